Context: an optimization exercise on an open-source flow, tuned for small area, a short achievable clock period and few clock cycles per item. The choices shown serve that exercise and are no tape-out recipe.
The RTL was checked by simulation tests, not by an equivalence proof against the original design.
Runs are listed by start time; runs that overlapped did not see each other's results, and the first one shown may already differ from the original design.
The series may have gaps, and a smaller design here may also do less where the tests do not look.
Power and IR drop assume default switching activity.

### flow/design.v
package smrc_pkg;
   localparam int BUCKETS_DEF = 60;
   localparam int SECOND_CODES = 64;
   localparam logic [6:0] MINUTE_AT_RESET = 7'd61;
   localparam logic [62:0] TOTAL_MAX = {63{1'b1}};
   localparam logic [31:0] PENDING_MAX = 32'hFFFF_FFFF;
   localparam logic [30:0] RATE_MAX = {31{1'b1}};
   localparam logic [1:0] STEP_IDLE  = 2'd0;
   localparam logic [1:0] STEP_PREP  = 2'd1;
   localparam logic [1:0] STEP_SWEEP = 2'd2;
   localparam logic [1:0] STEP_EMIT  = 2'd3;
   localparam logic [1:0] COND_ALWAYS   = 2'd0;
   localparam logic [1:0] COND_REQ      = 2'd1;
   localparam logic [1:0] COND_LAST     = 2'd2;
   localparam logic [1:0] COND_OUT_FREE = 2'd3;
   localparam int UC_COND_HI = 9;
   localparam int UC_HIT_HI  = 7;
   localparam int UC_MISS_HI = 5;
   localparam int UC_TAKE    = 3;
   localparam int UC_PREP    = 2;
   localparam int UC_SWEEP   = 1;
   localparam int UC_EMIT    = 0;
   localparam int FL_CLEAR_ALL = 2;
   localparam int FL_CHANGED   = 1;
   localparam int FL_WRAP      = 0;
endpackage
import smrc_pkg::*;
module smrc_window #(
   parameter int   BUCKETS = smrc_pkg::BUCKETS_DEF,
   parameter int   SEC_W   = $clog2(BUCKETS)
) (
   input  logic             clock,
   input  logic             reset,
   input  logic [9:0]       uc,
   input  logic [2:0]       flags,
   input  logic [SEC_W-1:0] sec,
   input  logic [SEC_W-1:0] from,
   input  logic [31:0]      wr_val,
   output logic             sweep_last,
   output logic [30:0]      window_sum
);
   localparam logic [SEC_W-1:0] LAST_IDX = SEC_W'(BUCKETS - 1);
   logic [31:0]      mem [BUCKETS];
   logic [31:0]      rd_data_ff;
   logic [SEC_W-1:0] rd_addr;
   logic [SEC_W-1:0] idx_ff, idx_in;
   logic [30:0]      acc_ff, acc_in;
   logic             live_ff, live_in;
   logic [31:0]      old_val, new_val;
   logic             in_skip;
   logic [32:0]      sum_wide;
   assign sweep_last = (idx_ff == LAST_IDX);
   assign window_sum = acc_ff;
   assign rd_addr = (uc[UC_SWEEP] && !sweep_last) ? idx_ff + 1'b1 : '0;
   assign old_val = live_ff ? rd_data_ff : '0;
   assign in_skip = flags[FL_WRAP] ? (idx_ff > from || idx_ff < sec)
                               : (idx_ff > from && idx_ff < sec);
   always_comb begin
      if (flags[FL_CHANGED] && idx_ff == sec) begin
         new_val = wr_val;
      end else if (flags[FL_CLEAR_ALL] || (flags[FL_CHANGED] && in_skip)) begin
         new_val = '0;
      end else begin
         new_val = old_val;
      end
   end
   assign sum_wide = {2'b00, acc_ff} + {1'b0, new_val};
   always_comb begin
      idx_in  = idx_ff;
      acc_in  = acc_ff;
      live_in = live_ff;
      if (uc[UC_PREP]) begin
         idx_in = '0;
         acc_in = '0;
      end else if (uc[UC_SWEEP]) begin
         acc_in = (sum_wide > {2'b00, RATE_MAX}) ? RATE_MAX : sum_wide[30:0];
         if (sweep_last) begin
            live_in = 1'b1;
         end else begin
            idx_in = idx_ff + 1'b1;
         end
      end
   end
   always_ff @(posedge clock) begin
      if (reset) begin
         idx_ff  <= '0;
         acc_ff  <= '0;
         live_ff <= 1'b0;
      end else begin
         idx_ff  <= idx_in;
         acc_ff  <= acc_in;
         live_ff <= live_in;
      end
   end
   always_ff @(posedge clock) begin
      if (uc[UC_SWEEP]) begin
         mem[idx_ff] <= new_val;
      end
      rd_data_ff <= mem[rd_addr];
   end
endmodule
import smrc_pkg::*;
module sliding_minute_rate_counter #(
   parameter int BUCKETS = smrc_pkg::BUCKETS_DEF
) (
   input  logic    clock,
   input  logic    reset,
   input  logic    req_valid,
   output logic    req_stall,
   input  logic [75:0] req_data,
   output logic    rsp_valid,
   input  logic    rsp_stall,
   output logic [93:0] rsp_data
);
   localparam int SEC_W = $clog2(BUCKETS);
   logic [1:0]      step_ff, step_in;
   logic [9:0]      uc;
   logic            uc_take, uc_prep, uc_emit;
   logic [1:0]      uc_cond, uc_hit, uc_miss;
   logic            cond_hit;
   logic            out_free;
   logic            req_take;
   logic [75:0]     req_ff;
   logic [63:0]     req_inc;
   logic [5:0]      req_sec, req_min;
   logic [62:0]     total_ff;
   logic [31:0]     pending_ff;
   logic [SEC_W-1:0] last_sec_ff;
   logic [6:0]      last_min_ff;
   logic [SEC_W-1:0] sec_ff, from_ff;
   logic [31:0]     wr_val_ff;
   logic [2:0]      flags_ff;
   logic            rsp_valid_ff;
   logic [93:0]     rsp_data_ff;
   logic            sweep_last;
   logic [30:0]     window_sum;
   logic [SEC_W-1:0] sec_lut [SECOND_CODES];
   logic            inc_pos;
   logic [63:0]     total_sum, pend_sum;
   logic [62:0]     total_new;
   logic [31:0]     pend_new;
   logic [SEC_W-1:0] sec_now;
   logic [7:0]      min_diff;
   logic            clear_all, changed, wrap;
   for (genvar g = 0; g < SECOND_CODES; g++) begin : g_sec_lut
      assign sec_lut[g] = SEC_W'(g % BUCKETS);
   end
   function automatic logic [9:0] ucode_rom(input logic [1:0] step);
      logic [9:0] w;
      case (step)
         STEP_IDLE:  w = {COND_REQ,      STEP_PREP,  STEP_IDLE,  1'b1, 1'b0, 1'b0, 1'b0};
         STEP_PREP:  w = {COND_ALWAYS,   STEP_SWEEP, STEP_SWEEP, 1'b0, 1'b1, 1'b0, 1'b0};
         STEP_SWEEP: w = {COND_LAST,     STEP_EMIT,  STEP_SWEEP, 1'b0, 1'b0, 1'b1, 1'b0};
         STEP_EMIT:  w = {COND_OUT_FREE, STEP_IDLE,  STEP_EMIT,  1'b0, 1'b0, 1'b0, 1'b1};
         default:    w = {COND_ALWAYS,   STEP_IDLE,  STEP_IDLE,  1'b0, 1'b0, 1'b0, 1'b0};
      endcase
      ucode_rom = w;
   endfunction
   assign uc = ucode_rom(step_ff);
   assign uc_cond = uc[UC_COND_HI -: 2];
   assign uc_hit  = uc[UC_HIT_HI -: 2];
   assign uc_miss = uc[UC_MISS_HI -: 2];
   assign uc_take = uc[UC_TAKE];
   assign uc_prep = uc[UC_PREP];
   assign uc_emit = uc[UC_EMIT];
   assign out_free = !rsp_valid_ff || !rsp_stall;
   assign req_stall = !uc_take;
   assign req_take  = req_valid && uc_take;
   always_comb begin
      case (uc_cond)
         COND_ALWAYS:   cond_hit = 1'b1;
         COND_REQ:      cond_hit = req_valid;
         COND_LAST:     cond_hit = sweep_last;
         COND_OUT_FREE: cond_hit = out_free;
         default:       cond_hit = 1'b1;
      endcase
      step_in = cond_hit ? uc_hit : uc_miss;
   end
   always_ff @(posedge clock) begin
      if (reset) begin
         step_ff <= STEP_IDLE;
      end else begin
         step_ff <= step_in;
      end
   end
   always_ff @(posedge clock) begin
      if (req_take) begin
         req_ff <= req_data;
      end
   end
   assign req_inc = req_ff[75:12];
   assign req_sec = req_ff[11:6];
   assign req_min = req_ff[5:0];
   assign inc_pos   = !req_inc[63] && (req_inc != '0);
   assign total_sum = {1'b0, total_ff} + {1'b0, req_inc[62:0]};
   assign pend_sum  = {32'b0, pending_ff} + {1'b0, req_inc[62:0]};
   assign total_new = !inc_pos ? total_ff
                    : (total_sum[63] ? TOTAL_MAX : total_sum[62:0]);
   assign pend_new  = !inc_pos ? pending_ff
                    : ((pend_sum >= {32'b0, PENDING_MAX}) ? PENDING_MAX : pend_sum[31:0]);
   assign sec_now   = sec_lut[req_sec];
   assign min_diff  = {2'b00, req_min} - {1'b0, last_min_ff};
   assign clear_all = $signed(min_diff) > 8'sd1;
   assign changed   = (sec_now != last_sec_ff);
   assign wrap      = (sec_now < last_sec_ff);
   always_ff @(posedge clock) begin
      if (reset) begin
         total_ff    <= '0;
         pending_ff  <= '0;
         last_sec_ff <= '0;
         last_min_ff <= MINUTE_AT_RESET;
      end else if (uc_prep) begin
         total_ff <= total_new;
         if (changed) begin
            pending_ff  <= '0;
            last_sec_ff <= sec_now;
            last_min_ff <= {1'b0, req_min};
         end else begin
            pending_ff <= pend_new;
         end
      end
   end
   always_ff @(posedge clock) begin
      if (uc_prep) begin
         sec_ff    <= sec_now;
         from_ff   <= last_sec_ff;
         wr_val_ff <= pend_new;
         flags_ff  <= {clear_all, changed, wrap};
      end
   end
   smrc_window #(
      .BUCKETS (BUCKETS)
   ) u_window (
      .clock      (clock),
      .reset      (reset),
      .uc         (uc),
      .flags      (flags_ff),
      .sec        (sec_ff),
      .from       (from_ff),
      .wr_val     (wr_val_ff),
      .sweep_last (sweep_last),
      .window_sum (window_sum)
   );
   always_ff @(posedge clock) begin
      if (reset) begin
         rsp_valid_ff <= 1'b0;
      end else if (uc_emit && out_free) begin
         rsp_valid_ff <= 1'b1;
      end else if (!rsp_stall) begin
         rsp_valid_ff <= 1'b0;
      end
   end
   always_ff @(posedge clock) begin
      if (uc_emit && out_free) begin
         rsp_data_ff <= {total_ff, window_sum};
      end
   end
   assign rsp_valid = rsp_valid_ff;
   assign rsp_data  = rsp_data_ff;
endmodule
### flow/run.sh
#!/bin/bash
# synth_recipe.tcl (not shown) runs the flow's synth.tcl, then flattens the netlist and writes it again
# the make line also repeats each setting of config.mk as NAME=value (left out here)
make -C /OpenROAD-flow-scripts/flow DESIGN_CONFIG=/design/flow/config.mk WORK_HOME=/design/flow/orfs CLKGATE_MAP_FILE= SYNTH_SCRIPT=/design/flow/synth_recipe.tcl finish
### flow/config.mk
export PLATFORM = sky130hd
export DESIGN_NAME = sliding_minute_rate_counter
export DESIGN_NICKNAME = sliding_minute_rate_counter
export VERILOG_FILES = /design/flow/design.v
export SDC_FILE = /design/flow/constraint.sdc
export NUM_CORES = 4
export LEC_CHECK = 0
export CAP_MARGIN = 20
export CORE_MARGIN = 2
export CORE_UTILIZATION = 40
export SLEW_MARGIN = 20
### flow/constraint.sdc
create_clock -name core_clock -period 8.0 [get_ports {clock}]
set_input_delay 1.6000 -clock core_clock [delete_from_list [all_inputs] [get_ports {clock}]]
set_output_delay 1.6000 -clock core_clock [all_outputs]
set_load 0.01 [all_outputs]
==> run_results.csv, run 1 <==
group,metric,value,unit
power_and_ir_drop,ir_drop,254,uV
clock_network,clk_latency,910,ps
route,route.met3.wl,24000,um
clock_network,cts_resized,0,
synthesis,synth_edf_count,2137,
final_layout,syn_to_final_growth,14.4,%
clock_network,clk_pin_slew,70,ps
grt,antenna_found_initial,9,
hold_path,hold_end,"rsp_data_ff[78]",
sta,post-route-period-util,85.7,%
synthesis,synth.area.top_cells,"edfxtp_1 (66%), mux4_2 (6.7%), dfxtp_1 (3.7%)",
route,routed_wirelength,293000,um
synthesis,yosysSeqAreaShare,69.8,%
power_and_ir_drop,powerDensity,282,nW/um^2
clock_network,hold_buffers,0,
route,drtIter0Drc,7379,
critical_path,worstSetupStartpointType,"register",
clock_network,cts_tree,"done",
synthesis,avgSynthCellArea,15.3,sq um
synthesis,synth_warnings,3,
placed_design,globalplace.congestion,0.934,
clock_network,postCtsSetupBuffers,0,
die,io_pins,176,
synthesis,syn-num-nets,6600,
critical_path,max_stage_delay,740,ps
route,top_layer_used,"met5",
final_layout,nNetsFinal,6755,
critical_path,arrival,7640,ps
critical_path,crit_chain,"ha_1 > and4_1 > and4_1 > buf_4 > or3b_2 > a311oi_4 > a22o_2 > ha_1 > a21o_1 > a21oi_1 > nor2_1 > a21oi_1 > a21boi_0 > o2111ai_1 > a31oi_1 > a41o_1 > o21ai_0 > a21oi_1 > o31ai_4 > buf_8 > a21oi_1",
final_layout,fin_cells,9897,
die,die_w,497,um
power_and_ir_drop,p_leak,34.4,nW
sta,finalSetupViolations,0,
sta,final.setup.tns,0,ps
power_and_ir_drop,p_clk_share,34.9,%
synthesis,yosysTopAreaCellShare,66.1,%
sta,worst_pin_slew,1100,ps
hold_path,hold_class,"reg2reg",
hold_path,hold_depth,0,
grt,grt_pass1_wl,419000,um
route,route.vias.total,60234,
sta,slew_violations,0,
sta,fin_ws,1140,ps
clock_network,cts-root-buf,"clkbuf_16",
clock_network,cts_sinks,2317,
route,wl_per_cell,29.6,um
route,antenna_left,0,
die,start_util,40.3,%
run_status,status,"timing/DRC/antenna clean",
sta,skew,73.0,ps
route,wl_met1,122000,um
sta,rsz0062_at_grt,"no",
critical_path,critPathMaxFanout,33,
route,drt_pass1_iterations,5,
die,die_area,247000,sq um
synthesis,synthCells,6358,
grt,grt_max_degree,175,
critical_path,crit_required,8780,ps
clock_network,htree_levels,4,
hold_path,hold_start,"total_ff[47]",
critical_path,critPathKind,"reg2reg",
critical_path,r2r_start,"u_window.idx_ff[2]",
power_and_ir_drop,power_frac_comb,19.4,%
clock_network,cts_made_buffers,234,
synthesis,synth_top_area_cell,"edfxtp_1",
synthesis,async_reset_ff_share,0,%
placed_design,dp_hpwl,170000,um
grt,grt_pass1_vias,58256,
die,rows,180,
power_and_ir_drop,net-switching-power,0.00911,W
critical_path,reg2reg_slack,1140,ps
die,fp.dieH,497,um
critical_path,r2r_end,"u_window.acc_ff[7]",
synthesis,synth-seq-cells,2317,
flow_run,maxCapViolations,0,
sta,whs,466,ps
synthesis,ys_types,90,
route,viasPerCell,6.09,
critical_path,cp_slowest_cell,"a311oi_4",
route,wl_met2,136000,um
placed_design,port_buffers,175,
sta,slew_headroom,25.9,%
grt,grt_usage,23.3,%
clock_network,cts_max_path_buffers,3,
final_layout,layout-drive-gt1-share,14.7,%
sta,fmax,146,MHz
route,drcViolationCount,0,
critical_path,cp_common_cell,"a21oi_1",
grt,grt-ovfl-total,0,
sta,finalCriticalPeriod,6860,ps
critical_path,reg2reg_depth,21,
synthesis,synth_top_flop_cell,"edfxtp_1",
synthesis,syn-cell-area,97100,sq um
placed_design,dp_cells,9460,
power_and_ir_drop,seq_power_share,45.7,%
sta,final_hold_viol_count,0,
critical_path,end_kind,"register",
power_and_ir_drop,intPower,0.0222,W
placed_design,post-place-ws,908,ps
power_and_ir_drop,swShare,29.1,%
die,core,241000,sq um
[stage by stage]
step	instance area, sq um	utilization [%]	power, W
after detailed placement	103000	42.9	0.0206
after global placement	103000	42.9	0.0206
after global routing	111000	46.1	0.0324
after CTS	111000	46.1	0.0315
final	111000	46.1	0.0313
after floorplan	97100	-	0.0183
[Yosys cell counts, types with 58 or more instances]
| cell | instances |
|---|---|
| o22ai_1 | 228 |
| ha_1 | 158 |
| a21oi_1 | 377 |
| edfxtp_1 | 2137 |
| or3_1 | 237 |
| a211oi_1 | 148 |
| mux4_2 | 288 |
| o211ai_1 | 335 |
| nand4_1 | 58 |
| xor2_1 | 66 |
| xnor2_1 | 60 |
| clkbuf_1 | 372 |
| inv_1 | 73 |
| dfxtp_1 | 180 |
| nor2_1 | 280 |
| nand2_1 | 326 |
| a21o_1 | 77 |
| o21ai_0 | 271 |
[worst max path at each step]
stage                     cells past startpoint                   to                from
after floorplan                              26   u_window.acc_ff[0]  u_window.idx_ff[0]
after global placement                       20  u_window.acc_ff[29]  u_window.idx_ff[3]
after detailed placement                     20   u_window.acc_ff[0]  u_window.idx_ff[3]
after CTS                                    20   u_window.acc_ff[0]  u_window.idx_ff[2]
after global routing                         21   u_window.acc_ff[5]  u_window.idx_ff[2]
final                                        21   u_window.acc_ff[7]  u_window.idx_ff[2]
[flip-flops by register name, summed over array words and instances (netlist names), 2 cells and up]
| register | flops |
|---|---|
| u_window.acc_ff | 31 |
| flags_ff | 3 |
| from_ff | 6 |
| total_ff | 63 |
| last_sec_ff | 6 |
| sec_ff | 6 |
| u_window.idx_ff | 6 |
| req_ff | 76 |
| wr_val_ff | 32 |
| step_ff | 2 |
| u_window.rd_data_ff | 32 |
| last_min_ff | 6 |
| rsp_data_ff | 94 |
| pending_ff | 32 |
| u_window.mem | 1920 |
[worst max-delay path, delay by kind of cell (launching register included)]
family,cells,cell delay (ps)
adder cells (fa/ha/maj),2,680
buffers and inverters,2,480
AND/OR/NAND/NOR,4,950
AO/OA/AOI/OAI,13,3890
flip-flops,1,690
[area by class of cell]
class                           instances  area (sq um)
Antenna cell                            7          17.5
Inverter                               73           282
Sequential cell                      2317         67800
Timing Repair Buffer                  355          3360
Clock inverter                        145          1570
Fill cell                           20704        130000
Tap cell                             3185          3990
Clock buffer                          283          6100
Multi-Input combinational cell       3532         28000
[power groups by stage]
stage	sequential (W)	clock, W	combinational (W)
after floorplan	0.0142	0	0.00406
final	0.0143	0.0109	0.00608
after CTS	0.0143	0.0111	0.00608
after detailed placement	0.0145	0	0.00605
after global placement	0.0146	0	0.00601
after global routing	0.0143	0.0115	0.00655
[cell families after synthesis]
| group | synth area share, % |
|---|---|
| muxes | 7.11 |
| DFF | 69.8 |
| adders and majority gates | 2.12 |
| and+or+nand+nor | 6.46 |
| xor gates and xnor gates | 1.14 |
| buffers and inverters | 2.03 |
| AOI/OAI and AO/OA | 11.3 |
[cell usage in the layout (no fill, tap or decap), drive strengths merged, types with 148 or more instances in the layout]
| cell type | synthesis | layout |
|---|---|---|
| a211oi | 148 | 148 |
| a21oi | 377 | 377 |
| buf | 61 | 181 |
| clkbuf | 374 | 283 |
| clkdlybuf4s50 | 0 | 174 |
| dfxtp | 180 | 180 |
| edfxtp | 2137 | 2137 |
| ha | 158 | 158 |
| mux4 | 288 | 288 |
| nand2 | 326 | 326 |
| nor2 | 310 | 310 |
| o211ai | 335 | 335 |
| o21ai | 273 | 273 |
| o22ai | 228 | 228 |
| or3 | 238 | 238 |
[routing by layer]
layer,vias up,GRT usage [%]
met5,-,0
met4,4,8.37
met3,516,3.51
met2,2793,36.6
met1,31091,33.1
li1,25830,-
Testbench counts, summed over its fixed seeds: cycles 151,208, items 2,400.
==> run 2: changes to the inputs <==
==> flow/design.v (replaced) <==
package smrc_pkg;
   localparam int BUCKETS_DEF = 60;
   localparam logic [6:0] MINUTE_AT_RESET = 7'd61;
   localparam logic [30:0] RATE_MAX = {31{1'b1}};
   localparam int CW = 37;
endpackage
import smrc_pkg::*;
module smrc_window #(
   parameter int BUCKETS = smrc_pkg::BUCKETS_DEF,
   parameter int SEC_W   = $clog2(BUCKETS)
) (
   input  logic             clock,
   input  logic             reset,
   input  logic             en,         
   input  logic             changed,    
   input  logic             clear_all,  
   input  logic [SEC_W-1:0] from,       
   input  logic [SEC_W-1:0] sec,        
   input  logic [SEC_W-1:0] next_sec,   
   input  logic [CW-1:0]    cum,        
   output logic [CW-1:0]    mark        
);
   logic [CW-1:0]      mem   [BUCKETS];
   logic [BUCKETS-1:0] live;
   logic [BUCKETS-1:0] sweep;
   logic [BUCKETS-1:0] rd_sel;
   logic [CW-1:0]      rd_val;
   logic               rd_hit;
   always_comb begin
      for (int i = 0; i < BUCKETS; i++) begin
         if (sec >= from)
            sweep[i] = (i > from) && (i <= sec);
         else
            sweep[i] = (i > from) || (i <= sec);
         sweep[i] = sweep[i] && changed;
      end
   end
   always_comb begin
      rd_val = '0;
      rd_hit = 1'b0;
      for (int i = 0; i < BUCKETS; i++) begin
         rd_sel[i] = (next_sec == SEC_W'(i)) && live[i];
         rd_val = rd_val | (mem[i] & {CW{rd_sel[i]}});
         rd_hit = rd_hit | rd_sel[i];
      end
   end
   always_ff @(posedge clock) begin
      if (reset) begin
         live <= '0;
         mark <= '0;
      end else if (en) begin
         if (clear_all) begin
            live <= sweep;
            mark <= cum;
         end else begin
            live <= live | sweep;
            if (changed && rd_hit)
               mark <= rd_val;
         end
      end
   end
   always_ff @(posedge clock) begin
      for (int i = 0; i < BUCKETS; i++)
         if (en && sweep[i])
            mem[i] <= cum;
   end
endmodule
import smrc_pkg::*;
module sliding_minute_rate_counter #(
   parameter int BUCKETS = smrc_pkg::BUCKETS_DEF
) (
   input  logic    clock,
   input  logic    reset,
   input  logic    req_valid,
   output logic    req_stall,
   input  logic [75:0] req_data,
   output logic    rsp_valid,
   input  logic    rsp_stall,
   output logic [93:0] rsp_data
);
   localparam int SEC_W = $clog2(BUCKETS);
   logic            adv;
   logic            skid_vld, out_vld;
   logic [93:0]     skid_q, out_q, res;
   assign adv = !skid_vld;
   logic            in_vld;
   logic [75:0]     in_q;
   always_ff @(posedge clock) begin
      if (reset)
         in_vld <= 1'b0;
      else if (adv)
         in_vld <= req_valid;
   end
   always_ff @(posedge clock) begin
      if (adv)
         in_q <= req_data;
   end
   logic [63:0]      inc;
   logic [5:0]       sec_code, minute;
   logic [SEC_W-1:0] sec_now;
   logic             inc_pos, inc_big;
   logic [31:0]      pend_sum;
   logic [30:0]      pend_new;
   logic [7:0]       min_diff;
   logic             changed, clear_all;
   logic [30:0]      pend_q;
   logic [SEC_W-1:0] last_sec_q;
   logic [6:0]       last_min_q;
   logic             a_vld, a_chg, a_clr;
   logic [30:0]      a_wr;
   logic [SEC_W-1:0] a_sec, a_from, a_next;
   logic [62:0]      a_inc;
   assign inc      = in_q[75:12];
   assign sec_code = in_q[11:6];
   assign minute   = in_q[5:0];
   assign sec_now  = (sec_code >= 6'(BUCKETS)) ? SEC_W'(sec_code - 6'(BUCKETS)) : SEC_W'(sec_code);
   assign inc_pos  = !inc[63] && (inc != '0);
   assign inc_big  = |inc[62:31];
   assign pend_sum = {1'b0, pend_q} + {1'b0, inc[30:0]};
   assign pend_new = !inc_pos ? pend_q
                   : ((inc_big || pend_sum[31]) ? RATE_MAX : pend_sum[30:0]);
   assign min_diff  = {2'b00, minute} - {1'b0, last_min_q};
   assign clear_all = $signed(min_diff) > 8'sd1;
   assign changed   = (sec_now != last_sec_q);
   always_ff @(posedge clock) begin
      if (reset) begin
         pend_q     <= '0;
         last_sec_q <= '0;
         last_min_q <= MINUTE_AT_RESET;
      end else if (adv && in_vld) begin
         last_sec_q <= sec_now;
         if (changed) begin
            pend_q     <= '0;
            last_min_q <= {1'b0, minute};
         end else begin
            pend_q <= pend_new;
         end
      end
   end
   always_ff @(posedge clock) begin
      if (reset)
         a_vld <= 1'b0;
      else if (adv)
         a_vld <= in_vld;
   end
   always_ff @(posedge clock) begin
      if (adv) begin
         a_chg  <= changed;
         a_clr  <= clear_all;
         a_wr   <= pend_new;
         a_sec  <= sec_now;
         a_from <= last_sec_q;
         a_next <= (sec_now == SEC_W'(BUCKETS - 1)) ? '0 : sec_now + 1'b1;
         a_inc  <= inc_pos ? inc[62:0] : '0;
      end
   end
   logic [CW-1:0]    cum_q;
   logic [CW-1:0]    mark;
   logic [31:0]      tot_lo_q;
   logic [32:0]      lo_sum;
   logic             b_vld, b_cy;
   logic [30:0]      b_inc_hi;
   smrc_window #(
      .BUCKETS (BUCKETS)
   ) u_window (
      .clock     (clock),
      .reset     (reset),
      .en        (adv && a_vld),
      .changed   (a_chg),
      .clear_all (a_clr),
      .from      (a_from),
      .sec       (a_sec),
      .next_sec  (a_next),
      .cum       (cum_q),
      .mark      (mark)
   );
   assign lo_sum = {1'b0, tot_lo_q} + {1'b0, a_inc[31:0]};
   always_ff @(posedge clock) begin
      if (reset) begin
         cum_q    <= '0;
         tot_lo_q <= '0;
      end else if (adv && a_vld) begin
         if (a_chg)
            cum_q <= cum_q + CW'(a_wr);
         tot_lo_q <= lo_sum[31:0];
      end
   end
   always_ff @(posedge clock) begin
      if (reset)
         b_vld <= 1'b0;
      else if (adv)
         b_vld <= a_vld;
   end
   always_ff @(posedge clock) begin
      if (adv) begin
         b_cy     <= lo_sum[32];
         b_inc_hi <= a_inc[62:32];
      end
   end
   logic [CW-1:0]    win_full;
   logic [30:0]      c_win;
   logic [30:0]      tot_hi_q;
   logic [31:0]      c_tot_lo;
   logic             tot_sat_q;
   logic [31:0]      hi_sum;
   logic             c_vld;
   assign win_full = cum_q - mark;
   assign hi_sum   = {1'b0, tot_hi_q} + {1'b0, b_inc_hi} + 32'(b_cy);
   always_ff @(posedge clock) begin
      if (reset) begin
         tot_hi_q  <= '0;
         tot_sat_q <= 1'b0;
      end else if (adv && b_vld) begin
         tot_hi_q <= hi_sum[30:0];
         if (hi_sum[31])
            tot_sat_q <= 1'b1;
      end
   end
   always_ff @(posedge clock) begin
      if (reset)
         c_vld <= 1'b0;
      else if (adv)
         c_vld <= b_vld;
   end
   always_ff @(posedge clock) begin
      if (adv) begin
         c_win    <= (|win_full[CW-1:31]) ? RATE_MAX : win_full[30:0];
         c_tot_lo <= tot_lo_q;
      end
   end
   assign res = {{tot_hi_q, c_tot_lo} | {63{tot_sat_q}}, c_win};
   logic out_en, push;
   assign push   = adv && c_vld;
   assign out_en = !(out_vld && rsp_stall);
   always_ff @(posedge clock) begin
      if (reset) begin
         out_vld  <= 1'b0;
         skid_vld <= 1'b0;
      end else begin
         if (out_en)
            out_vld <= skid_vld || push;
         skid_vld <= out_vld && rsp_stall && (skid_vld || push);
      end
   end
   always_ff @(posedge clock) begin
      if (out_en)
         out_q <= skid_vld ? skid_q : res;
      if (!skid_vld)
         skid_q <= res;
   end
   assign req_stall = skid_vld;
   assign rsp_valid = out_vld;
   assign rsp_data  = out_q;
endmodule
==> run 2 against run 1 <==
Effect of this change:
- sequential share of layout area grew 3.4 points
- design area grew 19%
- synthesized area grew 18%
- combinational power shrank 64%
- synthesized cell count grew 18%
- worst setup slack gained 1800 ps
- clock skew grew 44 ps
- first-iteration DRC count grew 110%
- routed wire length grew 55%
- total power grew 7.6%
- largest power group unchanged
==> run_results.csv, run 2 <==
group,metric,value,unit
critical_path,cp-startpoint,"a_next[4]",
die,fp.dieH,539,um
sta,finalCriticalPeriod,5080,ps
hold_path,hold_class,"reg2reg",
sta,rsz0062_at_grt,"no",
clock_network,cts_resized,0,
synthesis,synth_edf_count,2599,
synthesis,synth_top_area_cell,"edfxtp_1",
sta,worst_pin_slew,1330,ps
final_layout,layout_commonest_cell,"edfxtp_1",
route,antenna_left,0,
critical_path,r2r_start,"a_next[4]",
route,route.vias.total,78434,
synthesis,yosys-top-cells-count,"edfxtp_1 (2599), a22oi_1 (420), a21oi_1 (401)",
die,start_util,40.2,%
synthesis,synthCells,7530,
grt,grt_usage,30.3,%
sta,fmax,197,MHz
placed_design,placed_cell_area,122000,sq um
final_layout,nNetsFinal,8133,
final_layout,syn_to_final_growth,15.3,%
sta,finalSetupViolations,0,
synthesis,yosysSeqAreaShare,74.2,%
grt,antenna_found_initial,21,
clock_network,cts_sinks,2940,
final_layout,regMostFlops,"u_window.mem",
final_layout,mostFrequentLayoutCells,"edfxtp_1 (2599), a22oi_1 (420), a21oi_1 (394)",
clock_network,cts_max_path_buffers,4,
power_and_ir_drop,total_power,0.0337,W
route,drtIter0Drc,15597,
die,core,285000,sq um
synthesis,yosysTopAreaCellShare,68.3,%
power_and_ir_drop,powerDensity,256,nW/um^2
clock_network,cts_made_buffers,308,
critical_path,crit_required,8670,ps
power_and_ir_drop,p_leak,45.1,nW
final_layout,layout-drive-gt1-share,11.9,%
placed_design,port_buffers,175,
synthesis,synth.area.top_cells,"edfxtp_1 (68%), dfxtp_1 (6.0%), a22oi_1 (2.8%)",
route,drcViolationCount,0,
final_layout,top_regs,"u_window.mem (2220), out_q (94), skid_q (94)",
sta,final_hold_viol_count,0,
synthesis,avgSynthCellArea,15.2,sq um
hold_path,hold_start,"a_inc[50]",
die,die_w,539,um
final_layout,largest_reg_flops,2220,
synthesis,syn-num-nets,7792,
critical_path,critPathMaxFanout,43,
die,die_area,290000,sq um
route,wl_per_cell,38.2,um
synthesis,ys_types,92,
sta,skew,117,ps
sta,fin_ws,2920,ps
critical_path,end_kind,"register",
critical_path,arrival,5750,ps
sta,final.setup.tns,0,ps
clock_network,hold_buffers,0,
clock_network,clk_latency,920,ps
synthesis,synth-seq-cells,2940,
critical_path,critPathKind,"reg2reg",
synthesis,synth_top_flop_cell,"edfxtp_1",
clock_network,postCtsSetupBuffers,0,
grt,grt_pass1_vias,72672,
synthesis,async_reset_ff_share,0,%
synthesis,syn-cell-area,114000,sq um
sta,whs,417,ps
route,drt_pass1_iterations,13,
final_layout,finish.instance_area,132000,sq um
sta,post-route-period-util,63.5,%
grt,grt_max_degree,193,
clock_network,cts-root-buf,"clkbuf_16",
die,rows,196,
sta,slew_violations,0,
run_status,status,"timing/DRC/antenna clean",
synthesis,synth_most_common_cell,"edfxtp_1",
critical_path,worstSetupStartpointType,"register",
placed_design,post-place-ws,3150,ps
placed_design,globalplace.congestion,0.928,
route,viasPerCell,6.60,
flow_run,maxCapViolations,0,
sta,slew_headroom,11.1,%
grt,grt-ovfl-total,0,
placed_design,dp_hpwl,264000,um
clock_network,clk_pin_slew,60,ps
power_and_ir_drop,ir_drop,225,uV
die,io_pins,176,
synthesis,synth_warnings,3,
grt,grt_pass1_wl,609000,um
clock_network,cts_tree,"done",
clock_network,htree_levels,5,
route,routed_wirelength,454000,um
-- run 2: stage by stage --
| step | cells | util [%] |
|---|---|---|
| 5_1_grt | 11873 | 46.3 |
| 3_3_place_gp | 11311 | 42.8 |
| 4_1_cts | 11869 | 46.3 |
| 6_report | 11880 | 46.3 |
| 2_1_floorplan | 7530 | - |
| 3_5_place_dp | 11320 | 42.9 |
-- run 2: kinds of logic after synthesis --
logic type | share of synthesized area [%]
adder cells (fa/ha/maj) | 2.45
XOR/XNOR | 1.21
AO/OA/AOI/OAI | 12.9
AND/OR/NAND/NOR | 6.88
buffers and inverters | 1.95
flip-flops | 74.2
multiplexers | 0.349
-- run 2: per-layer routing --
metal / up-vias / track usage [%] / part of all wire, %
li1: 30653 / - / -
met1: 39228 / 39.9 / 36
met2: 7118 / 44.2 / 43
met3: 1415 / 9.83 / 15
met4: 20 / 16.3 / 6.5
met5: - / 0.542 / 0.068
-- run 2: worst max-delay path, stage by stage, from the launching register on --
cell and delay [ps]:
edfxtp_1 320, buf_4 370, nor2b_2 780, and3_2 940, buf_12 340, nor4_1 100
nand4_1 150, nor4_2 80, o21ai_4 880, buf_4 550, nor2_1 80, a21oi_1 160
nor2_1 60
-- run 2: final timing paths --
path / end / slack, ps / cells after the start
setup reg to reg: u_window.mark[29] / 2920 / 12
hold / removal: b_inc_hi[18] / 420 / 0
hold reg to reg: b_inc_hi[18] / 420 / 0
setup / recovery: u_window.mark[29] / 2920 / 12
-- run 2: final cells by class --
cell class                 count  area (sq um)
antenna                        8          20.0
inverter                     119           450
timing repair buffer         465          4260
tap                         3762          4710
clock buffer                 407          8480
fill                       24280        153000
clock inverter               142          1170
multi-input combinational   4037         27800
sequential                  2940         84900
-- run 2: power by group --
group | total (W) | internal [W] | switching [W]
Combinational | 0.00221 | 0.000609 | 0.00161
Clock | 0.0140 | 0.00800 | 0.00600
Sequential | 0.0175 | 0.0173 | 0.000233
Total | 0.0337 | 0.0259 | 0.00784
Testbench counts for the RTL of run 2, summed over its fixed seeds: cycles 2,440, items 2,400.
==> run 3: changes to the inputs <==
==> flow/design.v (replaced) <==
package smrc_pkg;
   localparam int BUCKETS_DEF = 60;
   localparam logic [6:0] MINUTE_AT_RESET = 7'd61;
   localparam logic [30:0] RATE_MAX = {31{1'b1}};
   localparam int CW = 37;
endpackage
module smrc_add #(
   parameter int W = 32
) (
   input  logic [W-1:0] a,
   input  logic [W-1:0] b,
   input  logic         cin,
   output logic [W-1:0] sum,
   output logic         cout
);
   localparam int L = $clog2(W + 1);
   logic [W:0] g [L+1];
   logic [W:0] p [L+1];
   always_comb begin
      g[0][0] = cin;
      p[0][0] = 1'b0;
      for (int i = 0; i < W; i++) begin
         g[0][i+1] = a[i] & b[i];
         p[0][i+1] = a[i] ^ b[i];
      end
      for (int l = 0; l < L; l++) begin
         for (int i = 0; i <= W; i++) begin
            if (((i >> l) & 1) == 1) begin
               g[l+1][i] = g[l][i] | (p[l][i] & g[l][((i >> l) << l) - 1]);
               p[l+1][i] = p[l][i] & p[l][((i >> l) << l) - 1];
            end else begin
               g[l+1][i] = g[l][i];
               p[l+1][i] = p[l][i];
            end
         end
      end
      for (int i = 0; i < W; i++)
         sum[i] = p[0][i+1] ^ g[L][i];
      cout = g[L][W];
   end
endmodule
import smrc_pkg::*;
module smrc_window #(
   parameter int BUCKETS = smrc_pkg::BUCKETS_DEF
) (
   input  logic               clock,
   input  logic               reset,
   input  logic [BUCKETS-1:0] rd_sel,
   output logic [CW-1:0]      rd_mark,
   input  logic               en,         
   input  logic               changed,    
   input  logic               clear_all,  
   input  logic [BUCKETS-1:0] sweep,      
   input  logic [CW-1:0]      rd_in,      
   input  logic [CW-1:0]      cum         
);
   logic [CW-1:0]      mem [BUCKETS];
   logic [BUCKETS-1:0] live;
   logic [CW-1:0]      mark, mark_new;
   logic [CW-1:0]      rd_val;
   logic               rd_live, rd_fwd;
   always_comb begin
      mark_new = mark;
      if (en) begin
         if (clear_all)
            mark_new = cum;
         else if (changed)
            mark_new = rd_in;
      end
   end
   always_comb begin
      rd_val  = '0;
      rd_live = 1'b0;
      for (int i = 0; i < BUCKETS; i++) begin
         rd_val  = rd_val | (mem[i] & {CW{rd_sel[i] && live[i]}});
         rd_live = rd_live | (rd_sel[i] && live[i]);
      end
      rd_fwd = en && (clear_all || |(rd_sel & sweep));
      if (rd_fwd)
         rd_mark = cum;
      else if (rd_live)
         rd_mark = rd_val;
      else
         rd_mark = mark_new;
   end
   always_ff @(posedge clock) begin
      if (reset) begin
         live <= '0;
         mark <= '0;
      end else begin
         mark <= mark_new;
         if (en)
            live <= clear_all ? sweep : (live | sweep);
      end
   end
   always_ff @(posedge clock) begin
      for (int i = 0; i < BUCKETS; i++)
         if (en && sweep[i])
            mem[i] <= cum;
   end
endmodule
import smrc_pkg::*;
module sliding_minute_rate_counter #(
   parameter int BUCKETS = smrc_pkg::BUCKETS_DEF
) (
   input  logic    clock,
   input  logic    reset,
   input  logic    req_valid,
   output logic    req_stall,
   input  logic [75:0] req_data,
   output logic    rsp_valid,
   input  logic    rsp_stall,
   output logic [93:0] rsp_data
);
   localparam int SEC_W = $clog2(BUCKETS);
   logic            adv;
   logic            skid_vld, out_vld;
   logic [93:0]     skid_q, out_q, res;
   assign adv = !skid_vld;
   logic            in_vld;
   logic            in_pos;
   logic [75:0]     in_q;
   always_ff @(posedge clock) begin
      if (reset)
         in_vld <= 1'b0;
      else if (adv)
         in_vld <= req_valid;
   end
   always_ff @(posedge clock) begin
      if (adv) begin
         in_q   <= req_data;
         in_pos <= !req_data[75] && (req_data[74:12] != '0);
      end
   end
   logic [63:0]        inc;
   logic [5:0]         sec_code, minute;
   logic [SEC_W-1:0]   sec_now;
   logic               inc_big;
   logic [31:0]        pend_sum;
   logic [30:0]        pend_new;
   logic [7:0]         min_diff;
   logic               changed, clear_all;
   logic [BUCKETS-1:0] rd_sel, sweep;
   logic [CW-1:0]      rd_mark;
   logic [31:0]        tot_lo_q;
   logic [32:0]        lo_sum;
   logic [30:0]        pend_q;
   logic [SEC_W-1:0]   last_sec_q;
   logic [6:0]         last_min_q;
   logic               a_vld, a_chg, a_clr, a_cy;
   logic [30:0]        a_wr, a_inc_hi;
   logic [BUCKETS-1:0] a_sweep;
   logic [CW-1:0]      a_rd;
   assign inc      = in_q[75:12];
   assign sec_code = in_q[11:6];
   assign minute   = in_q[5:0];
   assign sec_now  = (sec_code[5:2] == 4'b1111) ? {4'b0000, sec_code[1:0]} : sec_code;
   assign inc_big  = |inc[62:31];
   smrc_add #(.W(31)) u_pend_add (
      .a (pend_q), .b (inc[30:0]), .cin (1'b0),
      .sum (pend_sum[30:0]), .cout (pend_sum[31])
   );
   assign pend_new = !in_pos ? pend_q
                   : ((inc_big || pend_sum[31]) ? RATE_MAX : pend_sum[30:0]);
   assign min_diff  = {2'b00, minute} - {1'b0, last_min_q};
   assign clear_all = $signed(min_diff) > 8'sd1;
   assign changed   = (sec_now != last_sec_q);
   always_comb begin
      for (int i = 0; i < BUCKETS; i++) begin
         if (sec_now >= last_sec_q)
            sweep[i] = (SEC_W'(i) > last_sec_q) && (SEC_W'(i) <= sec_now);
         else
            sweep[i] = (SEC_W'(i) > last_sec_q) || (SEC_W'(i) <= sec_now);
         rd_sel[i] = (sec_now == SEC_W'((i + BUCKETS - 1) % BUCKETS));
      end
   end
   smrc_add #(.W(32)) u_lo_add (
      .a (tot_lo_q), .b (in_pos ? inc[31:0] : 32'd0), .cin (1'b0),
      .sum (lo_sum[31:0]), .cout (lo_sum[32])
   );
   always_ff @(posedge clock) begin
      if (reset) begin
         pend_q     <= '0;
         last_sec_q <= '0;
         last_min_q <= MINUTE_AT_RESET;
         tot_lo_q   <= '0;
      end else if (adv && in_vld) begin
         last_sec_q <= sec_now;
         tot_lo_q   <= lo_sum[31:0];
         if (changed) begin
            pend_q     <= '0;
            last_min_q <= {1'b0, minute};
         end else begin
            pend_q <= pend_new;
         end
      end
   end
   always_ff @(posedge clock) begin
      if (reset)
         a_vld <= 1'b0;
      else if (adv)
         a_vld <= in_vld;
   end
   always_ff @(posedge clock) begin
      if (adv) begin
         a_chg    <= changed;
         a_clr    <= clear_all;
         a_wr     <= pend_new;
         a_sweep  <= changed ? sweep : '0;
         a_rd     <= rd_mark;
         a_cy     <= lo_sum[32];
         a_inc_hi <= in_pos ? inc[62:32] : '0;
      end
   end
   logic [CW-1:0]    cum_q, cum_add;
   logic [CW-1:0]    win_s, win_c, win_full;
   logic [30:0]      win_q;
   logic [30:0]      tot_hi_q;
   logic [31:0]      b_tot_lo;
   logic             tot_sat_q;
   logic [31:0]      hi_sum;
   logic             b_vld;
   smrc_window #(
      .BUCKETS (BUCKETS)
   ) u_window (
      .clock     (clock),
      .reset     (reset),
      .rd_sel    (rd_sel),
      .rd_mark   (rd_mark),
      .en        (adv && a_vld),
      .changed   (a_chg),
      .clear_all (a_clr),
      .sweep     (a_sweep),
      .rd_in     (a_rd),
      .cum       (cum_q)
   );
   smrc_add #(.W(CW)) u_cum_add (
      .a (cum_q), .b (CW'(a_wr)), .cin (1'b0),
      .sum (cum_add), .cout ()
   );
   always_comb begin
      for (int i = 0; i < CW; i++) begin
         logic x, y, z;
         x = cum_q[i];
         y = (i < 31) ? a_wr[i] : 1'b0;
         z = !a_rd[i];
         win_s[i] = x ^ y ^ z;
         win_c[i] = (x & y) | (x & z) | (y & z);
      end
   end
   smrc_add #(.W(CW)) u_win_add (
      .a (win_s), .b ({win_c[CW-2:0], 1'b1}), .cin (1'b0),
      .sum (win_full), .cout ()
   );
   smrc_add #(.W(31)) u_hi_add (
      .a (tot_hi_q), .b (a_inc_hi), .cin (a_cy),
      .sum (hi_sum[30:0]), .cout (hi_sum[31])
   );
   always_ff @(posedge clock) begin
      if (reset) begin
         cum_q     <= '0;
         win_q     <= '0;
         tot_hi_q  <= '0;
         tot_sat_q <= 1'b0;
      end else if (adv && a_vld) begin
         if (a_chg)
            cum_q <= cum_add;
         if (a_clr)
            win_q <= a_chg ? a_wr : '0;
         else if (a_chg)
            win_q <= (|win_full[CW-1:31]) ? RATE_MAX : win_full[30:0];
         tot_hi_q <= hi_sum[30:0];
         if (hi_sum[31])
            tot_sat_q <= 1'b1;
      end
   end
   always_ff @(posedge clock) begin
      if (reset)
         b_vld <= 1'b0;
      else if (adv)
         b_vld <= a_vld;
   end
   always_ff @(posedge clock) begin
      if (adv)
         b_tot_lo <= tot_lo_q;
   end
   assign res = {{tot_hi_q, b_tot_lo} | {63{tot_sat_q}}, win_q};
   logic out_en, push;
   assign push   = adv && b_vld;
   assign out_en = !(out_vld && rsp_stall);
   always_ff @(posedge clock) begin
      if (reset) begin
         out_vld  <= 1'b0;
         skid_vld <= 1'b0;
      end else begin
         if (out_en)
            out_vld <= skid_vld || push;
         skid_vld <= out_vld && rsp_stall && (skid_vld || push);
      end
   end
   always_ff @(posedge clock) begin
      if (out_en)
         out_q <= skid_vld ? skid_q : res;
      if (!skid_vld)
         skid_q <= res;
   end
   assign req_stall = skid_vld;
   assign rsp_valid = out_vld;
   assign rsp_data  = out_q;
endmodule
--- a/flow/config.mk
+++ b/flow/config.mk
@@ -7,5 +7,7 @@
 export LEC_CHECK = 0
 export CAP_MARGIN = 20
 export CORE_MARGIN = 2
-export CORE_UTILIZATION = 40
+export CORE_UTILIZATION = 55
+export CTS_BUF_LIST = sky130_fd_sc_hd__clkbuf_4 sky130_fd_sc_hd__clkbuf_8
+export SETUP_SLACK_MARGIN = 4.8
 export SLEW_MARGIN = 20
==> run 3 against run 2 <==
Effect of this change:
- cell count rose by 1.1%
- total power decreased by 0.31%
- combinational power grew 33%
- clock power decreased by 7%
- routed wire length grew 8.0%
- critical path depth is 6 higher
- worst setup slack better by 910 ps
- clock skew is 14 ps higher
- sequential share of layout area fell by 5.6 points
- design area grew 9.8%
- still clean
==> run_results.csv, run 3 <==
group,metric,value,unit
run_status,status,"timing/DRC/antenna clean",
route,route.met3.wl,82800,um
synthesis,synth_top_flop_cell,"edfxtp_1",
final_layout,syn_to_final_growth,25.1,%
synthesis,synth-seq-cells,2955,
synthesis,yosysTopAreaCellShare,67.1,%
die,core,209000,sq um
power_and_ir_drop,net-switching-power,0.00824,W
clock_network,htree_levels,5,
clock_network,clk_latency,1220,ps
critical_path,critPathKind,"reg2reg",
sta,slew_headroom,10.9,%
route,route.vias.total,85390,
placed_design,post-place-ws,2710,ps
die,rows,168,
power_and_ir_drop,p_clk_share,38.6,%
final_layout,layout-drive-gt1-share,28.2,%
critical_path,reg2reg_slack,3830,ps
clock_network,cts_tree,"done",
critical_path,worstSetupStartpointType,"register",
sta,slew_violations,0,
power_and_ir_drop,seq_power_share,52.6,%
sta,final_hold_viol_count,0,
critical_path,reg2reg_depth,18,
grt,antenna_found_initial,32,
clock_network,cts_max_path_buffers,4,
hold_path,hold_depth,2,
clock_network,clk_pin_slew,60,ps
sta,finalSetupViolations,0,
route,top_layer_used,"met5",
synthesis,avgSynthCellArea,15.2,sq um
synthesis,ys_types,86,
final_layout,layout_commonest_cell,"edfxtp_1",
final_layout,top_regs,"u_window.mem (2220), out_q (94), skid_q (94)",
final_layout,nNetsFinal,9134,
route,wl_met2,205000,um
critical_path,crit_required,8970,ps
sta,post-route-period-util,52.1,%
hold_path,hold_class,"reg2reg",
grt,grt_max_degree,172,
route,drcViolationCount,0,
critical_path,arrival,5140,ps
synthesis,yosys-top-cells-count,"edfxtp_1 (2584), a22oi_1 (383), dfxtp_1 (371)",
power_and_ir_drop,power_frac_comb,8.8,%
grt,grt-ovfl-total,0,
route,wl_met1,164000,um
power_and_ir_drop,swShare,24.5,%
critical_path,critPathMaxFanout,8,
sta,final.setup.tns,0,ps
route,antenna_left,0,
sta,finalCriticalPeriod,4170,ps
sta,worst_pin_slew,1340,ps
synthesis,synth.area.top_cells,"edfxtp_1 (67%), dfxtp_1 (6.4%), a221oi_1 (2.6%)",
power_and_ir_drop,intPower,0.0254,W
die,io_pins,176,
sta,whs,446,ps
synthesis,synthCells,7634,
power_and_ir_drop,powerDensity,232,nW/um^2
synthesis,syn-cell-area,116000,sq um
power_and_ir_drop,p_leak,52.5,nW
final_layout,regMostFlops,"u_window.mem",
synthesis,synth_top_area_cell,"edfxtp_1",
final_layout,mostFrequentLayoutCells,"edfxtp_1 (2584), buf_4 (542), clkbuf_8 (512)",
synthesis,syn-num-nets,7945,
synthesis,async_reset_ff_share,0,%
route,wl_per_cell,40.8,um
route,drt_pass1_iterations,10,
final_layout,final_core_util,69.1,%
sta,fin_ws,3830,ps
placed_design,globalplace.congestion,0.913,
grt,grt_pass1_vias,77941,
grt,grt_usage,44.0,%
grt,grt_pass1_wl,646000,um
final_layout,largest_reg_flops,2220,
critical_path,end_kind,"register",
synthesis,synth_warnings,12,
sta,rsz0062_at_grt,"yes",
final_layout,fillerInstances,14176,
synthesis,synth_edf_count,2584,
power_and_ir_drop,ir_drop,210,uV
synthesis,yosysSeqAreaShare,73.5,%
placed_design,dp_hpwl,254000,um
placed_design,port_buffers,175,
flow_run,maxCapViolations,0,
synthesis,synth_most_common_cell,"edfxtp_1",
clock_network,cts-root-buf,"clkbuf_8",
clock_network,cts_sinks,2955,
route,routed_wirelength,490000,um
sta,fmax,240,MHz
die,die_area,214000,sq um
clock_network,cts_made_buffers,476,
route,viasPerCell,7.11,
route,drtIter0Drc,17196,
die,die_w,463,um
die,start_util,55.3,%
final_layout,fin_cells,12005,
placed_design,dp_cells,10432,
sta,skew,130,ps
die,fp.dieH,463,um
run 3: cell count changes after synthesis, sizes merged, moves of 34 or more:
cell	change
a222oi	+48
a21oi	-57
fa	+48
nand2	-42
clkbuf	+35
xnor2	-37
a22oi	-37
nand3	+34
o21a	-48
inv	+76
o21ai	+75
run 3: cell type report:
type	count	area (sq um)	share of cell area [%]
sequential	2955	85100	58.8
multi-input combinational	4027	32300	22.3
timing repair buffer	1166	13800	9.52
clock buffer	683	8320	5.75
tap	2805	3510	2.42
clock inverter	154	923	0.638
inverter	197	753	0.520
antenna	18	45.0	0.0311
run 3: metal layers:
| layer | GRT usage (%) | vias up |
|---|---|---|
| met3 | 16.7 | 1946 |
| met5 | 0 | - |
| met4 | 27.2 | 20 |
| met2 | 62.9 | 8305 |
| met1 | 56.9 | 42205 |
| li1 | - | 32914 |
run 3: what timing repair did:
action | 4_1_cts | 5_1_grt
cloned | 65 | 22
gates resized for setup | 1333 | 458
endpoints found under the setup margin | 341 | 574
setup buffers | 429 | 202
pin swaps | 279 | 351
hold buffers | 0 | 0
run 3: worst max-delay path, cell delays in order (launching register included):
cell	delay [ps]
edfxtp_1	530
inv_1	120
fa_1	540
inv_1	40
ha_2	380
nand4_1	160
a31oi_4	270
o2111ai_1	160
o311ai_2	140
a21oi_4	60
fa_2	380
xor2_2	240
nand3_4	120
nor2_2	180
mux2i_4	110
buf_6	160
buf_12	140
nor3_1	190
o21ai_0	110
run 3: metrics by stage:
stage	instance area [sq um]	total power, W
6_report	145000	0.0336
5_1_grt	145000	0.0343
4_1_cts	141000	0.0332
3_5_place_dp	122000	0.0201
3_3_place_gp	122000	0.0200
2_1_floorplan	116000	0.0190
run 3: power groups by stage:
stage | Combinational, W | Sequential (W) | Clock [W]
3_3_place_gp | 0.00201 | 0.0180 | 0
4_1_cts | 0.00260 | 0.0176 | 0.0129
2_1_floorplan | 0.00112 | 0.0179 | 0
3_5_place_dp | 0.00202 | 0.0180 | 0
5_1_grt | 0.00304 | 0.0177 | 0.0136
6_report | 0.00295 | 0.0177 | 0.0130
run 3: worst paths after layout:
| path | from | endpoint |
|---|---|---|
| hold reg to reg | win_q[17] | win_q[17] |
| hold / removal | win_q[17] | win_q[17] |
| setup / recovery | a_wr[14] | win_q[5] |
| setup reg to reg | a_wr[14] | win_q[5] |
run 3: kinds of logic (layout without fill, tap and decap cells):
family                   count (synthesis)  count (layout)  share of synthesized area (%)
adder cells (fa/ha/maj)                265             265                           3.15
XOR/XNOR                               110             110                          0.833
multiplexers                            84              84                          0.793
flip-flops                            2955            2955                           73.5
AO/OA/AOI/OAI                         2017            2017                           12.7
buffers and inverters                  655            2200                           2.27
other                                    0              18                              0
AND/OR/NAND/NOR                       1548            1551                           6.76
Testbench counts for the RTL of run 3, summed over its fixed seeds: cycles 2,432, items 2,400.
==> run 4: changes to the inputs <==
--- a/flow/design.v
+++ b/flow/design.v
@@ -2,7 +2,7 @@
    localparam int BUCKETS_DEF = 60;
    localparam logic [6:0] MINUTE_AT_RESET = 7'd61;
    localparam logic [30:0] RATE_MAX = {31{1'b1}};
-   localparam int CW = 37;
+   localparam int CW = 33;
 endpackage
 module smrc_add #(
    parameter int W = 32
@@ -46,57 +46,81 @@
    input  logic               clock,
    input  logic               reset,
    input  logic [BUCKETS-1:0] rd_sel,
-   output logic [CW-1:0]      rd_mark,
+   output logic [CW+1:0]      rd_mark,    
    input  logic               en,         
    input  logic               changed,    
    input  logic               clear_all,  
    input  logic [BUCKETS-1:0] sweep,      
-   input  logic [CW-1:0]      rd_in,      
-   input  logic [CW-1:0]      cum         
+   input  logic [CW+1:0]      rd_in,      
+   input  logic [CW-1:0]      cum,        
+   input  logic [30:0]        wr,         
+   output logic [CW-1:0]      mark,       
+   output logic               mark_drop   
 );
-   logic [CW-1:0]      mem [BUCKETS];
-   logic [BUCKETS-1:0] live;
-   logic [CW-1:0]      mark, mark_new;
-   logic [CW-1:0]      rd_val;
+   logic [CW:0]        mem [BUCKETS];     
+   logic [BUCKETS-1:0] live, drop;
+   logic               mark_ep;
+   logic [CW+1:0]      mark_new, mark_sel;
+   logic [CW:0]        rd_val;
    logic               rd_live, rd_fwd;
+   logic [31:0]        since_q, since_new;   
+   logic               ep_q, ep_new, turn;
+   assign turn   = en && since_q[31];
+   assign ep_new = ep_q ^ turn;
    always_comb begin
-      mark_new = mark;
-      if (en) begin
-         if (clear_all)
-            mark_new = cum;
-         else if (changed)
-            mark_new = rd_in;
-      end
+      for (int i = 0; i < BUCKETS; i++)
+         drop[i] = turn && (mem[i][CW] == ep_new);
+   end
+   always_comb begin
+      since_new = turn ? 32'd0 : since_q;
+      if (en && changed)
+         since_new = since_new + 32'(wr);
+   end
+   always_comb begin
+      mark_sel = {mark_drop, mark_ep, mark};
+      if (en && changed)
+         mark_sel = rd_in;
+      mark_new = mark_sel;
+      if (turn && mark_sel[CW] == ep_new)
+         mark_new[CW+1] = 1'b1;
+      if (en && clear_all)
+         mark_new = {1'b0, ep_new, cum};
    end
    always_comb begin
       rd_val  = '0;
       rd_live = 1'b0;
       for (int i = 0; i < BUCKETS; i++) begin
-         rd_val  = rd_val | (mem[i] & {CW{rd_sel[i] && live[i]}});
-         rd_live = rd_live | (rd_sel[i] && live[i]);
+         rd_val  = rd_val | (mem[i] & {(CW+1){rd_sel[i] && live[i]}});
+         rd_live = rd_live | (rd_sel[i] && live[i] && !drop[i]);
       end
       rd_fwd = en && (clear_all || |(rd_sel & sweep));
       if (rd_fwd)
-         rd_mark = cum;
+         rd_mark = {1'b0, ep_new, cum};
       else if (rd_live)
-         rd_mark = rd_val;
+         rd_mark = {1'b0, rd_val};
       else
          rd_mark = mark_new;
    end
    always_ff @(posedge clock) begin
       if (reset) begin
-         live <= '0;
-         mark <= '0;
+         live      <= '0;
+         mark      <= '0;
+         mark_ep   <= 1'b0;
+         mark_drop <= 1'b0;
+         ep_q      <= 1'b0;
+         since_q   <= '0;
       end else begin
-         mark <= mark_new;
+         {mark_drop, mark_ep, mark} <= mark_new;
+         ep_q    <= ep_new;
+         since_q <= since_new;
          if (en)
-            live <= clear_all ? sweep : (live | sweep);
+            live <= (clear_all ? '0 : (live & ~drop)) | sweep;
       end
    end
    always_ff @(posedge clock) begin
       for (int i = 0; i < BUCKETS; i++)
          if (en && sweep[i])
-            mem[i] <= cum;
+            mem[i] <= {ep_new, cum};
    end
 endmodule
 import smrc_pkg::*;
@@ -120,6 +144,11 @@
    logic            in_vld;
    logic            in_pos;
    logic [75:0]     in_q;
+   logic [BUCKETS-1:0] in_rsel;
+   logic [5:0]      req_sec;
+   logic [SEC_W-1:0] req_fold;
+   assign req_sec  = req_data[11:6];
+   assign req_fold = (req_sec[5:2] == 4'b1111) ? {4'b0000, req_sec[1:0]} : req_sec;
    always_ff @(posedge clock) begin
       if (reset)
          in_vld <= 1'b0;
@@ -130,6 +159,8 @@
       if (adv) begin
          in_q   <= req_data;
          in_pos <= !req_data[75] && (req_data[74:12] != '0);
+         for (int i = 0; i < BUCKETS; i++)
+            in_rsel[i] <= (req_fold == SEC_W'((i + BUCKETS - 1) % BUCKETS));
       end
    end
    logic [63:0]        inc;
@@ -140,17 +171,16 @@
    logic [30:0]        pend_new;
    logic [7:0]         min_diff;
    logic               changed, clear_all;
-   logic [BUCKETS-1:0] rd_sel, sweep;
-   logic [CW-1:0]      rd_mark;
-   logic [31:0]        tot_lo_q;
-   logic [32:0]        lo_sum;
+   logic [BUCKETS-1:0] sweep;
+   logic [CW+1:0]      rd_mark;
    logic [30:0]        pend_q;
    logic [SEC_W-1:0]   last_sec_q;
    logic [6:0]         last_min_q;
-   logic               a_vld, a_chg, a_clr, a_cy;
-   logic [30:0]        a_wr, a_inc_hi;
+   logic               a_vld, a_chg, a_clr;
+   logic [30:0]        a_wr;
+   logic [62:0]        a_inc;
    logic [BUCKETS-1:0] a_sweep;
-   logic [CW-1:0]      a_rd;
+   logic [CW+1:0]      a_rd;
    assign inc      = in_q[75:12];
    assign sec_code = in_q[11:6];
    assign minute   = in_q[5:0];
@@ -171,22 +201,15 @@
             sweep[i] = (SEC_W'(i) > last_sec_q) && (SEC_W'(i) <= sec_now);
          else
             sweep[i] = (SEC_W'(i) > last_sec_q) || (SEC_W'(i) <= sec_now);
-         rd_sel[i] = (sec_now == SEC_W'((i + BUCKETS - 1) % BUCKETS));
       end
    end
-   smrc_add #(.W(32)) u_lo_add (
-      .a (tot_lo_q), .b (in_pos ? inc[31:0] : 32'd0), .cin (1'b0),
-      .sum (lo_sum[31:0]), .cout (lo_sum[32])
-   );
    always_ff @(posedge clock) begin
       if (reset) begin
          pend_q     <= '0;
          last_sec_q <= '0;
          last_min_q <= MINUTE_AT_RESET;
-         tot_lo_q   <= '0;
       end else if (adv && in_vld) begin
          last_sec_q <= sec_now;
-         tot_lo_q   <= lo_sum[31:0];
          if (changed) begin
             pend_q     <= '0;
             last_min_q <= {1'b0, minute};
@@ -208,85 +231,91 @@
          a_wr     <= pend_new;
          a_sweep  <= changed ? sweep : '0;
          a_rd     <= rd_mark;
-         a_cy     <= lo_sum[32];
-         a_inc_hi <= in_pos ? inc[62:32] : '0;
+         a_inc    <= in_pos ? inc[62:0] : '0;
       end
    end
-   logic [CW-1:0]    cum_q, cum_add;
-   logic [CW-1:0]    win_s, win_c, win_full;
-   logic [30:0]      win_q;
-   logic [30:0]      tot_hi_q;
-   logic [31:0]      b_tot_lo;
-   logic             tot_sat_q;
-   logic [31:0]      hi_sum;
+   logic [CW-1:0]    cum_q, cum_add, mark;
+   logic             mark_drop;
+   logic [62:0]      b_inc;
    logic             b_vld;
    smrc_window #(
       .BUCKETS (BUCKETS)
    ) u_window (
       .clock     (clock),
       .reset     (reset),
-      .rd_sel    (rd_sel),
+      .rd_sel    (in_rsel),
       .rd_mark   (rd_mark),
       .en        (adv && a_vld),
       .changed   (a_chg),
       .clear_all (a_clr),
       .sweep     (a_sweep),
       .rd_in     (a_rd),
-      .cum       (cum_q)
+      .cum       (cum_q),
+      .wr        (a_wr),
+      .mark      (mark),
+      .mark_drop (mark_drop)
    );
    smrc_add #(.W(CW)) u_cum_add (
       .a (cum_q), .b (CW'(a_wr)), .cin (1'b0),
       .sum (cum_add), .cout ()
    );
-   always_comb begin
-      for (int i = 0; i < CW; i++) begin
-         logic x, y, z;
-         x = cum_q[i];
-         y = (i < 31) ? a_wr[i] : 1'b0;
-         z = !a_rd[i];
-         win_s[i] = x ^ y ^ z;
-         win_c[i] = (x & y) | (x & z) | (y & z);
-      end
+   always_ff @(posedge clock) begin
+      if (reset)
+         cum_q <= '0;
+      else if (adv && a_vld && a_chg)
+         cum_q <= cum_add;
    end
-   smrc_add #(.W(CW)) u_win_add (
-      .a (win_s), .b ({win_c[CW-2:0], 1'b1}), .cin (1'b0),
+   always_ff @(posedge clock) begin
+      if (reset)
+         b_vld <= 1'b0;
+      else if (adv)
+         b_vld <= a_vld;
+   end
+   always_ff @(posedge clock) begin
+      if (adv)
+         b_inc <= a_inc;
+   end
+   logic [CW-1:0]    win_full;
+   logic [30:0]      c_win;
+   logic             c_win_sat;
+   logic [62:0]      tot_q;
+   logic             tot_sat_q;
+   logic [63:0]      tot_sum;
+   logic             c_vld;
+   smrc_add #(.W(CW)) u_win_sub (
+      .a (cum_q), .b (~mark), .cin (1'b1),
       .sum (win_full), .cout ()
    );
-   smrc_add #(.W(31)) u_hi_add (
-      .a (tot_hi_q), .b (a_inc_hi), .cin (a_cy),
-      .sum (hi_sum[30:0]), .cout (hi_sum[31])
+   smrc_add #(.W(63)) u_tot_add (
+      .a (tot_q), .b (b_inc), .cin (1'b0),
+      .sum (tot_sum[62:0]), .cout (tot_sum[63])
    );
    always_ff @(posedge clock) begin
       if (reset) begin
-         cum_q     <= '0;
-         win_q     <= '0;
-         tot_hi_q  <= '0;
+         tot_q     <= '0;
          tot_sat_q <= 1'b0;
-      end else if (adv && a_vld) begin
-         if (a_chg)
-            cum_q <= cum_add;
-         if (a_clr)
-            win_q <= a_chg ? a_wr : '0;
-         else if (a_chg)
-            win_q <= (|win_full[CW-1:31]) ? RATE_MAX : win_full[30:0];
-         tot_hi_q <= hi_sum[30:0];
-         if (hi_sum[31])
+      end else if (adv && b_vld) begin
+         tot_q <= tot_sum[62:0];
+         if (tot_sum[63])
             tot_sat_q <= 1'b1;
       end
    end
    always_ff @(posedge clock) begin
       if (reset)
-         b_vld <= 1'b0;
+         c_vld <= 1'b0;
       else if (adv)
-         b_vld <= a_vld;
+         c_vld <= b_vld;
    end
    always_ff @(posedge clock) begin
       if (adv)
-         b_tot_lo <= tot_lo_q;
+      begin
+         c_win     <= win_full[30:0];
+         c_win_sat <= (|win_full[CW-1:31]) || mark_drop;
+      end
    end
-   assign res = {{tot_hi_q, b_tot_lo} | {63{tot_sat_q}}, win_q};
+   assign res = {tot_q | {63{tot_sat_q}}, c_win | {31{c_win_sat}}};
    logic out_en, push;
-   assign push   = adv && b_vld;
+   assign push   = adv && c_vld;
    assign out_en = !(out_vld && rsp_stall);
    always_ff @(posedge clock) begin
       if (reset) begin
--- a/flow/config.mk
+++ b/flow/config.mk
@@ -8,6 +8,5 @@
 export CAP_MARGIN = 20
 export CORE_MARGIN = 2
 export CORE_UTILIZATION = 55
-export CTS_BUF_LIST = sky130_fd_sc_hd__clkbuf_4 sky130_fd_sc_hd__clkbuf_8
 export SETUP_SLACK_MARGIN = 4.8
 export SLEW_MARGIN = 20
==> run 4 against run 3 <==
Effect of this change:
- combinational power is 24% lower
- via count is 4.0% lower
- still clean
- register-to-register slack better by 520 ps
- clock power is 11% higher
- highest routed layer unchanged
- design area is 6.1% lower
- fmax is 14% higher
==> run_results.csv, run 4 <==
group,metric,value,unit
die,start_util,55.2,%
critical_path,critPathKind,"reg2reg",
critical_path,end_kind,"register",
synthesis,synth.area.top_cells,"edfxtp_1 (67%), dfxtp_1 (6.4%), a22oi_1 (5.0%)",
grt,antenna_found_initial,25,
sta,fmax,274,MHz
hold_path,hold_class,"reg2reg",
synthesis,avgSynthCellArea,14.4,sq um
grt,grt_pass1_vias,74412,
synthesis,synth_most_common_cell,"edfxtp_1",
final_layout,top_regs,"u_window.mem (2040), out_q (94), skid_q (94)",
die,io_pins,176,
power_and_ir_drop,ir_drop,310,uV
die,fp.dieH,462,um
final_layout,multi_input_area,31000,sq um
critical_path,cp_common_cell,"o21ai_2",
die,die_w,462,um
placed_design,globalplace.congestion,0.905,
final_layout,layout-drive-gt1-share,15.6,%
sta,finalSetupViolations,0,
final_layout,mostFrequentLayoutCells,"edfxtp_1 (2556), a22oi_1 (762), nand2_1 (538)",
synthesis,synth_top_area_cell,"edfxtp_1",
clock_network,htree_levels,5,
route,drcViolationCount,0,
grt,grt_max_degree,145,
placed_design,port_buffers,175,
critical_path,critPathMaxFanout,2,
clock_network,clk_pin_slew,60,ps
sta,finalCriticalPeriod,3650,ps
grt,grt-ovfl-total,0,
synthesis,synth_top_flop_cell,"edfxtp_1",
route,antenna_left,0,
synthesis,synth-seq-cells,2924,
grt,grt_pass1_wl,610000,um
power_and_ir_drop,p_leak,47.8,nW
route,viasPerCell,7.09,
final_layout,layout_commonest_cell,"edfxtp_1",
clock_network,clk_latency,960,ps
grt,grt_usage,42.1,%
clock_network,hold_buffers,0,
clock_network,cts_sinks,2924,
sta,final_hold_viol_count,0,
synthesis,async_reset_ff_share,0,%
synthesis,synth_warnings,12,
clock_network,cts_made_buffers,317,
final_layout,regMostFlops,"u_window.mem",
synthesis,synth_edf_count,2556,
route,drtIter0Drc,15994,
sta,worst_pin_slew,1370,ps
final_layout,largest_reg_flops,2040,
power_and_ir_drop,powerDensity,253,nW/um^2
die,rows,168,
synthesis,ys_types,85,
critical_path,max_stage_delay,390,ps
critical_path,arrival,4360,ps
flow_run,maxCapViolations,0,
sta,final.setup.tns,0,ps
synthesis,synthCells,8019,
run_status,status,"timing/DRC/antenna clean",
sta,post-route-period-util,45.6,%
synthesis,syn-num-nets,8319,
critical_path,cp_slowest_cell,"a221o_1",
clock_network,cts_max_path_buffers,4,
critical_path,crit_required,8710,ps
route,drt_pass1_iterations,9,
sta,slew_headroom,8.39,%
critical_path,worstSetupStartpointType,"register",
route,wl_per_cell,40.2,um
route,routed_wirelength,465000,um
synthesis,yosys-top-cells-count,"edfxtp_1 (2556), a22oi_1 (765), nand2_1 (559)",
synthesis,yosysSeqAreaShare,73.0,%
route,route.vias.total,81990,
final_layout,final_core_util,65.0,%
synthesis,syn-cell-area,115000,sq um
final_layout,regArea,84200,sq um
die,die_area,213000,sq um
die,core,209000,sq um
final_layout,fillerInstances,15214,
sta,skew,60.1,ps
placed_design,dp_hpwl,245000,um
final_layout,syn_to_final_growth,17.9,%
clock_network,cts_tree,"done",
sta,slew_violations,0,
synthesis,yosysTopAreaCellShare,66.6,%
sta,rsz0062_at_grt,"yes",
critical_path,crit_chain,"ha_4 > nor2b_4 > o21ai_2 > a21boi_2 > o41ai_2 > buf_4 > a21o_1 > o21ai_2 > o31a_1 > a221o_1 > a211oi_2 > o21ba_2 > fa_2 > xor2_2 > xnor2_1 > nand3b_1",
final_layout,nNetsFinal,8811,
clock_network,cts-root-buf,"clkbuf_16",
-- run 4: changes by cell type in the layout (fill, tap and decap cells not counted), sizes merged, moves of 44 or more --
cell    before  now
buf       1038  475
a22oi      383  765
clkbuf     701  437
nand2      351  561
a221oi     342  148
nor2       360  523
a22o       307  156
and2       139  225
a222oi      88    3
inv        196  117
and3        84   19
xor2        53  112
mux2        55    0
a31oi       38   82
-- run 4: cell type report --
type / instances / area share, %
Timing Repair Buffer: 624 / 4.86
Multi-Input combinational cell: 4523 / 22.8
Antenna cell: 22 / 0.0405
Clock inverter: 136 / 0.921
Inverter: 121 / 0.357
Sequential cell: 2924 / 62.0
Clock buffer: 415 / 6.42
Tap cell: 2805 / 2.58
-- run 4: what timing repair did --
item / CTS / global route
cloned: 13 / 19
resized for setup: 565 / 290
pin swaps: 53 / 149
setup buffers: 114 / 90
setup endpoints to repair: 1509 / 397
-- run 4: metrics by stage --
| step | hold slack, ps | instances | worst slack (ps) | instance area, sq um | total power [W] |
|---|---|---|---|---|---|
| 3_3_place_gp | 402 | 10758 | 2990 | 121000 | 0.0199 |
| 4_1_cts | 410 | 11439 | 4300 | 133000 | 0.0341 |
| 3_5_place_dp | 405 | 10761 | 2970 | 121000 | 0.0199 |
| 5_1_grt | 419 | 11550 | 4200 | 136000 | 0.0350 |
| 6_report | 414 | 11570 | 4350 | 136000 | 0.0343 |
| 2_1_floorplan | 400 | 8019 | 174 | 115000 | 0.0188 |
-- run 4: cells by family after synthesis --
family / Yosys count / share of synthesized area, %
DFF: 2924 / 73.0
AOI/OAI and AO/OA: 2068 / 12.5
and+or+nand+nor: 1994 / 8.24
buffers and inverters: 575 / 1.89
adders and majority gates: 230 / 2.61
xor gates and xnor gates: 193 / 1.47
muxes: 35 / 0.304
-- run 4: metal layers --
| layer | up-vias | track usage [%] | wire [um] |
|---|---|---|---|
| met5 | - | 0 | 501 |
| met3 | 1715 | 13.8 | 70900 |
| met4 | 28 | 23.3 | 32800 |
| li1 | 32338 | - | - |
| met2 | 7171 | 60.5 | 196000 |
| met1 | 40738 | 56.8 | 165000 |
-- run 4: where the power goes --
part           leakage, nW  total [W]  switching [W]  internal, W
combinational         14.9    0.00224        0.00152     0.000720
sequential            28.0     0.0177       0.000388       0.0173
clock                 4.88     0.0144        0.00596      0.00841
-- run 4: final timing paths --
kind            start         to  slack [ps]  depth (start not counted)
max          cum_q[1]  c_win_sat        4350                         16
min reg2reg  a_inc[2]   b_inc[2]         410                          0
min          a_inc[2]   b_inc[2]         410                          0
max reg2reg  cum_q[1]  c_win_sat        4350                         16
-- run 4: critical path: cells and delay by family, from the launching register on --
family | cells | cell delay (ps)
adder cells (fa/ha/maj) | 2 | 430
AO/OA/AOI/OAI | 9 | 1970
buffers and inverters | 1 | 190
flip-flops | 1 | 350
AND/OR/NAND/NOR | 2 | 210
XOR/XNOR | 2 | 280
Testbench counts for the RTL of run 4, summed over its fixed seeds: cycles 2,440, items 2,400.
==> run 5: changes to the inputs <==
--- a/flow/config.mk
+++ b/flow/config.mk
@@ -5,6 +5,7 @@
 export SDC_FILE = /design/flow/constraint.sdc
 export NUM_CORES = 4
 export LEC_CHECK = 0
+export ABC_AREA = 1
 export CAP_MARGIN = 20
 export CORE_MARGIN = 2
 export CORE_UTILIZATION = 55
==> run 5 against run 4 <==
Effect of this change:
- synthesized cell count grew 29%
- clock skew grew 15 ps
- highest routed layer unchanged
- sequential cell count is the same
- combinational power grew 13%
==> run_results.csv, run 5 <==
group,metric,value,unit
placed_design,post-place-ws,3130,ps
final_layout,syn_to_final_growth,14.1,%
route,drt_pass1_iterations,7,
synthesis,synth_top_flop_cell,"edfxtp_1",
placed_design,port_buffers,175,
critical_path,reg2reg_slack,4630,ps
power_and_ir_drop,powerDensity,251,nW/um^2
die,start_util,55.4,%
clock_network,cts_made_buffers,317,
critical_path,r2r_end,"u_window.mem[0][23]",
synthesis,yosysTopAreaCellShare,63.8,%
critical_path,crit_required,8540,ps
power_and_ir_drop,swShare,23.9,%
final_layout,nNetsFinal,11035,
synthesis,ys_types,61,
clock_network,clk_pin_slew,60,ps
sta,worst_pin_slew,1300,ps
critical_path,end_kind,"register",
clock_network,cts-root-buf,"clkbuf_16",
hold_path,hold_start,"a_inc[28]",
final_layout,largest_reg_flops,2040,
critical_path,critPathMaxFanout,23,
route,viasPerCell,6.51,
synthesis,synth_warnings,12,
clock_network,cts_tree,"done",
critical_path,r2r_start,"skid_vld",
die,die_w,472,um
synthesis,synth_top_area_cell,"edfxtp_1",
hold_path,hold_class,"reg2reg",
power_and_ir_drop,seq_power_share,52.1,%
synthesis,synthMuxAreaShare,0,%
power_and_ir_drop,ir_drop,202,uV
sta,fmax,297,MHz
die,fp.dieH,472,um
synthesis,synth.area.top_cells,"edfxtp_1 (64%), nand2_1 (8.8%), dfxtp_1 (6.1%)",
grt,grt_usage,41.2,%
grt,grt_pass1_wl,634000,um
synthesis,synth_compound_area_share,8.27,%
final_layout,layout-drive-gt1-share,9.75,%
sta,slew_violations,0,
hold_path,hold_end,"b_inc[28]",
sta,finalCriticalPeriod,3370,ps
synthesis,yosysSeqAreaShare,69.9,%
grt,grt_max_degree,173,
synthesis,yosys-top-cells-count,"nand2_1 (2829), edfxtp_1 (2556), inv_1 (835)",
grt,antenna_found_initial,38,
synthesis,syn-cell-area,120000,sq um
power_and_ir_drop,intPower,0.0262,W
critical_path,reg2reg_depth,8,
final_layout,mostFrequentLayoutCells,"nand2_1 (2808), edfxtp_1 (2556), inv_1 (764)",
synthesis,synth_xor_area_share,0.495,%
placed_design,globalplace.congestion,0.948,
placed_design,dp_hpwl,270000,um
final_layout,top_regs,"u_window.mem (2040), out_q (94), skid_q (94)",
die,io_pins,176,
route,antenna_left,0,
sta,final_hold_viol_count,0,
sta,post-route-period-util,42.1,%
grt,grt_pass1_vias,81476,
power_and_ir_drop,power_frac_comb,7.3,%
synthesis,synth-seq-cells,2924,
route,route.vias.total,90110,
sta,finalSetupViolations,0,
synthesis,synth_adder_area_share,2.44,%
power_and_ir_drop,total_power,0.0344,W
grt,grt-ovfl-total,0,
final_layout,layout_commonest_cell,"nand2_1",
power_and_ir_drop,net-switching-power,0.00823,W
clock_network,hold_buffers,0,
synthesis,synthCells,10325,
synthesis,async_reset_ff_share,0,%
route,drtIter0Drc,17018,
sta,rsz0062_at_grt,"yes",
power_and_ir_drop,p_clk_share,40.6,%
synthesis,synth_most_common_cell,"nand2_1",
flow_run,maxCapViolations,0,
clock_network,htree_levels,5,
clock_network,cts_sinks,2924,
run_status,status,"timing/DRC/antenna clean",
die,rows,171,
synthesis,avgSynthCellArea,11.7,sq um
final_layout,regMostFlops,"u_window.mem",
critical_path,critPathKind,"reg2reg",
synthesis,synth_edf_count,2556,
synthesis,synth_comb_area_leader,"simple AND/OR/NAND/NOR gates",
synthesis,yosys.area_share.simple,14.8,%
power_and_ir_drop,p_leak,54.1,nW
sta,skew,74.8,ps
die,core,217000,sq um
critical_path,worstSetupStartpointType,"register",
sta,slew_headroom,13.6,%
die,die_area,222000,sq um
clock_network,clk_latency,960,ps
route,wl_per_cell,34.0,um
sta,final.setup.tns,0,ps
synthesis,syn-num-nets,10625,
route,routed_wirelength,470000,um
route,drcViolationCount,0,
hold_path,hold_depth,0,
sta,fin_ws,4630,ps
clock_network,cts_max_path_buffers,4,
critical_path,arrival,3900,ps
-- run 5: changes by cell type after synthesis, sizes merged, moves of 45 or more --
cell    before   now
nand2      559  2833
a22oi      765     2
inv        117   841
nand3      183   485
and2       225     2
a221oi     148   331
a21oi      368   519
nor2       523   653
clkbuf     390   310
xor2       112    42
a31oi       82    16
xnor2       81    26
clkinv       4    55
nor4        80    35
-- run 5: power groups by stage --
stage                     clock network [W]  registers (W)  logic [W]
after global placement                    0         0.0182    0.00232
final                                0.0140         0.0179    0.00252
after detailed placement                  0         0.0182    0.00235
after floorplan                           0         0.0182    0.00115
after CTS                            0.0140         0.0179    0.00237
after global routing                 0.0145         0.0180    0.00264
-- run 5: critical path, cell delays in order, from the launching register on --
cell and delay [ps]:
dfxtp_4 360, buf_12 140, buf_12 150, clkinv_16 80, nand2_8 90, buf_4 160
buf_4 130, nor2_4 930, buf_4 790
-- run 5: cell families (layout without fill, tap and decap cells) --
logic type	after synthesis	after routing
other	0	14
adders and majority gates	223	223
xor gates and xnor gates	68	68
AOI/OAI and AO/OA	1508	1508
buffers and inverters	1287	1924
DFF	2924	2924
and+or+nand+nor	4315	4322
-- run 5: through the flow --
step | std cells | utilization [%] | hold WS (ps) | cell area [sq um]
2_1_floorplan | 10325 | - | 400 | 120000
3_5_place_dp | 13188 | 58.0 | 405 | 126000
4_1_cts | 13776 | 62.8 | 388 | 136000
3_3_place_gp | 13188 | 58.0 | 401 | 126000
6_report | 13837 | 63.2 | 389 | 137000
5_1_grt | 13824 | 63.2 | 408 | 137000
-- run 5: worst max path at each step --
stage	startpoint	to	slack, ps
floorplan	cum_q[9]	c_win[16]	4810
global placement	a_vld	a_rd[18]	3150
detailed placement	a_vld	a_rd[10]	3130
CTS	u_window.since_q[31]	a_rd[0]	4740
global route	u_window.since_q[31]	a_rd[14]	4730
finish	skid_vld	u_window.mem[0][23]	4630
-- run 5: repair_timing --
item | 4_1_cts | 5_1_grt
pin swaps | 6 | 17
setup endpoints to repair | 1680 | 375
gates cloned | 9 | 12
setup buffers | 26 | 34
gates resized for setup | 392 | 108
-- run 5: layout make-up --
class | instances | area, sq um
multi-input cells | 6121 | 31800
repair buffers | 472 | 4490
well taps | 2854 | 3570
flip-flops and latches | 2924 | 84200
fillers | 16905 | 79900
clock buffers | 405 | 8490
clock inverters | 148 | 1140
diodes | 14 | 35.0
inverters | 896 | 3580
repair inverters | 3 | 38.8
-- run 5: routing by layer --
metal | up-vias | global-route usage (%) | share of wire [%] | routed length (um)
met5 | - | 0 | 0.044 | 209
met4 | 32 | 19.0 | 5.6 | 26200
met3 | 1413 | 12.1 | 15 | 70100
met2 | 7365 | 60.4 | 43 | 201000
met1 | 43944 | 56.9 | 37 | 173000
li1 | 37356 | - | - | -
==> run 6: changes to the inputs <==
--- a/flow/config.mk
+++ b/flow/config.mk
@@ -8,6 +8,8 @@
 export ABC_AREA = 1
 export CAP_MARGIN = 20
 export CORE_MARGIN = 2
-export CORE_UTILIZATION = 55
+export CORE_UTILIZATION = 68
+export CTS_CLUSTER_DIAMETER = 100
+export CTS_CLUSTER_SIZE = 24
 export SETUP_SLACK_MARGIN = 4.8
 export SLEW_MARGIN = 20
==> run 6 against run 5 <==
Effect of this change:
- critical path type unchanged
- sequential share of layout area increased by 3.1 points
- still clean
- clock-buffer cell count decreased by 221
- synthesized area unchanged
- hold slack improved by 25 ps
- routed wire length decreased by 6.4%
==> run_results.csv, run 6 <==
group,metric,value,unit
critical_path,reg2reg_depth,13,
final_layout,layout_commonest_cell,"nand2_1",
synthesis,synth-seq-cells,2924,
synthesis,yosysTopAreaCellShare,63.8,%
synthesis,synth_most_common_cell,"nand2_1",
die,core,176000,sq um
power_and_ir_drop,p_clk_share,28.7,%
power_and_ir_drop,intPower,0.0215,W
placed_design,globalplace.congestion,0.947,
power_and_ir_drop,p_leak,51.1,nW
sta,fmax,299,MHz
clock_network,cts_max_path_buffers,3,
route,wl_per_cell,34.1,um
power_and_ir_drop,net-switching-power,0.00705,W
sta,worst_pin_slew,1360,ps
sta,slew_headroom,9.13,%
clock_network,cts_sinks,2924,
clock_network,clk_latency,900,ps
power_and_ir_drop,swShare,24.7,%
critical_path,critPathMaxFanout,20,
final_layout,finish.instance_area,131000,sq um
synthesis,synth_top_flop_cell,"edfxtp_1",
grt,use_met1,61.1,%
clock_network,cts_made_buffers,141,
final_layout,regMostFlops,"u_window.mem",
run_status,status,"timing/DRC/antenna clean",
critical_path,crit_required,8730,ps
synthesis,avgSynthCellArea,11.7,sq um
final_layout,fillerInstances,11203,
final_layout,nNetsFinal,10809,
clock_network,cts-root-buf,"clkbuf_16",
power_and_ir_drop,ir_drop,300,uV
synthesis,synth_edf_count,2556,
hold_path,hold_class,"reg2reg",
die,start_util,68.4,%
power_and_ir_drop,powerDensity,219,nW/um^2
final_layout,largest_reg_flops,2040,
synthesis,synth_warnings,12,
clock_network,clk_pin_slew,100,ps
placed_design,dp_hpwl,248000,um
clock_network,hold_buffers,0,
die,rows,154,
sta,whs,414,ps
critical_path,worstSetupStartpointType,"register",
placed_design,port_buffers,175,
synthesis,syn-cell-area,120000,sq um
grt,top_usage_layer,"met2",
synthesis,async_reset_ff_share,0,%
grt,grt_pass1_wl,601000,um
die,die_w,425,um
critical_path,cp-endpoint,"a_rd[5]",
synthesis,synth_top_area_cell,"edfxtp_1",
final_layout,syn_to_final_growth,8.64,%
sta,slew_violations,0,
sta,skew,49.3,ps
synthesis,ys_types,61,
grt,grt_pass1_vias,83290,
grt,antenna_found_initial,16,
critical_path,end_kind,"register",
flow_run,maxCapViolations,0,
critical_path,r2r_start,"in_rsel[40]",
final_layout,top_regs,"u_window.mem (2040), out_q (94), skid_q (94)",
die,die_area,180000,sq um
route,drt_pass1_iterations,9,
synthesis,yosysSeqAreaShare,69.9,%
grt,grt-ovfl-total,0,
synthesis,syn-num-nets,10625,
final_layout,mostFrequentLayoutCells,"nand2_1 (2814), edfxtp_1 (2556), inv_1 (761)",
grt,gr-usage-met2,67.9,%
grt,grt_use_met3,20.0,%
sta,rsz0062_at_grt,"yes",
clock_network,htree_levels,4,
route,routed_wirelength,440000,um
sta,final.setup.tns,0,ps
sta,finalSetupViolations,0,
synthesis,synthCells,10325,
route,antenna_left,0,
grt,grt_max_degree,96,
final_layout,final_core_util,74.3,%
sta,finalCriticalPeriod,3340,ps
die,fp.dieH,425,um
clock_network,cts_tree,"done",
synthesis,synth.area.top_cells,"edfxtp_1 (64%), nand2_1 (8.8%), dfxtp_1 (6.1%)",
grt,grt_usage,47.9,%
power_and_ir_drop,power_frac_comb,8.6,%
power_and_ir_drop,seq_power_share,62.7,%
critical_path,reg2reg_slack,4660,ps
placed_design,placed_cell_area,125000,sq um
sta,post-route-period-util,41.8,%
critical_path,r2r_end,"a_rd[5]",
route,drcViolationCount,0,
critical_path,cp-startpoint,"in_rsel[40]",
die,io_pins,176,
final_layout,layout-drive-gt1-share,6.80,%
synthesis,yosys-top-cells-count,"nand2_1 (2829), edfxtp_1 (2556), inv_1 (835)",
critical_path,critPathKind,"reg2reg",
route,drtIter0Drc,19073,
sta,final_hold_viol_count,0,
route,viasPerCell,7.02,
critical_path,arrival,4070,ps
route,route.vias.total,90708,
[run 6: changes by cell type in the layout (fill, tap and decap cells not counted), sizes merged]
cell / before / now
bufinv: 20 / 7
inv: 875 / 865
clkbuf: 418 / 197
clkdlybuf4s15: 58 / 39
dlygate4sd2: 5 / 48
diode: 14 / 18
clkinv: 145 / 41
nor2: 658 / 660
buf: 317 / 242
[run 6: per-layer routing]
metal | vias to the layer above | wire [um]
met1 | 42465 | 140000
met2 | 9190 | 182000
li1 | 36660 | -
met4 | 31 | 37600
met5 | - | 574
met3 | 2362 | 80500
[run 6: cell type report]
type                            count  area [sq um]  share of cell area (%)
Antenna cell                       18          45.0                  0.0345
Clock buffer                      184          3710                    2.84
Clock inverter                     22           359                   0.275
Inverter                          896          3600                    2.75
Multi-Input combinational cell   6123         31700                    24.3
Sequential cell                  2924         84200                    64.4
Tap cell                         2340          2930                    2.24
Timing Repair Buffer              421          4130                    3.16
Timing Repair inverter              2          23.8                  0.0182
[run 6: worst min path at each step]
stage / startpoint / slack [ps] / endpoint / cells past startpoint
CTS: a_inc[48] / 420 / b_inc[48] / 0
floorplan: a_inc[0] / 400 / b_inc[0] / 0
finish: a_inc[48] / 410 / b_inc[48] / 0
global route: a_inc[36] / 430 / b_inc[36] / 0
detailed placement: a_inc[30] / 400 / b_inc[30] / 0
global placement: a_inc[31] / 400 / b_inc[31] / 0
[run 6: through the flow]
stage          instances  total power [W]  setup WS (ps)
2_1_floorplan      10325           0.0193           4810
3_3_place_gp       12641           0.0204           3220
3_5_place_dp       12641           0.0205           3140
4_1_cts            12879           0.0283           4790
5_1_grt            12912           0.0291           4720
6_report           12930           0.0286           4660
[run 6: worst max-delay path: stages, from the launching register on]
cell	delay, ps
edfxtp_1	470
nand2_1	220
inv_2	570
buf_4	680
nand2_1	140
nand4_1	140
nor3_1	70
nand2_1	60
nor2_1	40
nand2_1	400
o21ai_0	180
nand2_1	90
nand2_1	50
nand2_1	70
[run 6: power groups by stage]
stage / registers (W) / logic, W / clock network [W]
after floorplan: 0.0182 / 0.00115 / 0
after global placement: 0.0182 / 0.00222 / 0
after detailed placement: 0.0183 / 0.00226 / 0
after CTS: 0.0179 / 0.00229 / 0.00811
after global routing: 0.0180 / 0.00256 / 0.00859
final: 0.0179 / 0.00245 / 0.00821
[run 6: what timing repair did]
action	4_1_cts	5_1_grt
endpoints found under the setup margin	1872	226
setup buffers	20	25
endpoints found under the hold margin	0	0
gates resized for setup	280	109
pin swaps	8	9
gates cloned	12	7
[run 6: cells by family after synthesis]
kind of cell    after synthesis  share of synthesized area [%]
compound gates             1508                           8.27
simple gates               4315                           14.8
xor+xnor                     68                          0.495
fa+ha+maj                   223                           2.44
buf+inv                    1287                           4.11
flops                      2924                           69.9
==> run 7: changes to the inputs <==
--- a/flow/config.mk
+++ b/flow/config.mk
@@ -8,7 +8,7 @@
 export ABC_AREA = 1
 export CAP_MARGIN = 20
 export CORE_MARGIN = 2
-export CORE_UTILIZATION = 68
+export CORE_UTILIZATION = 62
 export CTS_CLUSTER_DIAMETER = 100
 export CTS_CLUSTER_SIZE = 24
 export SETUP_SLACK_MARGIN = 4.8
==> run 7 against run 6 <==
Effect of this change:
- clock-buffer cell count rose by 9
- synthesized area did not move
- sequential cell count did not move
- total power rose by 0.24%
- hold slack got worse by 2.6 ps
- non-clock buffer count rose by 21
- clock power rose by 0.5%
- fmax rose by 2.1%
- cell count rose by 1.6%
- sequential share of layout area fell by 0.27 points
- largest cell class unchanged
==> run_results.csv, run 7 <==
group,metric,value,unit
synthesis,synth_top_flop_cell,"edfxtp_1",
clock_network,cts_made_buffers,141,
sta,skew,28.9,ps
final_layout,layout_commonest_cell,"nand2_1",
clock_network,htree_levels,4,
synthesis,synth_warnings,12,
sta,final_hold_viol_count,0,
die,die_area,198000,sq um
die,start_util,62.5,%
final_layout,top_regs,"u_window.mem (2040), out_q (94), skid_q (94)",
clock_network,clk_pin_slew,100,ps
clock_network,cts-root-buf,"clkbuf_16",
synthesis,synth.area.top_cells,"edfxtp_1 (64%), nand2_1 (8.8%), dfxtp_1 (6.1%)",
critical_path,crit_required,8620,ps
critical_path,worstSetupStartpointType,"register",
run_status,status,"timing/DRC/antenna clean",
grt,grt_pass1_wl,603000,um
sta,post-route-period-util,40.9,%
critical_path,arrival,3890,ps
synthesis,async_reset_ff_share,0,%
die,fp.dieH,444,um
hold_path,hold_class,"reg2reg",
route,drt_pass1_iterations,9,
final_layout,fillerInstances,13999,
power_and_ir_drop,intPower,0.0216,W
route,wl_per_cell,33.7,um
critical_path,critPathKind,"reg2reg",
route,drcViolationCount,0,
sta,finalCriticalPeriod,3270,ps
grt,antenna_found_initial,23,
grt,grt-ovfl-total,0,
final_layout,largest_reg_flops,2040,
critical_path,end_kind,"register",
synthesis,yosysTopAreaCellShare,63.8,%
final_layout,syn_to_final_growth,9.10,%
clock_network,clk_latency,890,ps
power_and_ir_drop,net-switching-power,0.00710,W
power_and_ir_drop,swShare,24.8,%
synthesis,avgSynthCellArea,11.7,sq um
synthesis,synthCells,10325,
sta,rsz0062_at_grt,"yes",
power_and_ir_drop,ir_drop,241,uV
final_layout,mostFrequentLayoutCells,"nand2_1 (2807), edfxtp_1 (2556), inv_1 (761)",
synthesis,synth_top_area_cell,"edfxtp_1",
synthesis,yosys-top-cells-count,"nand2_1 (2829), edfxtp_1 (2556), inv_1 (835)",
sta,fmax,305,MHz
grt,gr-usage-met2,63.4,%
placed_design,port_buffers,175,
synthesis,syn-cell-area,120000,sq um
die,core,193000,sq um
sta,slew_violations,0,
route,antenna_left,0,
synthesis,syn-num-nets,10625,
sta,whs,411,ps
grt,grt_use_met3,13.9,%
synthesis,synth_most_common_cell,"nand2_1",
sta,final.setup.tns,0,ps
grt,top_usage_layer,"met2",
synthesis,ys_types,61,
power_and_ir_drop,seq_power_share,62.6,%
clock_network,hold_buffers,0,
final_layout,nNetsFinal,10831,
critical_path,critPathMaxFanout,24,
grt,grt_max_degree,84,
placed_design,dp_hpwl,250000,um
route,routed_wirelength,443000,um
grt,grt_usage,43.9,%
placed_design,globalplace.congestion,0.951,
power_and_ir_drop,p_clk_share,28.8,%
critical_path,r2r_start,"in_rsel[17]",
grt,grt_pass1_vias,80577,
power_and_ir_drop,powerDensity,218,nW/um^2
power_and_ir_drop,p_leak,51.3,nW
route,viasPerCell,6.75,
route,drtIter0Drc,16968,
sta,finalSetupViolations,0,
route,route.vias.total,88690,
die,die_w,444,um
synthesis,synth_edf_count,2556,
final_layout,layout-drive-gt1-share,7.19,%
critical_path,cp-startpoint,"in_rsel[17]",
final_layout,regMostFlops,"u_window.mem",
sta,worst_pin_slew,1300,ps
synthesis,synth-seq-cells,2924,
hold_path,hold_start,"a_inc[61]",
power_and_ir_drop,power_frac_comb,8.6,%
flow_run,maxCapViolations,0,
grt,use_met1,59.6,%
clock_network,cts_tree,"done",
synthesis,yosysSeqAreaShare,69.9,%
clock_network,cts_max_path_buffers,3,
sta,slew_headroom,13.2,%
die,rows,161,
die,io_pins,176,
clock_network,cts_sinks,2924,
## run 7: metrics by stage
step	cell area (sq um)	instances	util (%)	total power, W	setup slack, ps
final	131000	13140	68.1	0.0287	4730
after global routing	131000	13126	68.1	0.0293	4720
after CTS	130000	13076	67.6	0.0284	4720
after detailed placement	125000	12828	65.0	0.0205	3070
after global placement	125000	12828	65.0	0.0205	3150
after floorplan	120000	10325	-	0.0193	4810
## run 7: critical path: stages, from the launching register on
cell and delay (ps):
edfxtp_1 430, nand2_1 130, clkinv_2 370, buf_4 500, a221oi_1 440, nand2_1 190
nor2_1 130, nand2_1 90, nor2_2 420, nand2_1 140, nand3_1 90, nand2_1 80
## run 7: repair_timing
| item | in CTS | in global routing |
|---|---|---|
| setup buffers | 25 | 35 |
| gates resized for setup | 292 | 134 |
| pin swaps | 7 | 23 |
| cloned | 11 | 14 |
| endpoints found under the setup margin | 1750 | 221 |
## run 7: kinds of logic after synthesis
logic type / synth area share, %
AND/OR/NAND/NOR: 14.8
flip-flops: 69.9
AO/OA/AOI/OAI: 8.27
buffers and inverters: 4.11
adder cells (fa/ha/maj): 2.44
XOR/XNOR: 0.495
## run 7: worst paths after layout
| kind | end | slack (ps) | cells after the start |
|---|---|---|---|
| worst max register to register | a_rd[32] | 4730 | 11 |
| worst max-delay path | a_rd[32] | 4730 | 11 |
| worst min register to register | b_inc[61] | 410 | 0 |
| worst min-delay path | b_inc[61] | 410 | 0 |
## run 7: power by group through the flow
stage          clock, W  combinational [W]  sequential, W
6_report        0.00825            0.00248         0.0179
4_1_cts         0.00820            0.00229         0.0179
3_3_place_gp          0            0.00223         0.0183
5_1_grt         0.00871            0.00260         0.0180
2_1_floorplan         0            0.00115         0.0182
3_5_place_dp          0            0.00227         0.0183
## run 7: final cells by class
cell class	instances	area, sq um	share of cell area [%]
diodes	14	35.0	0.0267
multi-input cells	6122	31800	24.2
inverters	896	3510	2.67
repair inverters	4	43.8	0.0334
clock buffers	193	3750	2.86
repair buffers	442	4400	3.35
clock inverters	19	352	0.268
flip-flops and latches	2924	84200	64.2
well taps	2526	3160	2.41
## run 7: metal layers
layer / share of wire, % / vias to the layer above
met5: 0.063 / -
met4: 7.1 / 32
met3: 16 / 1634
met2: 42 / 7662
met1: 35 / 42640
li1: - / 36722

[static timing again, ports no longer ideal]
How much do the figures lean on ideal ports? The routed layouts below were timed once more, with nothing changed but the port constraints.
Step 1, drivers: a clkbuf_16 drives clock and a buf_2 each remaining input, both assumed.
Step 2 moves the port delays by t, midway between the first and last clock arrival at a register: inputs arrive t later, outputs are due t later. That takes back most of the time a late clock gives input paths.
a / b / c = no drivers / after step 1 / after step 2; a / b = the first two.
| run | shift t [ns] | slack for setup (ns) | latest minus earliest clock arrival (ns) |
|---|---|---|---|
| run 1 | 0.966 | 1.140 / 1.140 / 1.140 | 0.080 / 0.079 |
| run 2 | 0.956 | 2.918 / 2.918 / 2.918 | 0.119 / 0.118 |
| run 3 | 1.240 | 3.829 / 3.829 / 3.829 | 0.131 / 0.132 |
| run 4 | 1.030 | 4.350 / 4.350 / 4.070 | 0.073 / 0.073 |
| run 5 | 1.026 | 4.633 / 4.633 / 4.076 | 0.079 / 0.079 |
| run 6 | 0.966 | 4.656 / 4.656 / 4.042 | 0.058 / 0.058 |
| run 7 | 0.965 | 4.726 / 4.726 / 4.078 | 0.039 / 0.038 |
After both steps setup and hold are still met in every run listed. The setup slack of run 7, which loses most, moves by 0.000 ns with the drivers and by -0.648 ns with both steps.
